Background: an optimization exercise with open tools, aiming at small area. Do not read the settings as production practice.
The RTL was checked by simulation tests, not by an equivalence proof against the original design.
Runs are listed by start time; runs that overlapped did not see each other's results, and the first one shown may already differ from the original design.
Some runs may be left out. An edit can pass the tests and still lose a function that they never use.
Power is estimated from default activity; no workload was simulated.

**design/flow/run.sh**
```bash
#!/bin/bash
# synth_recipe.tcl (not shown) runs the flow's synth.tcl, then flattens the netlist and writes it again
# the make line also repeats each setting of config.mk as NAME=value (left out here)
make -C /OpenROAD-flow-scripts/flow DESIGN_CONFIG=/design/flow/config.mk WORK_HOME=/design/flow/orfs CLKGATE_MAP_FILE= SYNTH_SCRIPT=/design/flow/synth_recipe.tcl finish
```
**design/flow/design.v**
```verilog
package cpu_types_pkg;
  localparam int XLEN = 32;
  typedef logic [4:0] reg_idx_t;
  typedef logic [XLEN-1:0] xlen_t;
  localparam reg_idx_t REG_ZERO = 5'd0;
endpackage
module rf_scoreboard #(
  parameter int NUM_REGS  = 32,
  parameter bit BYPASS_EN = 1'b1
) (
  input  logic                clk,
  input  logic                rst,
  input  cpu_types_pkg::reg_idx_t            rs1_addr,
  input  cpu_types_pkg::reg_idx_t            rs2_addr,
  input  logic                rs1_used,
  input  logic                rs2_used,
  input  logic                issue_valid,
  input  cpu_types_pkg::reg_idx_t            issue_rd,
  input  logic                issue_long,
  input  logic                wb_valid,
  input  cpu_types_pkg::reg_idx_t            wb_rd,
  input  logic                kill_valid,
  input  cpu_types_pkg::reg_idx_t            kill_rd,
  output logic                stall,
  output logic [NUM_REGS-1:0] busy_vec
);
  logic [NUM_REGS-1:0] busy_q, busy_d;
  logic [31:0] busy_all, busy_nxt;
  logic raw1, raw2, waw, set_en;
  always_comb begin
    busy_all = '0;
    busy_all[NUM_REGS-1:0] = busy_q;
    raw1 = rs1_used & busy_all[rs1_addr] & ~(BYPASS_EN & wb_valid & (wb_rd == rs1_addr));
    raw2 = rs2_used & busy_all[rs2_addr] & ~(BYPASS_EN & wb_valid & (wb_rd == rs2_addr));
    waw = issue_valid & issue_long & busy_all[issue_rd] & ~(BYPASS_EN & wb_valid & (wb_rd == issue_rd));
    stall = raw1 | raw2 | waw;
    set_en = issue_valid & issue_long & ~stall & (issue_rd != cpu_types_pkg::REG_ZERO);
    busy_nxt = busy_all;
    if (wb_valid) busy_nxt[wb_rd] = 1'b0;
    if (kill_valid) busy_nxt[kill_rd] = 1'b0;
    if (set_en) busy_nxt[issue_rd] = 1'b1;
    busy_nxt[0] = 1'b0;
    busy_d = busy_nxt[NUM_REGS-1:0];
  end
  always_ff @(posedge clk or posedge rst) begin
    if (rst) busy_q <= '0;
    else busy_q <= busy_d;
  end
  assign busy_vec = busy_q;
endmodule
module rf_writeback #(
  parameter int XLEN      = 32,
  parameter int NUM_REGS  = 32,
  parameter bit BYPASS_EN = 1'b1
) (
  input  logic                clk,
  input  logic                rst,
  input  cpu_types_pkg::reg_idx_t            rs1_addr,
  input  cpu_types_pkg::reg_idx_t            rs2_addr,
  input  logic                rs1_used,
  input  logic                rs2_used,
  output logic [XLEN-1:0]     rs1_data,
  output logic [XLEN-1:0]     rs2_data,
  input  logic                issue_valid,
  input  cpu_types_pkg::reg_idx_t            issue_rd,
  input  logic                issue_long,
  input  logic                wb_valid,
  input  cpu_types_pkg::reg_idx_t            wb_rd,
  input  logic [XLEN-1:0]     wb_data,
  input  logic                kill_valid,
  input  cpu_types_pkg::reg_idx_t            kill_rd,
  output logic                stall,
  output logic [NUM_REGS-1:0] busy_vec
);
  localparam int AW = $clog2(NUM_REGS);
  logic [XLEN-1:0] regs_q [NUM_REGS];
  logic wb_ok, hit1, hit2;
  function automatic logic in_range(cpu_types_pkg::reg_idx_t a);
    in_range = ({27'd0, a} < NUM_REGS);
  endfunction
  always_comb begin
    wb_ok = wb_valid && wb_rd != cpu_types_pkg::REG_ZERO && in_range(wb_rd);
    hit1 = BYPASS_EN && wb_valid && wb_rd == rs1_addr;
    hit2 = BYPASS_EN && wb_valid && wb_rd == rs2_addr;
    rs1_data = (rs1_addr == cpu_types_pkg::REG_ZERO || !in_range(rs1_addr)) ? '0 : hit1 ? wb_data : regs_q[rs1_addr[AW-1:0]];
    rs2_data = (rs2_addr == cpu_types_pkg::REG_ZERO || !in_range(rs2_addr)) ? '0 : hit2 ? wb_data : regs_q[rs2_addr[AW-1:0]];
  end
  always_ff @(posedge clk or posedge rst) begin
    if (rst) begin
      for (int i = 0; i < NUM_REGS; i++) regs_q[i] <= '0;
    end else begin
      for (int i = 0; i < NUM_REGS; i++) if (wb_ok && {27'd0, wb_rd} == i) regs_q[i] <= wb_data;
    end
  end
  rf_scoreboard #(.NUM_REGS(NUM_REGS), .BYPASS_EN(BYPASS_EN)) u_sb (
    .clk(clk), .rst(rst),
    .rs1_addr(rs1_addr), .rs2_addr(rs2_addr), .rs1_used(rs1_used), .rs2_used(rs2_used),
    .issue_valid(issue_valid), .issue_rd(issue_rd), .issue_long(issue_long),
    .wb_valid(wb_valid), .wb_rd(wb_rd), .kill_valid(kill_valid), .kill_rd(kill_rd),
    .stall(stall), .busy_vec(busy_vec)
  );
endmodule
```
**design/flow/config.mk**
```make
export PLATFORM = sky130hd
export DESIGN_NAME = rf_writeback
export DESIGN_NICKNAME = rf_writeback
export VERILOG_FILES = /design/flow/design.v
export SDC_FILE = /design/flow/constraint.sdc
export NUM_CORES = 4
export LEC_CHECK = 0
export CAP_MARGIN = 20
export CORE_MARGIN = 2
export CORE_UTILIZATION = 40
export SETUP_SLACK_MARGIN = 0.3
export SLEW_MARGIN = 20
```
**design/flow/constraint.sdc**
```tcl
create_clock -name core_clock -period 5.0 [get_ports {clk}]
set_input_delay 1.0000 -clock core_clock [delete_from_list [all_inputs] [get_ports {clk}]]
set_output_delay 1.0000 -clock core_clock [all_outputs]
set_load 0.01 [all_outputs]
```
==> summary.txt, run 1 <==
Drt
  • Starting DRT DRC Count: around 9,300
  • Via count: approximately 50,000
  • Drt wl/cell: 41.0 um
  • Drt drc: 0
  • Post-DRT Antenna Nets: 0
  • Vias per std cell: slightly above 7
  • DRT Pass-1 Iters: 12
  • Final wirelength: 291,000 um

Hold path
  • Hold Path Cell Cnt: 1
  • Hold Path Class: register to register
  • Min-delay src: regs_q[19][0]
  • Hold EP: regs_q[19][0]

Synthesis
  • Mean Syn Cell Area: approximately 12 um^2
  • Ys flop type: dfrtp_1
  • Synthesized instance count: around 4,700
  • Synth area leader: dfrtp_1
  • Yosys warning count: 3
  • Synth area leaders: dfrtp_1 47%, mux2_2 21%, a22oi_1 9.5%
  • Yosys top cell area share: between 40% and 50%
  • Synth top cells by count: 1,023 x dfrtp_1, 990 x mux2_2, 680 x a22oi_1, 368 x and3_1, 271 x clkbuf_1
  • Seq/Total Area, Yosys: 47.5%
  • Synth Cell Area: ~54,000 um^2
  • Number of synthesized register bits: a little over 1,000
  • FFs w/ async S/R, synth: 100%
  • Netlist cell types: 69
  • Mapped Nets: about 4,700
  • Most frequent cell after synthesis: dfrtp_1
  • Post-synth EDFFs: 0

Cells and area
  • Fill cell count: between 10,000 and 15,000
  • Final nets: 5,310
  • Multi-input logic area: 28,200 um^2
  • Sequential cell area: 25,600 um^2
  • Layout cell share with drive strength beyond 1: between 40 and 50%
  • Area Growth Syn to Fin: 30.3%
  • Final Cell Area: ~70,000 um^2
  • Final Non-Filler Cells: between 7,000 and 8,000

Placement
  • HPWL after DPL: about 190,000 um
  • Cells after DPL: 6,786
  • IO Port Bufs: 160
  • Final GP Congestion: 1.04
  • Placed cell area: approximately 64,000 um^2
  • Setup slack after placement: -822 ps

Global routing
  • Total GRT Usage: roughly 42%
  • GRT overflow: 0
  • Vias in the first global route: 49,500
  • Antenna violations before repair: 18
  • First-pass GRT wire length: ~400,000 um
  • Pin count of the biggest net entering global routing: about 110

Setup path
  • CP Launch Point: rs1_addr[0]
  • Arr. time, crit path: approximately 3700 ps
  • Critical Path RT: roughly 4000 ps
  • Reg2reg end: u_sb.busy_q[4]
  • Reg2Reg Setup Slack: roughly 2400 ps
  • Critical path class: input port to output port
  • Critical R2R Launch: u_sb.busy_q[21]
  • CP max FO: 9
  • CP Launch Type: input port
  • Worst R2R Path Depth: 9
  • Critical Path Sink Type: output port

STA
  • Setup Skew: 23.6 ps
  • Final critical-path required period: 4670 ps
  • Final setup viols: 0
  • Slew @ Worst Pin: 1190 ps
  • Fin Hold WS: slightly above 500 ps
  • Max Slew Vio Count: 0
  • Slew HR: 20.8%
  • Achievable Freq: 214 MHz
  • Final setup margin: 328 ps
  • Fin crit share: between 90% and 100%
  • Final hold vios: 0
  • Unrepaired setup endpoints after global routing: true

Power
  • Comb power frac: around 18%
  • Leak pwr: approximately 32 nW
  • Psw: approximately 7.6 mW
  • Peak VDD IR: between 300 and 400 uV
  • Clock power share: between 30% and 40%
  • Pwr Density: around 350 nW/um^2
  • Int Pwr: ~17 mW
  • Switching Share: 30.7%
  • Sequential Power Share: between 40% and 50%

Floorplan
  • Initial Util: between 40% and 50%
  • Die Wd: around 370 um
  • Core ar.: around 130,000 um^2
  • # IOs: 162
  • Die height: around 370 um
  • FP Rows: between 100 and 150
  • Die area: roughly 140,000 um^2

CTS
  • CTS Buf Count: about 110
  • TritonCTS clock tree: done
  • # clock sinks: just over 1,000
  • H-tree levels: 3
  • Root buf cell: clkbuf_16
  • Hold Buf Count CTS: 0
  • Clock buffer depth: 3
  • Clk slew on worst S/H paths: around 70 ps
  • Worst-Skew Late Latency: 770 ps

Run status
  • Outcome: no timing/DRC/antenna violations

Job
  • Maxcap violations: 0
## critical path, cell delays in order
cell and delay [ps]:
clkdlybuf4s15_2 270, buf_6 180, nor2_4 110, buf_4 180
buf_4 130, buf_4 180, and3_1 210, a2111oi_4 350
nand3_1 140, nor4_2 370, buf_4 220, a211oi_1 80
clkdlybuf4s15_2 240
## state kept, by name, indices dropped and copies added, names as in the netlist
name         count
u_sb.busy_q     31
regs_q         992
## what timing repair did
action	in CTS	in global routing
resized for setup	512	85
pin swaps	161	76
setup buffers	83	10
gates cloned	4	1
endpoints found under the setup margin	65	52
## stage by stage
step                      TNS, ps  util, %  total power [mW]
final                           0     52.6              24.8
after global routing            0     52.6              25.4
after CTS                       0     52.3              24.5
after detailed placement   -30220     47.5              15.7
after global placement     -29620     47.5              15.6
after floorplan                 -        -              13.4
## worst max path at each step
stage | end | slack, ps | cells after the start
finish | rs1_data[6] | 330 | 13
global route | rs1_data[11] | 260 | 12
CTS | rs1_data[11] | 230 | 11
detailed placement | rs1_data[28] | -820 | 11
global placement | rs1_data[28] | -850 | 9
floorplan | regs_q[10][0] | -10100 | 1
## cell families (layout without fill, tap and decap cells)
family                     Yosys count  in the layout  share of synthesized area [%]
buffers and inverters              513           1174                           4.30
muxes                             1028           1028                           21.9
AOI/OAI and AO/OA                  996            996                           14.4
other                                1              9                        0.00695
adders and majority gates           13             13                          0.302
and+or+nand+nor                   1062           1064                           11.3
xor gates and xnor gates            24             24                          0.390
DFF                               1023           1023                           47.5
## placed cells by master (no fill, tap or decap), types with 107 or more instances in the layout
cell / netlist / layout
mux2_2: 990 / 990
nand2_1: 119 / 107
a22oi_1: 680 / 667
buf_4: 19 / 530
and3_1: 368 / 360
nand4_1: 121 / 121
clkbuf_16: 0 / 115
nand3_1: 140 / 130
buf_12: 1 / 214
dfrtp_1: 1023 / 1023
## routing by layer
metal / GRT usage (%) / vias up / wire length (um)
li1: - / 19200 / -
met4: 26.8 / 18 / 23900
met5: 0.0350 / - / 135
met3: 15.6 / 1488 / 42200
met2: 58.0 / 4890 / 117000
met1: 53.7 / 25800 / 108000
## final cells by class
cell class              instances  share of cell area, %
multi-input cells            3126                   40.2
clock inverters                41                  0.693
flip-flops and latches       1023                   36.4
inverters                      13                 0.0748
well taps                    1768                   3.15
repair buffers                955                   14.8
diodes                          8                 0.0285
clock buffers                 165                   4.67
## power groups by stage
stage          registers, mW  logic, mW  clock network [mW]
6_report                11.7       4.37                8.71
5_1_grt                 11.8       4.60                9.05
4_1_cts                 11.5       4.27                8.72
3_5_place_dp            11.6       4.08                   0
3_3_place_gp            11.6       3.99                   0
2_1_floorplan           11.0       2.46                   0
==> inputs of run 2 (changes only) <==
==> design/flow/design.v (replaced) <==
package cpu_types_pkg;
  localparam int XLEN = 32;
  typedef logic [4:0] reg_idx_t;
  typedef logic [XLEN-1:0] xlen_t;
  localparam reg_idx_t REG_ZERO = 5'd0;
endpackage
module rf_scoreboard (
  input  logic                     clk,
  input  logic                     rst,
  input  cpu_types_pkg::reg_idx_t  rs1_addr,
  input  cpu_types_pkg::reg_idx_t  rs2_addr,
  input  logic                     rs1_used,
  input  logic                     rs2_used,
  input  logic                     issue_valid,
  input  cpu_types_pkg::reg_idx_t  issue_rd,
  input  logic                     issue_long,
  input  logic                     wb_valid,
  input  cpu_types_pkg::reg_idx_t  wb_rd,
  input  logic                     kill_valid,
  input  cpu_types_pkg::reg_idx_t  kill_rd,
  output logic                     stall,
  output logic [31:0]              busy_vec
);
  logic [31:1] busy_q;
  logic [31:0] busy_all;
  logic raw1, raw2, waw, set_en;
  assign busy_all = {busy_q, 1'b0};
  always_comb begin
    raw1 = rs1_used & busy_all[rs1_addr] & ~(wb_valid & (wb_rd == rs1_addr));
    raw2 = rs2_used & busy_all[rs2_addr] & ~(wb_valid & (wb_rd == rs2_addr));
    waw = issue_valid & issue_long & busy_all[issue_rd] & ~(wb_valid & (wb_rd == issue_rd));
    stall = raw1 | raw2 | waw;
    set_en = issue_valid & issue_long & ~stall;
  end
  always_ff @(posedge clk or posedge rst) begin
    if (rst) busy_q <= '0;
    else begin
      for (int i = 1; i < 32; i++) begin
        if (set_en && issue_rd == i) busy_q[i] <= 1'b1;
        else if ((kill_valid && kill_rd == i) || (wb_valid && wb_rd == i)) busy_q[i] <= 1'b0;
      end
    end
  end
  assign busy_vec = busy_all;
endmodule
module rf_hold (
  input  logic we,
  input  logic we_n,
  input  logic d,
  input  logic q,
  output logic nxt
);
  assign nxt = (we & d) | (we_n & q);
endmodule
module rf_aoi3 (
  input  logic [2:0] sel,
  input  logic [2:0] d,
  output logic       y_n
);
  assign y_n = ~|(sel & d);
endmodule
module rf_aoi2 (
  input  logic [1:0] sel,
  input  logic [1:0] d,
  output logic       y_n
);
  assign y_n = ~|(sel & d);
endmodule
module rf_rdbit (
  input  logic [31:0] sel,
  input  logic [31:0] d,
  output logic        y
);
  logic [10:0] t_n;
  for (genvar g = 0; g < 10; g++) begin : g_aoi
    rf_aoi3 u_aoi (.sel(sel[3*g +: 3]), .d(d[3*g +: 3]), .y_n(t_n[g]));
  end
  rf_aoi2 u_aoi_last (.sel(sel[31:30]), .d(d[31:30]), .y_n(t_n[10]));
  assign y = ~&t_n;
endmodule
module rf_writeback (
  input  logic                     clk,
  input  logic                     rst,
  input  cpu_types_pkg::reg_idx_t  rs1_addr,
  input  cpu_types_pkg::reg_idx_t  rs2_addr,
  input  logic                     rs1_used,
  input  logic                     rs2_used,
  output logic [31:0]              rs1_data,
  output logic [31:0]              rs2_data,
  input  logic                     issue_valid,
  input  cpu_types_pkg::reg_idx_t  issue_rd,
  input  logic                     issue_long,
  input  logic                     wb_valid,
  input  cpu_types_pkg::reg_idx_t  wb_rd,
  input  logic [31:0]              wb_data,
  input  logic                     kill_valid,
  input  cpu_types_pkg::reg_idx_t  kill_rd,
  output logic                     stall,
  output logic [31:0]              busy_vec
);
  logic [31:0] regs_q [1:31];
  logic [31:0] regs_d [1:31];
  logic [31:1] valid_q;
  logic [31:1] we;
  logic [31:0] sel1, sel2;
  logic hit1, hit2;
  always_comb begin
    hit1 = wb_valid & (wb_rd == rs1_addr);
    hit2 = wb_valid & (wb_rd == rs2_addr);
    sel1[0] = hit1 & (rs1_addr != 5'd0);
    sel2[0] = hit2 & (rs2_addr != 5'd0);
    for (int i = 1; i < 32; i++) begin
      we[i]   = wb_valid & (wb_rd == i);
      sel1[i] = (rs1_addr == i) & valid_q[i] & ~hit1;
      sel2[i] = (rs2_addr == i) & valid_q[i] & ~hit2;
    end
  end
  for (genvar b = 0; b < 32; b++) begin : g_rd
    logic [31:0] col;
    always_comb begin
      col[0] = wb_data[b];
      for (int i = 1; i < 32; i++) col[i] = regs_q[i][b];
    end
    rf_rdbit u_rd1 (.sel(sel1), .d(col), .y(rs1_data[b]));
    rf_rdbit u_rd2 (.sel(sel2), .d(col), .y(rs2_data[b]));
  end
  for (genvar i = 1; i < 32; i++) begin : g_row
    for (genvar b = 0; b < 32; b++) begin : g_bit
      rf_hold u_hold (.we(we[i]), .we_n(~we[i]), .d(wb_data[b]), .q(regs_q[i][b]), .nxt(regs_d[i][b]));
    end
  end
  always_ff @(posedge clk) begin
    for (int i = 1; i < 32; i++) regs_q[i] <= regs_d[i];
  end
  always_ff @(posedge clk or posedge rst) begin
    if (rst) valid_q <= '0;
    else valid_q <= valid_q | we;
  end
  rf_scoreboard u_sb (
    .clk(clk), .rst(rst),
    .rs1_addr(rs1_addr), .rs2_addr(rs2_addr), .rs1_used(rs1_used), .rs2_used(rs2_used),
    .issue_valid(issue_valid), .issue_rd(issue_rd), .issue_long(issue_long),
    .wb_valid(wb_valid), .wb_rd(wb_rd), .kill_valid(kill_valid), .kill_rd(kill_rd),
    .stall(stall), .busy_vec(busy_vec)
  );
endmodule
--- a/design/flow/config.mk
+++ b/design/flow/config.mk
@@ -10,3 +10,4 @@
 export CORE_UTILIZATION = 40
 export SETUP_SLACK_MARGIN = 0.3
 export SLEW_MARGIN = 20
+export SYNTH_HIERARCHICAL = 1
==> run 2 against run 1 <==
Effect of this change:
- first-iteration DRC count grew 24%
- register-to-register slack lost 290 ps
- non-clock buffer count grew 15
- now fails the layout checks on negative setup slack
- largest power group unchanged
- synthesized cell count shrank 23%
- via count shrank 9.6%
- sequential power is essentially flat
- global-route usage shrank 2.6 points
- highest routed layer unchanged
- clock-buffer cell count shrank 1
- clock skew shrank 16 ps
- critical path type unchanged
- routed wire length shrank 24%
- sequential share of layout area shrank 0.68 points
- largest cell class unchanged
==> summary.txt, run 2 <==
Run status
  • Outcome: complete, but fails checks
  • SO Viols: negative setup slack

Placement
  • HPWL after DPL: 140,000 um
  • Placed cell area: 52,700 um^2
  • IO Port Bufs: 160
  • Cells after DPL: around 5,700
  • Final GP Congestion: 0.975

STA
  • Slew @ Worst Pin: 1000 ps
  • Fin crit share: 102%
  • Setup Skew: roughly 8 ps
  • Final setup viols: 4
  • Final critical-path required period: 5090 ps
  • Unrepaired setup endpoints after global routing: true
  • Final hold vios: 0
  • Slew HR: between 30 and 40%
  • Fin Hold WS: between 400 and 500 ps
  • Final setup margin: -94.2 ps
  • Achievable Freq: around 200 MHz
  • Max Slew Vio Count: 0

Drt
  • Post-DRT Antenna Nets: 0
  • DRT Pass-1 Iters: 14
  • Final wirelength: 223,000 um
  • Starting DRT DRC Count: 11,500
  • Drt wl/cell: ~36 um
  • Vias per std cell: 7.58
  • Via count: between 40,000 and 50,000
  • Drt drc: 0

Setup path
  • Critical Path Sink Type: output port
  • CP Launch Type: input port
  • CP max FO: 6
  • Critical path class: input port to output port
  • Arr. time, crit path: around 4000 ps
  • Critical Path RT: 4000 ps
  • CP Launch Point: wb_rd[3]
  • Critical R2R Launch: u_sb.busy_q[1]

Job
  • Maxcap violations: 0

Cells and area
  • Area Growth Syn to Fin: 40.4%
  • Final nets: ~4,700
  • Sequential cell area: 21,400 um^2
  • Flip-flop count of the largest register after layout: a little under 1,000
  • Final Cell Area: approximately 60,000 um^2
  • Final Non-Filler Cells: between 6,000 and 7,000
  • Fill cell count: around 8,700
  • Largest registers: regs_q x992, u_sb.busy_q x31, valid_q x31
  • Multi-input logic area: between 20,000 and 25,000 um^2
  • Most flops, register: regs_q
  • Layout cell share with drive strength beyond 1: around 28%
  • Most frequent cells in the layout: 992 x a22o_1, 992 x dfxtp_1, 640 x a222oi_1

CTS
  • Clk slew on worst S/H paths: approximately 70 ps
  • Worst-Skew Late Latency: about 690 ps
  • Root buf cell: clkbuf_16
  • CTS Buf Count: 110
  • # clock sinks: ~1,100
  • H-tree levels: 3
  • Clock buffer depth: 3
  • TritonCTS clock tree: done
  • Hold Buf Count CTS: 0

Floorplan
  • Die Wd: between 300 and 400 um
  • # IOs: around 160
  • Die height: approximately 330 um
  • FP Rows: between 100 and 150
  • Core ar.: 106,000 um^2
  • Die area: 109,000 um^2
  • Initial Util: about two fifths

Synthesis
  • Yosys top cell area share: between 40% and 50%
  • Synthesized instance count: around 3,600
  • Netlist cell types: between 60 and 70
  • Yosys warning count: 11
  • Synth area leader: dfxtp_1
  • Seq/Total Area, Yosys: 50.2%
  • Synth Cell Area: about 43,000 um^2
  • Post-synth EDFFs: 0
  • Mapped Nets: 3,672
  • FFs w/ async S/R, synth: around 6%
  • Ys flop type: dfxtp_1
  • Synth top cells by count: 992 x a22o_1, 992 x dfxtp_1, 640 x a222oi_1, 148 x nand2_1, 136 x nand4_1
  • Mean Syn Cell Area: approximately 12 um^2
  • Number of synthesized register bits: roughly 1,100
  • Synth area leaders: dfxtp_1 47%, a22o_1 20%, a222oi_1 15%

Global routing
  • Pin count of the biggest net entering global routing: 35
  • Antenna violations before repair: 7
  • Vias in the first global route: approximately 44,000
  • GRT overflow: 0
  • Total GRT Usage: approximately two fifths
  • First-pass GRT wire length: roughly 310,000 um

Hold path
  • Min-delay src: valid_q[3]
  • Hold Path Class: register to register

Power
  • Leak pwr: around 25 nW
  • Pwr Density: approximately 400 nW/um^2
  • Peak VDD IR: approximately 280 uV
run 2: cell types whose count changed in the layout (fill, tap and decap cells not counted), sizes merged, moves of 46 or more:
cell     delta
nor2       -65
dfrtp     -961
a22oi     -591
mux2      -996
a222oi    +611
or3        +62
a22o      +990
and3      -363
a2111oi   -117
a211oi     -64
nand3      -65
dfxtp     +992
and2       -46
buf        +71
run 2: per-module statistics from Yosys (local to each module, per instance):
module | copies in the design | cell area (um^2) | cells inside | flip-flops and latches
rf_hold | 992 | 8.76 | 1 | 0
rf_aoi2 | 64 | 12.5 | 1 | 0
rf_aoi3 | 640 | 10.0 | 1 | 0
rf_scoreboard | 1 | 2890 | 326 | 31
rf_writeback | 1 | 22400 | 1329 | 1023
rf_rdbit | 64 | 23.8 | 4 | 0
run 2: layout make-up:
class	instances	area share [%]
Clock buffer	164	5.44
Inverter	36	0.226
Sequential cell	1054	35.7
Antenna cell	5	0.0209
Multi-Input combinational cell	2466	36.6
Clock inverter	43	1.05
Tap cell	1391	2.91
Timing Repair Buffer	970	18.0
run 2: repair_timing:
item / in CTS / in global routing
setup buffers: 146 / 47
setup endpoints to repair: 65 / 65
gates resized for setup: 526 / 84
gates cloned: 20 / 5
pin swaps: 351 / 199
run 2: final timing paths:
path,slack (ps),cells past startpoint,end
worst max register to register,2130,6,u_sb.busy_q[26]
worst max-delay path,-90,13,rs1_data[3]
min in group asynchronous,740,3,valid_q[11]
max in group asynchronous,3920,3,valid_q[17]
worst min-delay path,490,1,valid_q[3]
worst min register to register,490,1,valid_q[3]
run 2: layer usage:
layer	track usage, %	wire (um)	share of wire, %
met1	51.0	82200	37
met2	55.0	90600	41
met3	12.1	33400	15
met5	0.609	108	0.049
met4	25.2	16300	7.3
run 2: power by group:
part | switching (mW) | total, mW | internal (mW) | leakage, nW
combinational | 1.49 | 3.36 | 1.87 | 13.7
sequential | 1.48 | 11.6 | 10.1 | 9.03
clock | 3.66 | 8.85 | 5.19 | 1.91
total | 6.64 | 23.8 | 17.1 | 24.6
run 2: cell families after synthesis:
logic type	Yosys count	share of synthesized area, %
XOR/XNOR	25	0.513
AND/OR/NAND/NOR	623	8.21
buffers and inverters	93	1.00
other	1	0.00879
AO/OA/AOI/OAI	1778	38.8
multiplexers	33	1.29
flip-flops	1054	50.2
run 2: critical path, stage by stage:
cell and delay, ps:
buf_6 100, xor2_1 160, nor4_2 300, and3_4 320, buf_6 130, nor4_4 70, clkbuf_16 160, buf_6 110
a222oi_1 490, nand4_1 480, buf_4 300, or3_1 320, buf_2 150
run 2: metrics by stage:
stage / total power [mW] / util [%] / worst slack, ps / setup TNS (ps)
2_1_floorplan: 13.1 / - / 301 / 0
3_3_place_gp: 14.6 / 49.6 / -996 / -47620
3_5_place_dp: 14.7 / 49.9 / -1120 / -47190
4_1_cts: 23.6 / 56.0 / -2.32 / -2.32
5_1_grt: 24.5 / 56.7 / -10.0 / -15.3
6_report: 23.8 / 56.7 / -94.2 / -224
==> inputs of run 3 (changes only) <==
==> design/flow/design.v (replaced) <==
package cpu_types_pkg;
  localparam int XLEN = 32;
  typedef logic [4:0] reg_idx_t;
  typedef logic [XLEN-1:0] xlen_t;
  localparam reg_idx_t REG_ZERO = 5'd0;
endpackage
module rf_scoreboard (
  input  logic                     clk,
  input  logic                     rst,
  input  logic [31:1]              rs1_dec,
  input  logic [31:1]              rs2_dec,
  input  logic                     rs1_used,
  input  logic                     rs2_used,
  input  logic                     issue_valid,
  input  cpu_types_pkg::reg_idx_t  issue_rd,
  input  logic                     issue_long,
  input  logic [31:1]              wb_dec,
  input  logic                     kill_valid,
  input  cpu_types_pkg::reg_idx_t  kill_rd,
  output logic                     stall,
  output logic [31:0]              busy_vec
);
  logic [31:1] busy_q, busy_nb, iss_dec, kill_dec;
  logic raw1, raw2, waw, issue_lv, set_en;
  always_comb begin
    for (int i = 1; i < 32; i++) begin
      iss_dec[i]  = (issue_rd == i);
      kill_dec[i] = kill_valid & (kill_rd == i);
      busy_nb[i]  = busy_q[i] & ~wb_dec[i];
    end
    issue_lv = issue_valid & issue_long;
    raw1 = rs1_used & |(rs1_dec & busy_nb);
    raw2 = rs2_used & |(rs2_dec & busy_nb);
    waw  = issue_lv & |(iss_dec & busy_nb);
    stall = raw1 | raw2 | waw;
    set_en = issue_lv & ~stall;
  end
  always_ff @(posedge clk or posedge rst) begin
    if (rst) busy_q <= '0;
    else busy_q <= (busy_nb & ~kill_dec) | ({31{set_en}} & iss_dec);
  end
  assign busy_vec = {busy_q, 1'b0};
endmodule
module rf_hold (
  input  logic we,
  input  logic we_n,
  input  logic x,
  input  logic q,
  output logic nxt
);
  assign nxt = ~((q | we) & (x | we_n));
endmodule
module rf_aoi3 (
  input  logic [2:0] sel,
  input  logic [2:0] d,
  output logic       y_n
);
  assign y_n = ~|(sel & d);
endmodule
module rf_aoi2 (
  input  logic [1:0] sel,
  input  logic [1:0] d,
  output logic       y_n
);
  assign y_n = ~|(sel & d);
endmodule
module rf_rdbit (
  input  logic [31:0] sel,
  input  logic [31:0] d,
  input  logic        inv,
  output logic        y
);
  logic [10:0] t_n;
  for (genvar g = 0; g < 10; g++) begin : g_aoi
    rf_aoi3 u_aoi (.sel(sel[3*g +: 3]), .d(d[3*g +: 3]), .y_n(t_n[g]));
  end
  rf_aoi2 u_aoi_last (.sel(sel[31:30]), .d(d[31:30]), .y_n(t_n[10]));
  assign y = (~&t_n) ^ inv;
endmodule
module rf_writeback (
  input  logic                     clk,
  input  logic                     rst,
  input  cpu_types_pkg::reg_idx_t  rs1_addr,
  input  cpu_types_pkg::reg_idx_t  rs2_addr,
  input  logic                     rs1_used,
  input  logic                     rs2_used,
  output logic [31:0]              rs1_data,
  output logic [31:0]              rs2_data,
  input  logic                     issue_valid,
  input  cpu_types_pkg::reg_idx_t  issue_rd,
  input  logic                     issue_long,
  input  logic                     wb_valid,
  input  cpu_types_pkg::reg_idx_t  wb_rd,
  input  logic [31:0]              wb_data,
  input  logic                     kill_valid,
  input  cpu_types_pkg::reg_idx_t  kill_rd,
  output logic                     stall,
  output logic [31:0]              busy_vec
);
  logic [31:0] regs_q [1:31];    
  logic [31:0] regs_d [1:31];
  logic [31:1] valid_q;
  logic        phase_q;
  logic [31:0] wb_x;             
  logic [31:1] we, rd_ok, dec1, dec2;
  logic [31:0] sel1, sel2;
  logic        inv1, inv2;
  always_comb begin
    wb_x = wb_data ^ {32{phase_q}};
    sel1[0] = wb_valid & (wb_rd == rs1_addr) & (rs1_addr != 5'd0);
    sel2[0] = wb_valid & (wb_rd == rs2_addr) & (rs2_addr != 5'd0);
    for (int i = 1; i < 32; i++) begin
      we[i]    = wb_valid & (wb_rd == i);
      dec1[i]  = (rs1_addr == i);
      dec2[i]  = (rs2_addr == i);
      rd_ok[i] = valid_q[i] & ~we[i];
      sel1[i]  = dec1[i] & rd_ok[i];
      sel2[i]  = dec2[i] & rd_ok[i];
    end
    inv1 = phase_q & (sel1[0] | |(dec1 & valid_q));
    inv2 = phase_q & (sel2[0] | |(dec2 & valid_q));
  end
  for (genvar b = 0; b < 32; b++) begin : g_rd
    logic [31:0] col;
    always_comb begin
      col[0] = wb_x[b];
      for (int i = 1; i < 32; i++) col[i] = regs_q[i][b];
    end
    rf_rdbit u_rd1 (.sel(sel1), .d(col), .inv(inv1), .y(rs1_data[b]));
    rf_rdbit u_rd2 (.sel(sel2), .d(col), .inv(inv2), .y(rs2_data[b]));
  end
  for (genvar i = 1; i < 32; i++) begin : g_row
    for (genvar b = 0; b < 32; b++) begin : g_bit
      rf_hold u_hold (.we(we[i]), .we_n(~we[i]), .x(wb_x[b]), .q(regs_q[i][b]), .nxt(regs_d[i][b]));
    end
  end
  always_ff @(posedge clk) begin
    for (int i = 1; i < 32; i++) regs_q[i] <= regs_d[i];
  end
  always_ff @(posedge clk or posedge rst) begin
    if (rst) begin
      valid_q <= '0;
      phase_q <= 1'b0;
    end else begin
      valid_q <= valid_q | we;
      phase_q <= ~phase_q;
    end
  end
  rf_scoreboard u_sb (
    .clk(clk), .rst(rst),
    .rs1_dec(dec1), .rs2_dec(dec2), .rs1_used(rs1_used), .rs2_used(rs2_used),
    .issue_valid(issue_valid), .issue_rd(issue_rd), .issue_long(issue_long),
    .wb_dec(we), .kill_valid(kill_valid), .kill_rd(kill_rd),
    .stall(stall), .busy_vec(busy_vec)
  );
endmodule
--- a/design/flow/config.mk
+++ b/design/flow/config.mk
@@ -7,7 +7,8 @@
 export LEC_CHECK = 0
 export CAP_MARGIN = 20
 export CORE_MARGIN = 2
-export CORE_UTILIZATION = 40
-export SETUP_SLACK_MARGIN = 0.3
+export CORE_UTILIZATION = 45
+export CTS_BUF_LIST = sky130_fd_sc_hd__clkbuf_4 sky130_fd_sc_hd__clkbuf_8
+export SETUP_SLACK_MARGIN = 0.1
 export SLEW_MARGIN = 20
 export SYNTH_HIERARCHICAL = 1
==> run 3 against run 2 <==
Effect of this change:
- now clean on timing, DRC and antenna
- power increased by 6.3%
- sequential share of layout area increased by 0.84 points
- clock power down 3.7%
- combinational power grew 36%
- global-route usage grew 7.7 points
- critical endpoint is now rs2_data[27]
- register-to-register slack better by 450 ps
- final cell count is 1.9% higher
- worst hold slack worse by 26 ps
- area after synthesis down 2.6%
- critical path depth stayed put
==> summary.txt, run 3 <==
Setup path
  • CP max FO: 4
  • Critical path class: input port to output port
  • CP Launch Type: input port
  • Cells along the critical path: clkbuf_2 > or2_4 > o31ai_4 > buf_4 > a211oi_4 > buf_12 > buf_4 > a222oi_1 > nand4_1 > nor3_2 > xnor2_1 > buf_4 > buf_6
  • Crit-path most repeated cell: buf_4
  • Critical Path Sink Type: output port
  • CP max-delay cell: a222oi_1
  • CP delay by family, top: simple AND/OR/NAND/NOR gates
  • WP buf/inv: 6
  • Critical Path RT: about 4000 ps
  • Arr. time, crit path: 3920 ps
  • Crit path largest cell delay: 470 ps

Job
  • Maxcap violations: 0

CTS
  • Worst-Skew Late Latency: around 900 ps
  • Clock buffer depth: 3
  • Root buf cell: clkbuf_8
  • Clk slew on worst S/H paths: 60 ps
  • CTS Buf Count: roughly 170
  • TritonCTS clock tree: done
  • H-tree levels: 4
  • Hold Buf Count CTS: 0
  • # clock sinks: between 1,000 and 1,500

Placement
  • HPWL after DPL: ~150,000 um
  • IO Port Bufs: 160
  • Setup slack after placement: -842 ps
  • Final GP Congestion: 1.03

Synthesis
  • Seq/Total Area, Yosys: between 50 and 60%
  • Yosys top cell area share: 47.8%
  • Mapped Nets: 3,893
  • Mean Syn Cell Area: between 10 and 15 um^2
  • XOR/XNOR Fraction of Synth Area: 2.19%
  • Most frequent cell after synthesis: o22ai_1
  • Synth Cell Area: about 42,000 um^2
  • Synth area leader: dfxtp_1
  • Ys flop type: dfxtp_1
  • Simple-gate portion of the synthesized area: 9.91%
  • Number of synthesized register bits: about 1,100
  • Post-synthesis compound-gate area fraction: between 30% and 40%
  • Largest family of logic cells by synthesized area: compound AO/OA/AOI/OAI gates
  • Post-synth EDFFs: 0
  • Yosys warning count: 11
  • Synthesized instance count: about 3,800
  • Synth top cells by count: 994 x o22ai_1, 992 x dfxtp_1, 641 x a222oi_1, 136 x nand4_1, 121 x nand2_1
  • Post-synthesis adder-cell area fraction: 0%
  • Synth area leaders: dfxtp_1 48%, a222oi_1 15%, o22ai_1 15%
  • Proportion of synthesized area in mux cells: less than 1%
  • FFs w/ async S/R, synth: under 10%
  • Netlist cell types: 68

STA
  • Unrepaired setup endpoints after global routing: true
  • Setup Skew: 50.0 ps
  • Final hold vios: 0
  • Setup TNS: 0 ps
  • Achievable Freq: 203 MHz
  • Final setup viols: 0
  • Final setup margin: between 80 and 90 ps
  • Fin Hold WS: 468 ps
  • Max Slew Vio Count: 0
  • Fin crit share: between 90 and 100%
  • Slew HR: roughly 25%
  • Slew @ Worst Pin: 1130 ps
  • Final critical-path required period: 4920 ps

Cells and area
  • Flip-flop count of the largest register after layout: about 1,000
  • Final Util: a little under two thirds
  • Most frequent cells in the layout: 994 x o22ai_1, 992 x dfxtp_1, 641 x a222oi_1
  • Layout cell share with drive strength beyond 1: a little under a third
  • Commonest non-fill, non-tap cell in the layout: o22ai_1
  • Most flops, register: regs_q
  • Largest registers: regs_q x992, u_sb.busy_q x31, valid_q x31
  • Multi-input logic area: around 22,000 um^2
  • Final nets: roughly 5,000
  • Area Growth Syn to Fin: 40.9%
  • Sequential cell area: between 20,000 and 25,000 um^2
  • Fill cell count: between 7,000 and 8,000

Floorplan
  • Initial Util: a little under half
  • FP Rows: 111
  • Die height: just over 300 um
  • Die Wd: ~300 um
  • Die area: 94,800 um^2
  • Core ar.: around 92,000 um^2
  • # IOs: about 160

Global routing
  • M1 GR Usage: 56.7%
  • Grt met3 use: a little under a fifth
  • Total GRT Usage: ~47%
  • Antenna violations before repair: 7
  • Most Used Layer, Global Route: met2
  • First-pass GRT wire length: ~320,000 um
  • Pin count of the biggest net entering global routing: 35
  • Vias in the first global route: 45,500
  • GRT overflow: 0
  • Met2 GRT Util: approximately two thirds

Drt
  • Final wirelength: approximately 230,000 um
  • Via count: a little under 50,000
  • Drt drc: 0
  • Starting DRT DRC Count: approximately 10,000
  • Post-DRT Antenna Nets: 0
  • DRT Pass-1 Iters: 14
  • Drt wl/cell: 36.6 um
  • Vias per std cell: around 7.8

Hold path
  • Hold Path Class: register to register

Power
  • Peak VDD IR: around 270 uV
  • Pwr Density: approximately 430 nW/um^2
  • Leak pwr: 22.4 nW
  • Pwr Total: roughly 25 mW

Run status
  • Outcome: no timing/DRC/antenna violations
[run 3: cells by family (layout without fill, tap and decap cells)]
group	Yosys count	in the layout
buffers and inverters	102	1329
other	1	5
multiplexers	15	15
AO/OA/AOI/OAI	1838	1839
XOR/XNOR	104	104
flip-flops	1055	1055
AND/OR/NAND/NOR	713	714
[run 3: per-stage QoR]
stage | cells | cell area (um^2)
after global placement | 5821 | 53000
after detailed placement | 5823 | 53000
final | 6247 | 58600
after floorplan | 3828 | 42000
after global routing | 6246 | 58600
after CTS | 6214 | 58200
[run 3: metal layers]
| layer | share of wire, % | up-vias |
|---|---|---|
| met5 | 0.097 | - |
| met4 | 9.8 | 8 |
| met3 | 16 | 1195 |
| met2 | 40 | 4640 |
| met1 | 35 | 23200 |
| li1 | - | 19400 |
[run 3: report_power, final]
group	switching, mW	internal, mW
sequential	1.74	10.4
combinational	2.36	2.20
clock	3.78	4.74
[run 3: final timing paths]
path	startpoint	end	slack, ps	cells past startpoint
worst max-delay path	rs2_addr[1]	rs2_data[27]	80	13
worst min-delay path	regs_q[19][5]	regs_q[19][5]	470	1
worst max register to register	u_sb.busy_q[1]	u_sb.busy_q[27]	2580	9
worst min register to register	regs_q[19][5]	regs_q[19][5]	470	1
max in group asynchronous	rst	valid_q[19]	4060	3
min in group asynchronous	rst	u_sb.busy_q[28]	540	3
[run 3: Yosys stat by module, one instance, submodules excluded]
module	area (um^2)	copies in the design
rf_rdbit	36.3	64
rf_hold	6.26	992
rf_aoi3	10.0	640
rf_aoi2	12.5	64
rf_scoreboard	2540	1
rf_writeback	23300	1
[run 3: final cells by class]
cell class,count,area share (%)
clock inverter,41,0.758
multi-input combinational,2673,36.8
clock buffer,272,5.91
timing repair buffer,976,17.0
sequential,1055,36.6
tap,1186,2.53
antenna,4,0.0171
inverter,40,0.350
[run 3: what timing repair did]
item                       CTS  global route
gates resized for setup    382            71
setup buffers               72            26
cloned                       6             4
setup endpoints to repair   65            65
pin swaps                  282            75
==> inputs of run 4 (changes only) <==
==> design/flow/flow/run.sh (new file) <==
#!/bin/bash
set -euo pipefail
export BUFFER_PORTS_ARGS="-buffer_cell sky130_fd_sc_hd__buf_2"
bash standard.sh finish > standard.log 2>&1
==> design/flow/standard.sh (new file) <==
#!/bin/bash
# synth_recipe.tcl (not shown) runs the flow's synth.tcl, then flattens the netlist and writes it again
# the make line also repeats each setting of config.mk as NAME=value (left out here)
make -C /OpenROAD-flow-scripts/flow DESIGN_CONFIG=/design/flow/config.mk WORK_HOME=/design/flow/orfs CLKGATE_MAP_FILE= SYNTH_SCRIPT=/design/flow/synth_recipe.tcl "${@:-finish}"
removed: design/flow/run.sh
==> run 4 against run 3 <==
Effect of this change:
- now fails the layout checks on negative setup slack
- maximum frequency shrank 1.8%
- clock skew grew 1.6 ps
- first-iteration DRC count grew 11%
- setup slack lost 92 ps
- largest cell class is now sequential cells
==> summary.txt, run 4 <==
STA
  • Max Slew Vio Count: 0
  • Setup Skew: around 52 ps
  • Final setup margin: -8.06 ps
  • Fin crit share: 100%
  • Final setup viols: 3
  • Achievable Freq: roughly 200 MHz
  • Final critical-path required period: 5010 ps
  • Slew @ Worst Pin: between 1000 and 1500 ps
  • Unrepaired setup endpoints after global routing: true
  • Final hold vios: 0
  • Slew HR: 14.7%

Floorplan
  • Core ar.: ~90,000 um^2
  • Die Wd: just over 300 um
  • # IOs: roughly 160
  • FP Rows: about 110
  • Die area: 94,800 um^2
  • Die height: slightly above 300 um
  • Initial Util: 45.3%

Cells and area
  • Final Cell Area: approximately 52,000 um^2
  • Layout cell share with drive strength beyond 1: between 20% and 30%
  • Commonest non-fill, non-tap cell in the layout: o22ai_1
  • Final nets: 4,541
  • Largest registers: regs_q x992, u_sb.busy_q x31, valid_q x31
  • Most flops, register: regs_q
  • Area Growth Syn to Fin: 26.1%
  • Final Non-Filler Cells: 5,797
  • Flip-flop count of the largest register after layout: about 990
  • Most frequent cells in the layout: 994 x o22ai_1, 992 x dfxtp_1, 641 x a222oi_1

Setup path
  • CP max FO: 25
  • Critical path class: input port to output port
  • Reg2Reg Setup Slack: 2390 ps
  • Reg2reg end: regs_q[26][4]
  • CP max-delay cell: nor3_4
  • Crit-path most repeated cell: buf_2
  • Cells along the critical path: buf_2 > buf_12 > nand3b_1 > nor3_4 > buf_4 > a222oi_1 > nand4_1 > nor3_2 > xnor2_1 > buf_2
  • CP Launch Point: rs2_addr[4]
  • Critical Path Sink Type: output port
  • Arr. time, crit path: between 4000 and 5000 ps
  • Critical R2R Launch: phase_q
  • Worst R2R Path Depth: 4
  • Crit path largest cell delay: 960 ps
  • CP Launch Type: input port
  • Critical Path RT: ~4000 ps

CTS
  • Clk slew on worst S/H paths: approximately 60 ps
  • Worst-Skew Late Latency: 920 ps
  • TritonCTS clock tree: done
  • Hold Buf Count CTS: 0
  • Clock buffer depth: 3
  • H-tree levels: 4
  • # clock sinks: approximately 1,100
  • Root buf cell: clkbuf_8
  • CTS Buf Count: approximately 170

Drt
  • Final wirelength: between 200,000 and 250,000 um
  • Starting DRT DRC Count: 11,100
  • Via count: approximately 46,000
  • Drt wl/cell: 38.5 um
  • Post-DRT Antenna Nets: 0
  • Drt drc: 0
  • DRT Pass-1 Iters: 14
  • Vias per std cell: between 8 and 9

Synthesis
  • Synth area leaders: dfxtp_1 48%, a222oi_1 15%, o22ai_1 15%
  • Synth Cell Area: around 42,000 um^2
  • Ys flop type: dfxtp_1
  • Mean Syn Cell Area: around 11 um^2
  • Most frequent cell after synthesis: o22ai_1
  • Synthesized instance count: roughly 3,800
  • Netlist cell types: around 70
  • Seq/Total Area, Yosys: about 52%
  • Synth area leader: dfxtp_1
  • Number of synthesized register bits: about 1,100
  • Mapped Nets: 3,893
  • Yosys top cell area share: between 40% and 50%
  • Yosys warning count: 11
  • Post-synth EDFFs: 0
  • FFs w/ async S/R, synth: 5.97%
  • Synth top cells by count: 994 x o22ai_1, 992 x dfxtp_1, 641 x a222oi_1, 136 x nand4_1, 121 x nand2_1

Placement
  • Placed cell area: 48,400 um^2
  • Final GP Congestion: around 1.0
  • HPWL after DPL: between 100,000 and 150,000 um
  • IO Port Bufs: between 150 and 200
  • Cells after DPL: 5,467

Power
  • Pwr Density: ~460 nW/um^2
  • Leak pwr: roughly 19 nW
  • Peak VDD IR: between 200 and 300 uV

Run status
  • Outcome: complete, but fails checks
  • SO Viols: negative setup slack

Global routing
  • Pin count of the biggest net entering global routing: 35
  • Total GRT Usage: between 40 and 50%
  • Vias in the first global route: 43,000
  • Antenna violations before repair: 4
  • GRT overflow: 0
  • First-pass GRT wire length: ~310,000 um

Hold path
  • Hold Path Class: input port to async pin

Job
  • Maxcap violations: 0
==> run 4: cell counts after synthesis <==
Identical to the previous run, type by type.
==> run 4: worst max path at each step <==
| stage | endpoint | depth (start not counted) | slack, ps |
|---|---|---|---|
| after floorplan | rs1_data[10] | 10 | 100 |
| after global placement | rs2_data[27] | 10 | -20 |
| after detailed placement | rs2_data[27] | 10 | -40 |
| after CTS | rs2_data[27] | 10 | 70 |
| after global routing | rs2_data[7] | 13 | 60 |
| final | rs2_data[7] | 10 | -8 |
==> run 4: Yosys stat by module (local to each module, per instance) <==
| module | cells inside | cell area, um^2 |
|---|---|---|
| rf_aoi2 | 1 | 12.5 |
| rf_writeback | 1513 | 23300 |
| rf_aoi3 | 1 | 10.0 |
| rf_hold | 1 | 6.26 |
| rf_scoreboard | 299 | 2540 |
| rf_rdbit | 5 | 36.3 |
==> run 4: layout make-up <==
type                            instances  area, um^2
Fill cell                            8064       39200
Sequential cell                      1055       21400
Multi-Input combinational cell       2672       21100
Timing Repair Buffer                  535        4450
Clock buffer                          275        3430
Tap cell                             1186        1480
Clock inverter                         31         270
Inverter                               40         199
Antenna cell                            3        7.51
==> run 4: kinds of logic (layout without fill, tap and decap cells) <==
family | Yosys count | after routing | share of synthesized area, %
AO/OA/AOI/OAI | 1838 | 1838 | 34.8
XOR/XNOR | 104 | 104 | 2.19
AND/OR/NAND/NOR | 713 | 714 | 9.91
other | 1 | 4 | 0.00902
buffers and inverters | 102 | 881 | 1.11
multiplexers | 15 | 15 | 0.367
flip-flops | 1055 | 1055 | 51.6
==> run 4: routing by layer <==
metal | part of all wire [%] | vias to the layer above | track usage (%)
li1 | - | 18500 | -
met1 | 35 | 22400 | 57.0
met2 | 41 | 4463 | 64.3
met3 | 15 | 1060 | 14.7
met4 | 9.0 | 4 | 33.8
met5 | 0.0090 | - | 0
==> run 4: report_power, final <==
group	total, mW	internal, mW	switching [mW]
Combinational	4.07	1.83	2.24
Clock	8.17	4.41	3.76
Sequential	12.1	10.4	1.66
==> run 4: what timing repair did <==
action | in CTS | in global routing
cloned | 0 | 1
pin swaps | 6 | 23
setup buffers | 9 | 8
endpoints found under the hold margin | 0 | 0
gates resized for setup | 2 | 30
setup endpoints to repair | 7 | 35
==> run 4: per-stage QoR <==
step	hold WS, ps	setup WS [ps]	setup TNS [ps]	utilization [%]	total power, mW
detailed placement	459	-38.0	-38.0	52.8	16.1
CTS	158	68.9	0	56.9	24.1
global placement	450	-23.3	-23.3	52.8	15.9
floorplan	442	95.6	0	-	14.1
global route	233	55.4	0	57.2	25.1
finish	185	-8.06	-16.0	57.2	24.4
==> run 4: worst max-delay path: cells and delay by family <==
kind / cells / cell delay [ps]
AND/OR/NAND/NOR: 4 / 1770
AO/OA/AOI/OAI: 1 / 120
buffers and inverters: 4 / 870
XOR/XNOR: 1 / 210
==> inputs of run 5 (changes only) <==
--- a/design/flow/design.v
+++ b/design/flow/design.v
@@ -7,37 +7,40 @@
 module rf_scoreboard (
   input  logic                     clk,
   input  logic                     rst,
-  input  logic [31:1]              rs1_dec,
-  input  logic [31:1]              rs2_dec,
+  input  cpu_types_pkg::reg_idx_t  rs1_addr,
+  input  cpu_types_pkg::reg_idx_t  rs2_addr,
   input  logic                     rs1_used,
   input  logic                     rs2_used,
   input  logic                     issue_valid,
   input  cpu_types_pkg::reg_idx_t  issue_rd,
   input  logic                     issue_long,
+  input  logic                     wb_valid,
+  input  cpu_types_pkg::reg_idx_t  wb_rd,
   input  logic [31:1]              wb_dec,
   input  logic                     kill_valid,
   input  cpu_types_pkg::reg_idx_t  kill_rd,
   output logic                     stall,
   output logic [31:0]              busy_vec
 );
-  logic [31:1] busy_q, busy_nb, iss_dec, kill_dec;
+  logic [31:1] busy_q, iss_dec, kill_dec;
+  logic [31:0] busy_all;
   logic raw1, raw2, waw, issue_lv, set_en;
   always_comb begin
     for (int i = 1; i < 32; i++) begin
       iss_dec[i]  = (issue_rd == i);
       kill_dec[i] = kill_valid & (kill_rd == i);
-      busy_nb[i]  = busy_q[i] & ~wb_dec[i];
     end
+    busy_all = {busy_q, 1'b0};
     issue_lv = issue_valid & issue_long;
-    raw1 = rs1_used & |(rs1_dec & busy_nb);
-    raw2 = rs2_used & |(rs2_dec & busy_nb);
-    waw  = issue_lv & |(iss_dec & busy_nb);
+    raw1 = rs1_used & busy_all[rs1_addr] & ~(wb_valid & (wb_rd == rs1_addr));
+    raw2 = rs2_used & busy_all[rs2_addr] & ~(wb_valid & (wb_rd == rs2_addr));
+    waw  = issue_lv & busy_all[issue_rd] & ~(wb_valid & (wb_rd == issue_rd));
     stall = raw1 | raw2 | waw;
     set_en = issue_lv & ~stall;
   end
   always_ff @(posedge clk or posedge rst) begin
     if (rst) busy_q <= '0;
-    else busy_q <= (busy_nb & ~kill_dec) | ({31{set_en}} & iss_dec);
+    else busy_q <= (busy_q & ~wb_dec & ~kill_dec) | ({31{set_en}} & iss_dec);
   end
   assign busy_vec = {busy_q, 1'b0};
 endmodule
@@ -49,6 +52,22 @@
   output logic nxt
 );
   assign nxt = ~((q | we) & (x | we_n));
+endmodule
+module rf_and3 (
+  input  logic a,
+  input  logic b,
+  input  logic c,
+  output logic y
+);
+  assign y = a & b & c;
+endmodule
+module rf_rdok (
+  input  logic v,
+  input  logic wa,
+  input  logic wb,
+  output logic y
+);
+  assign y = v & ~(wa & wb);
 endmodule
 module rf_aoi3 (
   input  logic [2:0] sel,
@@ -102,23 +121,36 @@
   logic [31:1] valid_q;
   logic        phase_q;
   logic [31:0] wb_x;             
-  logic [31:1] we, rd_ok, dec1, dec2;
+  logic [31:1] we, rd_ok;
   logic [31:0] sel1, sel2;
   logic        inv1, inv2;
+  logic [31:0] valid_all;
+  logic [3:0] lo1, lo2, wlo;
+  logic [7:0] whi;           
+  logic [7:0] hi1, hi2;           
   always_comb begin
     wb_x = wb_data ^ {32{phase_q}};
+    valid_all = {valid_q, 1'b0};
+    for (int j = 0; j < 4; j++) begin
+      lo1[j] = (rs1_addr[1:0] == j);
+      lo2[j] = (rs2_addr[1:0] == j);
+    end
+    for (int j = 0; j < 8; j++) begin
+      hi1[j] = (rs1_addr[4:2] == j);
+      hi2[j] = (rs2_addr[4:2] == j);
+    end
     sel1[0] = wb_valid & (wb_rd == rs1_addr) & (rs1_addr != 5'd0);
     sel2[0] = wb_valid & (wb_rd == rs2_addr) & (rs2_addr != 5'd0);
-    for (int i = 1; i < 32; i++) begin
-      we[i]    = wb_valid & (wb_rd == i);
-      dec1[i]  = (rs1_addr == i);
-      dec2[i]  = (rs2_addr == i);
-      rd_ok[i] = valid_q[i] & ~we[i];
-      sel1[i]  = dec1[i] & rd_ok[i];
-      sel2[i]  = dec2[i] & rd_ok[i];
-    end
-    inv1 = phase_q & (sel1[0] | |(dec1 & valid_q));
-    inv2 = phase_q & (sel2[0] | |(dec2 & valid_q));
+    for (int j = 0; j < 4; j++) wlo[j] = wb_valid & (wb_rd[1:0] == j);
+    for (int j = 0; j < 8; j++) whi[j] = (wb_rd[4:2] == j);
+    for (int i = 1; i < 32; i++) we[i] = wlo[i % 4] & whi[i / 4];
+    inv1 = phase_q & (sel1[0] | valid_all[rs1_addr]);
+    inv2 = phase_q & (sel2[0] | valid_all[rs2_addr]);
+  end
+  for (genvar i = 1; i < 32; i++) begin : g_sel
+    rf_rdok u_ok (.v(valid_q[i]), .wa(wlo[i % 4]), .wb(whi[i / 4]), .y(rd_ok[i]));
+    rf_and3 u_sel1 (.a(lo1[i % 4]), .b(hi1[i / 4]), .c(rd_ok[i]), .y(sel1[i]));
+    rf_and3 u_sel2 (.a(lo2[i % 4]), .b(hi2[i / 4]), .c(rd_ok[i]), .y(sel2[i]));
   end
   for (genvar b = 0; b < 32; b++) begin : g_rd
     logic [31:0] col;
@@ -148,9 +180,9 @@
   end
   rf_scoreboard u_sb (
     .clk(clk), .rst(rst),
-    .rs1_dec(dec1), .rs2_dec(dec2), .rs1_used(rs1_used), .rs2_used(rs2_used),
+    .rs1_addr(rs1_addr), .rs2_addr(rs2_addr), .rs1_used(rs1_used), .rs2_used(rs2_used),
     .issue_valid(issue_valid), .issue_rd(issue_rd), .issue_long(issue_long),
-    .wb_dec(we), .kill_valid(kill_valid), .kill_rd(kill_rd),
+    .wb_valid(wb_valid), .wb_rd(wb_rd), .wb_dec(we), .kill_valid(kill_valid), .kill_rd(kill_rd),
     .stall(stall), .busy_vec(busy_vec)
   );
 endmodule
==> design/flow/config.mk (replaced) <==
export PLATFORM = sky130hd
export DESIGN_NAME = rf_writeback
export DESIGN_NICKNAME = rf_writeback
export VERILOG_FILES = /design/flow/design.v
export SDC_FILE = /design/flow/constraint.sdc
export NUM_CORES = 4
export LEC_CHECK = 0
export CAP_MARGIN = 20
export CORE_MARGIN = 2
export CORE_UTILIZATION = 50
export CTS_BUF_LIST = sky130_fd_sc_hd__clkbuf_8
export CTS_CLUSTER_DIAMETER = 50
export CTS_CLUSTER_SIZE = 14
export SETUP_SLACK_MARGIN = 0.25
export SLEW_MARGIN = 20
export SYNTH_HIERARCHICAL = 1
==> run 5 against run 4 <==
Effect of this change:
- now clean on timing, DRC and antenna
- global-route usage increased by 4.4 points
- register-to-register slack improved by 160 ps
- largest cell class unchanged
- largest power group unchanged
- power decreased by 6.3%
- critical path type unchanged
- die area decreased by 9.5%
==> summary.txt, run 5 <==
Run status
  • Outcome: no timing/DRC/antenna violations

STA
  • Final setup margin: 186 ps
  • Setup TNS: 0 ps
  • Final setup viols: 0
  • Final critical-path required period: 4810 ps
  • Unrepaired setup endpoints after global routing: true
  • Fin crit share: between 90% and 100%
  • Achievable Freq: about 210 MHz
  • Setup Skew: around 25 ps
  • Max Slew Vio Count: 0
  • Slew HR: between 20% and 30%
  • Slew @ Worst Pin: 1190 ps
  • Final hold vios: 0
  • Fin Hold WS: 242 ps

Placement
  • IO Port Bufs: 160
  • Setup slack after placement: around 60 ps
  • Placed cell area: about 47,000 um^2
  • Cells after DPL: between 5,000 and 6,000
  • Final GP Congestion: between 0.9 and 1
  • HPWL after DPL: between 100,000 and 150,000 um

Setup path
  • Critical Path Sink Type: output port
  • WP buf/inv: 3
  • Critical Path RT: roughly 4000 ps
  • Cells along the critical path: buf_2 > and2_1 > and3_1 > buf_12 > a222oi_1 > nand4_1 > nor3_4 > xnor2_1 > buf_2
  • Crit-path most repeated cell: buf_2
  • CP max-delay cell: a222oi_1
  • CP Launch Type: input port
  • CP max FO: 32
  • Arr. time, crit path: ~3800 ps
  • Crit path largest cell delay: ~640 ps
  • CP delay by family, top: simple AND/OR/NAND/NOR gates
  • Critical path class: input port to output port

Drt
  • DR WL met3: approximately 39,000 um
  • Drt drc: 0
  • Post-DRT Antenna Nets: 0
  • Drt wl/cell: 41.0 um
  • Starting DRT DRC Count: 11,100
  • Final wirelength: roughly 220,000 um
  • Vias per std cell: around 8.6
  • Highest Signal Layer: met5
  • Via count: approximately 46,000
  • DRT Pass-1 Iters: 13
  • DR WL met2: 88,400 um
  • Wl on met1: around 74,000 um

Cells and area
  • Largest registers: regs_q x992, u_sb.busy_q x31, valid_q x31
  • Fill cell count: between 6,000 and 7,000
  • Final Util: 61.0%
  • Final Non-Filler Cells: approximately 5,400
  • Layout cell share with drive strength beyond 1: 20.8%
  • Final Cell Area: around 50,000 um^2
  • Most flops, register: regs_q
  • Flip-flop count of the largest register after layout: just under 1,000
  • Area Growth Syn to Fin: 20.3%
  • Most frequent cells in the layout: 992 x o22ai_1, 992 x dfxtp_1, 640 x a222oi_1
  • Final nets: roughly 4,300

Job
  • Maxcap violations: 0

Floorplan
  • Die area: about 86,000 um^2
  • Core ar.: just over 80,000 um^2
  • Initial Util: around 51%
  • Die Wd: 293 um
  • # IOs: ~160
  • Die height: between 200 and 300 um
  • FP Rows: ~110

Synthesis
  • Number of synthesized register bits: around 1,100
  • Ys flop type: dfxtp_1
  • FFs w/ async S/R, synth: about 6%
  • Synth Cell Area: 41,800 um^2
  • Mean Syn Cell Area: ~11 um^2
  • Post-synth EDFFs: 0
  • Mapped Nets: ~3,800
  • Netlist cell types: between 50 and 60
  • Synth area leaders: dfxtp_1 48%, a222oi_1 15%, o22ai_1 15%
  • Yosys warning count: 11
  • Synthesized instance count: 3,711
  • Seq/Total Area, Yosys: 51.3%
  • Synth top cells by count: 992 x dfxtp_1, 992 x o22ai_1, 640 x a222oi_1, 139 x nand4_1, 87 x nand3_1
  • Synth area leader: dfxtp_1
  • Yosys top cell area share: a little under half

Global routing
  • Vias in the first global route: approximately 45,000
  • First-pass GRT wire length: 312,000 um
  • Total GRT Usage: approximately 50%
  • GRT overflow: 0
  • Antenna violations before repair: 12
  • Pin count of the biggest net entering global routing: 35

Hold path
  • Hold Path Class: input port to async pin

CTS
  • H-tree levels: 3
  • Root buf cell: clkbuf_8
  • Clock buffer depth: 3
  • CTS Buf Count: between 100 and 150
  • # clock sinks: roughly 1,100
  • Worst-Skew Late Latency: roughly 850 ps
  • Hold Buf Count CTS: 0
  • TritonCTS clock tree: done
  • Clk slew on worst S/H paths: ~80 ps

Power
  • Leak pwr: 18.3 nW
  • Peak VDD IR: approximately 250 uV
  • Pwr Density: approximately 450 nW/um^2
  • Pwr Total: approximately 23 mW
## run 5: area by class of cell
| cell class | instances | area, um^2 | share of cell area (%) |
|---|---|---|---|
| clock inverters | 77 | 981 | 1.95 |
| diodes | 6 | 15.0 | 0.0299 |
| well taps | 1070 | 1340 | 2.67 |
| multi-input cells | 2564 | 20700 | 41.2 |
| inverters | 46 | 181 | 0.361 |
| repair buffers | 447 | 3910 | 7.78 |
| clock buffers | 122 | 1680 | 3.34 |
| flip-flops and latches | 1055 | 21400 | 42.7 |
## run 5: where the power goes
group	switching, mW	total (mW)	internal, mW
Clock	3.50	6.74	3.24
Combinational	2.09	3.93	1.84
Sequential	1.70	12.1	10.4
## run 5: worst reg2reg max path: stages, from the launching register on
cell       delay (ps)
dfrtp_1           460
mux4_1            520
mux2_2            290
or3_1             320
o2111ai_2         130
o221ai_2          130
buf_4             240
o41ai_2           240
## run 5: cells by family after synthesis
logic type | Yosys count | synth area share [%]
flops | 1055 | 51.3
compound gates | 1806 | 34.3
other cells | 1 | 0.00898
xor+xnor | 121 | 2.54
mux | 57 | 2.28
buf+inv | 92 | 0.995
simple gates | 579 | 8.54
## run 5: path summary, 6_finish.rpt
path	startpoint	to	slack, ps	cells after the start
max	rs1_addr[1]	rs1_data[17]	190	9
min reg2reg	regs_q[13][23]	regs_q[13][23]	470	1
max in group asynchronous	rst	phase_q	4300	3
max reg2reg	u_sb.busy_q[5]	u_sb.busy_q[14]	2550	7
min in group core_clock	regs_q[13][23]	regs_q[13][23]	470	1
min	rst	u_sb.busy_q[30]	240	3
## run 5: modules after synthesis (local to each module, per instance)
module / flip-flops and latches / cells
rf_writeback: 1024 / 1276
rf_scoreboard: 31 / 326
rf_rdbit: 0 / 5
rf_aoi2: 0 / 1
rf_rdok: 0 / 1
rf_aoi3: 0 / 1
rf_and3: 0 / 1
rf_hold: 0 / 1
## run 5: routing by layer
| metal | global-route usage, % | vias up |
|---|---|---|
| met5 | 2.67 | - |
| met4 | 33.9 | 15 |
| met1 | 60.8 | 22200 |
| li1 | - | 17800 |
| met3 | 22.1 | 1310 |
| met2 | 69.6 | 4721 |
## run 5: timing repair
item / CTS / global route
resized for setup: 7 / 41
pin swaps: 2 / 45
endpoints found under the setup margin: 36 / 52
setup buffers: 6 / 9
gates cloned: 0 / 1
==> inputs of run 6 (changes only) <==
--- a/design/flow/config.mk
+++ b/design/flow/config.mk
@@ -8,9 +8,9 @@
 export CAP_MARGIN = 20
 export CORE_MARGIN = 2
 export CORE_UTILIZATION = 50
-export CTS_BUF_LIST = sky130_fd_sc_hd__clkbuf_8
-export CTS_CLUSTER_DIAMETER = 50
-export CTS_CLUSTER_SIZE = 14
+export CTS_BUF_LIST = sky130_fd_sc_hd__clkbuf_16
+export CTS_CLUSTER_DIAMETER = 80
+export CTS_CLUSTER_SIZE = 24
 export SETUP_SLACK_MARGIN = 0.25
 export SLEW_MARGIN = 20
 export SYNTH_HIERARCHICAL = 1
==> run 6 against run 5 <==
Effect of this change:
- first-iteration DRC count shrank 3.9%
- via count is 0.51% lower
- final cell count is 2.3% lower
- setup slack improved by 33 ps
- register-to-register slack worse by 70 ps
- sequential power barely moved
- final area is 2.3% lower
- power fell by 8.0%
- critical endpoint is now rs1_data[14]
- largest cell class unchanged
==> summary.txt, run 6 <==
Run status
  • Outcome: no timing/DRC/antenna violations

Floorplan
  • Die area: approximately 86,000 um^2
  • Die Wd: between 200 and 300 um
  • Core ar.: 82,400 um^2
  • Die height: between 200 and 300 um
  • Initial Util: between 50 and 60%
  • # IOs: 162
  • FP Rows: roughly 110

STA
  • Final setup margin: between 200 and 250 ps
  • Achievable Freq: around 210 MHz
  • Setup Skew: just over 40 ps
  • Fin crit share: between 90% and 100%
  • Final hold vios: 0
  • Final critical-path required period: roughly 4800 ps
  • Setup TNS: 0 ps
  • Slew @ Worst Pin: ~1200 ps
  • Final setup viols: 0
  • Unrepaired setup endpoints after global routing: true
  • Slew HR: between 20% and 30%
  • Max Slew Vio Count: 0

Synthesis
  • Yosys top cell area share: between 40% and 50%
  • Yosys warning count: 11
  • Mean Syn Cell Area: about 11 um^2
  • Synth Cell Area: 41,800 um^2
  • Post-synth EDFFs: 0
  • FFs w/ async S/R, synth: 5.97%
  • Synth area leader: dfxtp_1
  • Synth area leaders: dfxtp_1 48%, a222oi_1 15%, o22ai_1 15%
  • Mapped Nets: between 3,000 and 4,000
  • Ys flop type: dfxtp_1
  • Seq/Total Area, Yosys: 51.3%
  • Number of synthesized register bits: ~1,100
  • Netlist cell types: 59
  • Synthesized instance count: around 3,700
  • Synth top cells by count: 992 x dfxtp_1, 992 x o22ai_1, 640 x a222oi_1, 139 x nand4_1, 87 x nand3_1

Power
  • Leak pwr: approximately 18 nW
  • Peak VDD IR: about 330 uV
  • Int Pwr: 14.3 mW
  • Psw: just under 7 mW
  • Pwr Density: roughly 430 nW/um^2
  • Sequential Power Share: about 58%
  • Comb power frac: between 10% and 20%
  • Switching Share: between 30% and 40%
  • Clock power share: about a quarter

CTS
  • H-tree levels: 2
  • Hold Buf Count CTS: 0
  • CTS Buf Count: between 50 and 60
  • Clk slew on worst S/H paths: 100 ps
  • # clock sinks: approximately 1,100
  • TritonCTS clock tree: done
  • Worst-Skew Late Latency: around 700 ps
  • Clock buffer depth: 3
  • Root buf cell: clkbuf_16

Drt
  • Via count: about 46,000
  • Drt drc: 0
  • Drt wl/cell: 41.7 um
  • DR WL met3: just under 40,000 um
  • DRT Pass-1 Iters: 19
  • Highest Signal Layer: met5
  • Starting DRT DRC Count: 10,600
  • Post-DRT Antenna Nets: 0
  • DR WL met2: 88,200 um
  • Wl on met1: around 74,000 um
  • Final wirelength: about 220,000 um
  • Vias per std cell: between 8 and 9

Placement
  • Placed cell area: around 47,000 um^2
  • HPWL after DPL: 129,000 um
  • IO Port Bufs: 160
  • Final GP Congestion: around 0.96
  • Setup slack after placement: roughly 59 ps

Setup path
  • Critical Path RT: ~4000 ps
  • CP Launch Type: input port
  • CP max FO: 32
  • Critical Path Sink Type: output port
  • Arr. time, crit path: between 3000 and 4000 ps
  • Critical path class: input port to output port

Cells and area
  • Layout cell share with drive strength beyond 1: a little under a fifth
  • Flip-flop count of the largest register after layout: around 990
  • Area Growth Syn to Fin: 17.5%
  • Final Cell Area: just under 50,000 um^2
  • Most flops, register: regs_q
  • Largest registers: regs_q x992, u_sb.busy_q x31, valid_q x31
  • Most frequent cells in the layout: 992 x o22ai_1, 992 x dfxtp_1, 640 x a222oi_1
  • Final nets: around 4,200

Global routing
  • Total GRT Usage: between 40% and 50%
  • Pin count of the biggest net entering global routing: 35
  • First-pass GRT wire length: ~310,000 um
  • GRT overflow: 0
  • Vias in the first global route: around 44,000
  • Antenna violations before repair: 14

Job
  • Maxcap violations: 0

Hold path
  • Hold Path Class: input port to async pin
[run 6: layer usage]
layer / vias to the layer above / track usage (%)
met1: 22100 / 60.5
li1: 17700 / -
met4: 10 / 32.5
met2: 4778 / 69.5
met5: - / 2.16
met3: 1288 / 20.8
[run 6: per-stage QoR]
step	hold WS [ps]	std cells	utilization [%]	power (mW)
floorplan	442	3711	-	14.2
global placement	449	5166	57.3	15.6
CTS	430	5243	59.2	20.7
detailed placement	460	5166	57.3	15.9
global route	459	5259	59.6	21.7
finish	436	5261	59.6	21.0
[run 6: path summary, 6_finish.rpt]
path                                startpoint         endpoint  slack, ps  cells after the start
worst max-delay path                  wb_rd[0]     rs1_data[14]        220                     11
worst min-delay path                       rst  u_sb.busy_q[21]        440                      3
worst max register to register  u_sb.busy_q[5]   u_sb.busy_q[4]       2480                      7
worst min register to register  regs_q[10][26]   regs_q[10][26]        470                      1
max in group asynchronous                  rst          phase_q       4130                      3
min in group core_clock         regs_q[10][26]   regs_q[10][26]        470                      1
[run 6: cell type report]
class                      instances  area (um^2)
fill                            6799        33300
sequential                      1055        21400
multi-input combinational       2564        20700
timing repair buffer             446         3880
clock buffer                      54         1350
tap                             1070         1340
inverter                          46          181
clock inverter                    19          165
antenna                            7         17.5
[run 6: cell families (layout without fill, tap and decap cells)]
logic type      Yosys count  count (layout)  share of synthesized area (%)
compound gates         1806            1806                           34.3
xor+xnor                121             121                           2.54
buf+inv                  92             565                          0.995
flops                  1055            1055                           51.3
mux                      57              57                           2.28
other cells               1               8                        0.00898
simple gates            579             579                           8.54
[run 6: repair_timing]
item,4_1_cts,5_1_grt
resized for setup,8,40
endpoints found under the hold margin,0,0
gates cloned,0,2
pin swaps,5,33
endpoints found under the setup margin,34,52
setup buffers,4,9
[run 6: worst max-delay path, cell delays in order]
cell and delay, ps:
clkbuf_4 180, or2_2 350, clkinv_4 110, a21boi_2 70
and3_1 210, buf_12 180, a222oi_1 400, nand4_1 480
nor3_2 380, xnor2_1 190, buf_2 170
[run 6: power groups by stage]
stage / logic, mW / registers [mW] / clock network (mW)
CTS: 3.75 / 12.0 / 4.88
finish: 3.93 / 12.1 / 4.92
detailed placement: 3.73 / 12.2 / 0
global placement: 3.59 / 12.0 / 0
global route: 4.11 / 12.3 / 5.23
floorplan: 2.39 / 11.8 / 0
[run 6: modules after synthesis (local to each module, per instance)]
module	area [um^2]	cells inside
rf_and3	6.26	1
rf_writeback	22400	1276
rf_aoi2	12.5	1
rf_aoi3	10.0	1
rf_rdok	11.3	1
rf_scoreboard	2870	326
rf_rdbit	36.3	5
rf_hold	6.26	1

re-timing with driven ports:
In the flow no input, the clock included, has a driving cell. The finished layouts below were timed again as built, in two steps. Step 1 sets driving cells, clkbuf_16 on the clock port and buf_2 on the other inputs (assumed; they add their load-dependent delay and slew). Step 2 also shifts input and output timing later by t, the mid clock arrival at the registers, as if the neighbouring blocks saw the same clock. Slacks: ideal / step 1 / step 2; pairs: ideal / step 1.
run	t (ns)	slack for setup (ns)	worst register clock-pin slew, ns	worst slew at a driven data input, ns	cell pins on the clock port's net
run 1	0.841	0.328 / 0.273 / 0.054	0.07 / 0.07	0.10	1
run 2	0.772	-0.094 / -0.125 / -0.125	0.07 / 0.07	0.14	1
run 3	0.954	0.084 / 0.056 / 0.056	0.08 / 0.08	0.07	1
run 4	0.963	-0.008 / -0.092 / -0.092	0.07 / 0.07	0.08	1
run 5	0.913	0.186 / 0.160 / 0.160	0.10 / 0.10	0.09	1
run 6	0.742	0.219 / 0.187 / 0.187	0.10 / 0.10	0.09	1
The setup slack of run 1, which loses most, moves by -0.055 ns with the drivers and by -0.274 ns with both steps.
